Background: an optimization exercise with open tools, aiming at small area. Do not read the settings as production practice.
RTL that was checked went through simulation tests only; none was proved equivalent to the original.
Order is by start time. A run may have started before the one above it ended, and the first run may already hold edits.
Not every run is shown, and edits may drop behaviour that the tests do not exercise.
For run 2, only the layout was checked, not whether the RTL still works.
Power is estimated from default activity; no workload was simulated.

==> design.v <==
package mips_pkg;
  localparam int unsigned DATA_W = 32;
  localparam int unsigned ADDR_W = 5;
  typedef logic [ADDR_W-1:0] reg_addr_t;
  localparam reg_addr_t REG_ZERO = reg_addr_t'(0);
  localparam reg_addr_t REG_RA   = reg_addr_t'(31);
  function automatic logic addr_hit(input logic en, input reg_addr_t wr_addr, input reg_addr_t rd_addr);
    addr_hit = en && (wr_addr != REG_ZERO) && (wr_addr == rd_addr);
  endfunction
endpackage
import mips_pkg::*;
module regfile_read_port
#(
  parameter int unsigned DATA_W   = mips_pkg::DATA_W,
  parameter int unsigned NUM_REGS = 32
) (
  input  logic                             clk,
  input  logic                             reset,
  input  logic                             rd_en_i,
  input  logic [mips_pkg::ADDR_W-1:0]                rd_addr_i,
  input  logic [NUM_REGS-1:0][DATA_W-1:0]  regs_i,
  input  logic                             wr_en_i,
  input  logic [mips_pkg::ADDR_W-1:0]                wr_addr_i,
  input  logic [DATA_W-1:0]                wr_data_i,
  output logic [DATA_W-1:0]                rd_data_o
);
  logic [DATA_W-1:0] rd_data_d, rd_data_q;
  logic unused_wr;
  assign unused_wr = ^{wr_en_i, wr_addr_i, wr_data_i};
  always_comb begin
    rd_data_d = '0;
    for (int unsigned i = 0; i < NUM_REGS; i++) begin
      if (rd_addr_i == ADDR_W'(i)) begin
        rd_data_d = regs_i[i];
      end
    end
    if (!rd_en_i) begin
      rd_data_d = rd_data_q;
    end
  end
  always_ff @(posedge clk or posedge reset) begin
    if (reset) begin
      rd_data_q <= '0;
    end else begin
      rd_data_q <= rd_data_d;
    end
  end
  assign rd_data_o = rd_data_q;
endmodule
import mips_pkg::*;
module register_file
#(
  parameter int unsigned DATA_W   = mips_pkg::DATA_W,
  parameter int unsigned NUM_REGS = 32
) (
  input  logic              clk,
  input  logic              reset,
  input  logic              RegWrite,
  input  logic [mips_pkg::ADDR_W-1:0] Write_Register,
  input  logic [DATA_W-1:0] Write_Data,
  input  logic [mips_pkg::ADDR_W-1:0] Read_Register1,
  input  logic [mips_pkg::ADDR_W-1:0] Read_Register2,
  input  logic              ReadEn,
  output logic [DATA_W-1:0] Read_Data1,
  output logic [DATA_W-1:0] Read_Data2,
  output logic              Read_Valid
);
  logic [NUM_REGS-1:0][DATA_W-1:0] regs_d, regs_q;
  logic                            valid_q;
  always_comb begin
    regs_d    = regs_q;
    regs_d[0] = '0;
    for (int unsigned i = 1; i < NUM_REGS; i++) begin
      if (RegWrite && (Write_Register == ADDR_W'(i))) begin
        regs_d[i] = Write_Data;
      end
    end
  end
  always_ff @(posedge clk or posedge reset) begin
    if (reset) begin
      regs_q  <= '0;
      valid_q <= 1'b0;
    end else begin
      regs_q  <= regs_d;
      valid_q <= ReadEn;
    end
  end
  regfile_read_port #(
    .DATA_W   (DATA_W),
    .NUM_REGS (NUM_REGS)
  ) u_rd_port1 (
    .clk       (clk),
    .reset     (reset),
    .rd_en_i   (ReadEn),
    .rd_addr_i (Read_Register1),
    .regs_i    (regs_q),
    .wr_en_i   (RegWrite),
    .wr_addr_i (Write_Register),
    .wr_data_i (Write_Data),
    .rd_data_o (Read_Data1)
  );
  regfile_read_port #(
    .DATA_W   (DATA_W),
    .NUM_REGS (NUM_REGS)
  ) u_rd_port2 (
    .clk       (clk),
    .reset     (reset),
    .rd_en_i   (ReadEn),
    .rd_addr_i (Read_Register2),
    .regs_i    (regs_q),
    .wr_en_i   (RegWrite),
    .wr_addr_i (Write_Register),
    .wr_data_i (Write_Data),
    .rd_data_o (Read_Data2)
  );
  assign Read_Valid = valid_q;
endmodule
==> run.sh <==
#!/bin/bash
# synth_recipe.tcl (not shown) runs the flow's synth.tcl, then flattens the netlist and writes it again
# the make line also repeats each setting of config.mk as NAME=value (left out here)
make -C /OpenROAD-flow-scripts/flow DESIGN_CONFIG=/design/flow/config.mk WORK_HOME=/design/flow/orfs CLKGATE_MAP_FILE= SYNTH_SCRIPT=/design/flow/synth_recipe.tcl finish
==> config.mk <==
export PLATFORM = sky130hd
export DESIGN_NAME = register_file
export DESIGN_NICKNAME = register_file
export VERILOG_FILES = /design/flow/design.v
export SDC_FILE = /design/flow/constraint.sdc
export NUM_CORES = 4
export LEC_CHECK = 0
export CAP_MARGIN = 20
export CORE_MARGIN = 2
export CORE_UTILIZATION = 40
export SLEW_MARGIN = 20
==> constraint.sdc <==
create_clock -name core_clock -period 5.0 [get_ports {clk}]
set_input_delay 1.0000 -clock core_clock [delete_from_list [all_inputs] [get_ports {clk}]]
set_output_delay 1.0000 -clock core_clock [all_outputs]
set_load 0.01 [all_outputs]
==> results.ini, run 1 <==
[cts]
clk_latency_ps=800
clk_pin_slew_worst_paths_ps=60
htree_levels=3
cts_made_buffers=121
root_buffer=clkbuf_16
cts.path.max_buffers=3
cts_sinks=1057
cts-hold-fix-buffers=0
cts_tree=done
cts_resized=0
post_cts_buffers=0

[setup_path]
crit_buf_inv=4
rr_startpoint=regs_q[351]
path_cells=buf_2 -> buf_4 -> and3b_1 -> buf_4 -> nand2_1 -> o22ai_1 -> or4_1 -> a221oi_1 -> buf_4 -> o31a_1
crit_family=simple AND/OR/NAND/NOR gates
crit_required_ps=5740
cp.arrival_ps=5060
start_kind=input pin
cp_common_cell=buf_4
cpMaxStageDelayCell=a221oi_1
r2r_end=u_rd_port2.rd_data_q[31]
crit_path_end_kind=flip-flop
regToRegSetupSlack_ps=1860
crit_cells=10
crit_start=Read_Register2[2]
worstPathMaxFanout=21
slowest_delay_ps=740
r2r_cells=6
critPathKind=in2reg
endpoint=u_rd_port2.rd_data_q[16]

[cells_and_area]
drive_gt1_share_pct=31.6
final_nets=5671
final_area_sq_um=67000
seq_area_sq_um=26500
syn_to_final_growth_pct=17.0
multi_input_area_sq_um=28900
stdcell_count=7621
nFillCells=13300

[synthesis]
yosys.area_share.simple_pct=8.21
yosys.area.top_type=dfrtp_1
synth_top_area_share_pct=46.2
syn_area_per_cell_sq_um=10.5
synth_mux_area_share_pct=21.9
synthTopCellsByCount=dfrtp_1, mux2_2, o21ai_0
synthAdderAreaFrac_pct=0
synth_nets=5506
synth_seq_area_share_pct=46.2
yosys_register_bits=1057
synth-edff-count=0
synth-xor-area-share_pct=0
synthesis.area_sq_um=57300
synth_comb_area_leader=multiplexers
ys_async_sr_fraction_pct=100
ys.warnings.count=2
synth.most_common_cell=dfrtp_1
ys_top_cells_by_area=dfrtp_1, mux2_2, o21ai_0, a21oi_1, clkbuf_1
synth_compound_area_share_pct=19.8
synthCells=5455
ys.flop_type=dfrtp_1
yosysUniqueCellTypes=91

[drt]
drt-wirelength-per-cell_um=43.5
drt-total-wl_mm=331
antenna_left=0
via_per_inst=7.21
post-route-drc-count=0
dr.pass1.iters=9
vias=55000
drtIter0Drc=9668

[placed_design]
io_buffers=115
place_area_sq_um=62800
dp_hpwl_mm=237
dp_cells=7387
place.gp.congestion=1.06

[die]
start_util_pct=40.4
ios=116
fp.dieH_um=382
coreArea_sq_um=142000
die_w_um=382
die_area_sq_um=146000
row_count=138

[power_and_ir_drop]
vdd_drop_max_mv=0.372
p_leak_nw=28.5
power_density_nw_per_um2=399

[global_route]
grt_pass1_vias=51400
grt_antenna_before_repair=42
groute.usage.overall_pct=44.1
grt.overflow.total=0
grt_start_max_net_pins=139
grt_pass1_wl_mm=448

[sta]
hold_ws_ps=504
min_period_over_period_pct=86.3
rsz0062_at_grt=no
finalSetupTns_ps=0
worst_pin_slew_ps=1300
timing.fmax_mhz=232
slew-limit-headroom_pct=12.6
min_period_ps=4320
hold_viol=0
slew_violations=0
finalSetupViolCount=0
fin_worst_skew_ps=63.6

[hold_path]
min_from=regs_q[1021]
holdCritPathClass=reg2reg

[run_status]
status=timing/DRC/antenna clean

[run]
cap_violations=0

-- how the worst min path moves through the flow --
stage / endpoint / slack, ps / cells after the start
global placement: regs_q[1021] / 480 / 1
detailed placement: regs_q[1021] / 490 / 1
global route: regs_q[597] / 520 / 1
floorplan: regs_q[1021] / 470 / 1
finish: regs_q[1021] / 500 / 1
CTS: regs_q[1021] / 500 / 1
-- per-layer routing --
metal	track usage (%)	wire, um
met1	57.4	125000
met2	60.9	133000
met5	0	281
met3	17.1	47000
met4	27.7	26300
-- registers in the layout, indices dropped and copies added (netlist names) --
register              count
regs_q                  992
u_rd_port1.rd_data_q     32
u_rd_port2.rd_data_q     32
valid_q                   1
-- stage by stage --
step | utilization, % | setup WS [ps] | power [W]
final | 47.2 | 683 | 0.0267
after global routing | 47.2 | 802 | 0.0273
after CTS | 47.2 | 1040 | 0.0264
after detailed placement | 44.2 | 207 | 0.0168
after global placement | 44.2 | -737 | 0.0167
after floorplan | - | -10580 | 0.0142
-- placed cells by master, fill, tap and decap left out, types with 44 or more instances in the layout --
cell type,count
o221ai_1,79
buf_4,425
dfrtp_1,1057
nand3_1,71
a21oi_1,355
o21ai_0,465
o22ai_1,195
a31oi_1,56
nand2_1,265
mux2_2,1016
a22o_1,44
clkbuf_16,123
a221oi_1,100
nor3_1,91
nor2_1,285
a22oi_1,116
mux2i_1,82
clkdlybuf4s50_1,99
-- kinds of logic after synthesis --
kind of cell / after synthesis
AO/OA/AOI/OAI: 1746
buffers and inverters: 557
flip-flops: 1057
multiplexers: 1113
AND/OR/NAND/NOR: 982
-- power by group --
part	total (W)	internal (W)	switching, W
combinational	0.00488	0.00217	0.00271
clock	0.00964	0.00564	0.00399
sequential	0.0122	0.0102	0.00200
total	0.0267	0.0180	0.00870
-- cell type report --
class	instances	share of cell area [%]
inverters	28	0.162
multi-input cells	3841	43.1
diodes	10	0.0373
well taps	1890	3.53
flip-flops and latches	1057	39.5
repair buffers	571	7.42
clock buffers	165	5.20
clock inverters	59	1.14
==> run 2, diff against run 1 <==
--- a/design.v
+++ b/design.v
@@ -18,23 +18,20 @@
   input  logic                             reset,
   input  logic                             rd_en_i,
-  input  logic [mips_pkg::ADDR_W-1:0]                rd_addr_i,
+  input  logic [mips_pkg::ADDR_W-1:0]      rd_addr_i,
   input  logic [NUM_REGS-1:0][DATA_W-1:0]  regs_i,
-  input  logic                             wr_en_i,
-  input  logic [mips_pkg::ADDR_W-1:0]                wr_addr_i,
-  input  logic [DATA_W-1:0]                wr_data_i,
+  input  logic [NUM_REGS-1:0]              valid_i,
   output logic [DATA_W-1:0]                rd_data_o
 );
-  logic [DATA_W-1:0] rd_data_d, rd_data_q;
-  logic unused_wr;
-  assign unused_wr = ^{wr_en_i, wr_addr_i, wr_data_i};
+  logic [DATA_W-1:0]   rd_data_d, rd_data_q;
+  logic [NUM_REGS-1:0] sel;
   always_comb begin
-    rd_data_d = '0;
     for (int unsigned i = 0; i < NUM_REGS; i++) begin
-      if (rd_addr_i == ADDR_W'(i)) begin
-        rd_data_d = regs_i[i];
-      end
+      sel[i] = rd_en_i && valid_i[i] && (rd_addr_i == mips_pkg::ADDR_W'(i));
     end
-    if (!rd_en_i) begin
-      rd_data_d = rd_data_q;
+  end
+  always_comb begin
+    rd_data_d = rd_en_i ? '0 : rd_data_q;
+    for (int unsigned i = 0; i < NUM_REGS; i++) begin
+      rd_data_d = rd_data_d | ({DATA_W{sel[i]}} & regs_i[i]);
     end
   end
@@ -66,12 +63,27 @@
   output logic              Read_Valid
 );
-  logic [NUM_REGS-1:0][DATA_W-1:0] regs_d, regs_q;
-  logic                            valid_q;
+  logic [NUM_REGS-1:0][DATA_W-1:0] regs_q;
+  logic [NUM_REGS-1:0]             we;
+  logic [NUM_REGS-1:0]             valid_q;
+  logic                            rvalid_q;
   always_comb begin
-    regs_d    = regs_q;
-    regs_d[0] = '0;
+    we = '0;
     for (int unsigned i = 1; i < NUM_REGS; i++) begin
-      if (RegWrite && (Write_Register == ADDR_W'(i))) begin
-        regs_d[i] = Write_Data;
+      we[i] = RegWrite && (Write_Register == mips_pkg::ADDR_W'(i));
+    end
+  end
+  assign regs_q[0]  = '0;
+  assign valid_q[0] = 1'b0;
+  for (genvar g = 1; g < NUM_REGS; g++) begin : g_reg
+    always_ff @(posedge clk) begin
+      if (we[g]) begin
+        regs_q[g] <= Write_Data;
+      end
+    end
+    always_ff @(posedge clk or posedge reset) begin
+      if (reset) begin
+        valid_q[g] <= 1'b0;
+      end else if (we[g]) begin
+        valid_q[g] <= 1'b1;
       end
     end
@@ -79,9 +91,7 @@
   always_ff @(posedge clk or posedge reset) begin
     if (reset) begin
-      regs_q  <= '0;
-      valid_q <= 1'b0;
+      rvalid_q <= 1'b0;
     end else begin
-      regs_q  <= regs_d;
-      valid_q <= ReadEn;
+      rvalid_q <= ReadEn;
     end
   end
@@ -95,7 +105,5 @@
     .rd_addr_i (Read_Register1),
     .regs_i    (regs_q),
-    .wr_en_i   (RegWrite),
-    .wr_addr_i (Write_Register),
-    .wr_data_i (Write_Data),
+    .valid_i   (valid_q),
     .rd_data_o (Read_Data1)
   );
@@ -109,9 +117,7 @@
     .rd_addr_i (Read_Register2),
     .regs_i    (regs_q),
-    .wr_en_i   (RegWrite),
-    .wr_addr_i (Write_Register),
-    .wr_data_i (Write_Data),
+    .valid_i   (valid_q),
     .rd_data_o (Read_Data2)
   );
-  assign Read_Valid = valid_q;
+  assign Read_Valid = rvalid_q;
 endmodule
==> run 2 against run 1 <==
Compared with the run above: clock-buffer cell count shrank 25; highest routed layer unchanged; critical endpoint is now u_rd_port2.rd_data_q[3]; still clean on timing, DRC and antenna; wire length rose by 8.7%; core utilization grew 1.2 points; fmax grew 14%.
==> results.ini, run 2 <==
[setup_path]
cp_common_cell=buf_4
start_kind=input pin
r2r_end=u_rd_port1.rd_data_q[21]
rr_startpoint=valid_q[1]
endpoint=u_rd_port2.rd_data_q[3]
cp.arrival_ps=4520  ; -540 ps
path_cells=clkdlybuf4s50_1 -> and4_2 -> and2_1 -> buf_4 -> buf_4 -> a22oi_1 -> nand3_1 -> or4_1
crit_buf_inv=3  ; -1
r2r_cells=6  ; unchanged
cpMaxStageDelayCell=and4_2
crit_required_ps=5720  ; -20 ps
slowest_delay_ps=1090  ; +350 ps
crit_start=Read_Register2[4]
crit_path_end_kind=flip-flop
worstPathMaxFanout=23  ; +9.5%
regToRegSetupSlack_ps=1730  ; -130 ps
crit_family=buffers and inverters
crit_cells=8  ; -2
critPathKind=in2reg

[run_status]
status=timing/DRC/antenna clean

[sta]
min_period_over_period_pct=76.0  ; -10 points
timing.fmax_mhz=263  ; +14%
slew-limit-headroom_pct=13.3  ; +0.64 points
slew_violations=0  ; unchanged
fin_worst_skew_ps=28.6  ; -35.0 ps
finalSetupViolCount=0  ; unchanged
finalSetupTns_ps=0  ; unchanged
hold_viol=0  ; unchanged
rsz0062_at_grt=no
min_period_ps=3800  ; -519 ps
worst_pin_slew_ps=1290  ; -1.65 ps

[cells_and_area]
regMostFlops=regs_q
final_nets=4046  ; -29%
final_common_cell=edfxtp_1
drive_gt1_share_pct=18.5  ; -13 points
reg_top3=regs_q: 992 flops, u_rd_port1.rd_data_q: 32 flops, u_rd_port2.rd_data_q: 32 flops
final_cell_mix=edfxtp_1, buf_4, nand3_1, a22oi_1, nand2_1
stdcell_count=5792  ; -24%
postLayoutCoreUtil_pct=48.5  ; +1.2 points
largest_reg_flops=992  ; unchanged
syn_to_final_growth_pct=20.3

[placed_design]
place.gp.congestion=1.07  ; +0.67%
dp_cells=5500  ; -26%
dp_hpwl_mm=231  ; -2.4%
io_buffers=115  ; unchanged

[synthesis]
synth.most_common_cell=edfxtp_1
synth_top_area_share_pct=60.7  ; +14 points
synth_mux_area_share_pct=0.0688  ; -22 points
synthAdderAreaFrac_pct=0  ; unchanged
syn_area_per_cell_sq_um=13.2  ; +26%
yosys.area.top_type=edfxtp_1
synth_seq_area_share_pct=65.6  ; +19 points
synth_nets=3772  ; -31%
ys_top_cells_by_area=edfxtp_1, dfrtp_1, a22oi_1, a32oi_1, nand3_1
synth_compound_area_share_pct=17.9  ; -1.9 points
synthTopCellsByCount=edfxtp_1, clkbuf_1, nand3_1
synth-xor-area-share_pct=0  ; unchanged
synth-edff-count=992  ; +992
synthCells=3721  ; -32%
ys.flop_type=edfxtp_1
yosysUniqueCellTypes=72  ; -21%
ys_async_sr_fraction_pct=8.82  ; -91 points
synthesis.area_sq_um=49100  ; -14%
yosys.area_share.simple_pct=13.3  ; +5.1 points
yosys_register_bits=1088  ; +2.9%
synth_comb_area_leader=compound AO/OA/AOI/OAI gates
ys.warnings.count=2  ; unchanged

[die]
row_count=128  ; -7.2%
die_area_sq_um=126000  ; -14%
start_util_pct=40.3  ; -0.078 points
die_w_um=354  ; -7.3%
coreArea_sq_um=122000  ; -14%
fp.dieH_um=354  ; -7.3%
ios=116  ; unchanged

[global_route]
global_route.usage.met3_pct=30.6  ; +13 points
groute.usage.overall_pct=56.0  ; +12 points
grt_pass1_vias=43300  ; -16%
grt.overflow.total=0  ; unchanged
grt_util_met1_pct=67.4  ; +10 points
grt_antenna_before_repair=68  ; +62%
grt_pass1_wl_mm=454  ; +1.3%
grt_start_max_net_pins=49  ; -65%
top_usage_layer=met2
grtUsageMet2_pct=72.9  ; +12 points

[cts]
root_buffer=clkbuf_16
cts.path.max_buffers=3  ; unchanged
cts_resized=0  ; unchanged
cts_made_buffers=117  ; -3.3%
clk_latency_ps=790  ; about the same
post_cts_buffers=0  ; unchanged
clk_pin_slew_worst_paths_ps=70  ; about the same
cts_tree=done
cts_sinks=1088  ; +2.9%
cts-hold-fix-buffers=0  ; unchanged
htree_levels=3  ; unchanged

[hold_path]
holdCritPathClass=reg2reg
min_from=regs_q[1006]

[drt]
antenna_left=0  ; unchanged
drt-total-wl_mm=360  ; +8.7%
post-route-drc-count=0  ; unchanged
via_per_inst=8.51  ; +18%
drt-wirelength-per-cell_um=62.2  ; +43%
drtIter0Drc=12700  ; +32%
vias=49300  ; -10%
dr.pass1.iters=9  ; unchanged

[power_and_ir_drop]
power_density_nw_per_um2=396  ; -0.55%
p_leak_nw=19.6  ; -31%
vdd_drop_max_mv=0.350  ; -6.0%
finalPower_w=0.0234  ; -12%

[run]
cap_violations=0  ; unchanged

## run 2: changes by cell type after synthesis, moves of 237 or more
cell,delta
mux2_2,-1013
edfxtp_1,+992
dfrtp_1,-961
o21ai_0,-389
a21oi_1,-293
nor2_1,-237
## run 2: worst min path at each step
stage | cells past startpoint | endpoint | slack [ps]
floorplan | 1 | valid_q[19] | 450
global placement | 2 | u_rd_port1.rd_data_q[22] | 510
detailed placement | 2 | u_rd_port2.rd_data_q[10] | 510
CTS | 2 | u_rd_port2.rd_data_q[14] | 520
global route | 2 | u_rd_port2.rd_data_q[10] | 560
finish | 2 | u_rd_port2.rd_data_q[14] | 530
## run 2: cell families (layout without fill, tap and decap cells)
group           after synthesis  count (layout)
compound gates             1116            1116
buf+inv                     379             753
flops                      1088            1088
mux                           3               3
other cells                   0              72
simple gates               1135            1135
## run 2: worst min-delay path, stage by stage, from the launching register on
cell      delay, ps
edfxtp_1        350
a21oi_1          70
nand4_1          80
## run 2: per-layer routing
metal,routed length (um),vias to the layer above
li1,-,16100
met1,122000,24400
met2,137000,6612
met3,62800,2114
met4,37600,26
met5,572,-
## run 2: area by class of cell
class                   instances  area, sq um
diodes                         72          180
well taps                    1625         2030
inverters                      12         50.0
fillers                     10700        62800
clock inverters                79          885
clock buffers                 140         3150
multi-input cells            2254        15900
flip-flops and latches       1088        32200
repair buffers                522         4640
## run 2: stage by stage
step | hold WS, ps | setup WS (ps) | cell area (sq um)
after global routing | 556 | 1360 | 58900
final | 532 | 1200 | 59100
after CTS | 522 | 1500 | 58900
after global placement | 507 | 676 | 54900
after detailed placement | 507 | 672 | 54900
after floorplan | 446 | 1490 | 49100
## run 2: report_power, final
group	switching, W	internal, W	leakage (nW)
registers	0.000401	0.0102	10.1
logic	0.00255	0.000865	7.46
clock network	0.00406	0.00536	1.96
total	0.00701	0.0164	19.6
==> run 3, diff against run 2 <==
--- a/design.v
+++ b/design.v
@@ -10,4 +10,34 @@
 endpackage
 import mips_pkg::*;
+module rf_aoi222 (
+  input  logic a0, b0, a1, b1, a2, b2,
+  output logic y
+);
+  assign y = ~((a0 & b0) | (a1 & b1) | (a2 & b2));
+endmodule
+module rf_aoi22 (
+  input  logic a0, b0, a1, b1,
+  output logic y
+);
+  assign y = ~((a0 & b0) | (a1 & b1));
+endmodule
+module rf_nand4 (
+  input  logic a, b, c, d,
+  output logic y
+);
+  assign y = ~(a & b & c & d);
+endmodule
+module rf_nand3 (
+  input  logic a, b, c,
+  output logic y
+);
+  assign y = ~(a & b & c);
+endmodule
+module rf_or3 (
+  input  logic a, b, c,
+  output logic y
+);
+  assign y = a | b | c;
+endmodule
 module regfile_read_port
 #(
@@ -23,16 +53,44 @@
   output logic [DATA_W-1:0]                rd_data_o
 );
-  logic [DATA_W-1:0]   rd_data_d, rd_data_q;
-  logic [NUM_REGS-1:0] sel;
+  localparam int unsigned NUM_TERMS  = NUM_REGS;
+  localparam int unsigned NUM_GROUPS = (NUM_TERMS + 2) / 3;
+  logic [DATA_W-1:0]                rd_data_d, rd_data_q;
+  logic [NUM_TERMS-1:0]             sel;
+  logic [NUM_TERMS-1:0][DATA_W-1:0] term;
+  logic [NUM_GROUPS-1:0][DATA_W-1:0] grp_n;
   always_comb begin
-    for (int unsigned i = 0; i < NUM_REGS; i++) begin
-      sel[i] = rd_en_i && valid_i[i] && (rd_addr_i == mips_pkg::ADDR_W'(i));
+    sel[0]  = !rd_en_i;
+    term[0] = rd_data_q;
+    for (int unsigned i = 1; i < NUM_TERMS; i++) begin
+      sel[i]  = rd_en_i && valid_i[i] && (rd_addr_i == mips_pkg::ADDR_W'(i));
+      term[i] = regs_i[i];
     end
   end
-  always_comb begin
-    rd_data_d = rd_en_i ? '0 : rd_data_q;
-    for (int unsigned i = 0; i < NUM_REGS; i++) begin
-      rd_data_d = rd_data_d | ({DATA_W{sel[i]}} & regs_i[i]);
+  for (genvar b = 0; b < DATA_W; b++) begin : g_bit
+    for (genvar g = 0; g < NUM_GROUPS; g++) begin : g_grp
+      if (3 * g + 2 < NUM_TERMS) begin : g_3
+        rf_aoi222 u_aoi (
+          .a0 (sel[3*g]),   .b0 (term[3*g][b]),
+          .a1 (sel[3*g+1]), .b1 (term[3*g+1][b]),
+          .a2 (sel[3*g+2]), .b2 (term[3*g+2][b]),
+          .y  (grp_n[g][b])
+        );
+      end else if (3 * g + 1 < NUM_TERMS) begin : g_2
+        rf_aoi22 u_aoi (
+          .a0 (sel[3*g]),   .b0 (term[3*g][b]),
+          .a1 (sel[3*g+1]), .b1 (term[3*g+1][b]),
+          .y  (grp_n[g][b])
+        );
+      end else begin : g_1
+        assign grp_n[g][b] = ~(sel[3*g] & term[3*g][b]);
+      end
     end
+  end
+  for (genvar b = 0; b < DATA_W; b++) begin : g_red
+    logic p0, p1, p2;
+    rf_nand4 u_p0 (.a(grp_n[0][b]), .b(grp_n[1][b]), .c(grp_n[2][b]),  .d(grp_n[3][b]), .y(p0));
+    rf_nand4 u_p1 (.a(grp_n[4][b]), .b(grp_n[5][b]), .c(grp_n[6][b]),  .d(grp_n[7][b]), .y(p1));
+    rf_nand3 u_p2 (.a(grp_n[8][b]), .b(grp_n[9][b]), .c(grp_n[10][b]), .y(p2));
+    rf_or3   u_or (.a(p0), .b(p1), .c(p2), .y(rd_data_d[b]));
   end
   always_ff @(posedge clk or posedge reset) begin
--- a/config.mk
+++ b/config.mk
@@ -6,6 +6,7 @@
 export NUM_CORES = 4
 export LEC_CHECK = 0
-export CAP_MARGIN = 20
+export CAP_MARGIN = 0
 export CORE_MARGIN = 2
-export CORE_UTILIZATION = 40
-export SLEW_MARGIN = 20
+export CORE_UTILIZATION = 65
+export SLEW_MARGIN = 0
+export SYNTH_HIERARCHICAL = 1
==> run 3 against run 2 <==
Compared with the run above: global-route usage fell by 12 points; total power fell by 18%; first-iteration DRC count fell by 24%; worst hold slack got worse by 38 ps; core utilization rose by 27 points; non-clock buffer count fell by 282; wire length fell by 59%; sequential cell count did not move; die area fell by 47%; sequential power barely moved; critical path type unchanged; critical endpoint is now u_rd_port2.rd_data_q[2]; largest cell class unchanged; largest power group unchanged.
==> results.ini, run 3 <==
[cells_and_area]
final_cell_mix=edfxtp_1, a222oi_1, nand4_1, buf_4, clkdlybuf4s50_1
drive_gt1_share_pct=14.6  ; -3.9 points
reg_top3=regs_q: 992 flops, u_rd_port1.rd_data_q: 32 flops, u_rd_port2.rd_data_q: 32 flops
syn_to_final_growth_pct=15.6
nFillCells=3700  ; -65%
largest_reg_flops=992  ; unchanged
regMostFlops=regs_q
final_nets=2617  ; -35%
stdcell_count=3515  ; -39%
final_common_cell=edfxtp_1
final_area_sq_um=48800  ; -17%

[setup_path]
r2r_cells=5  ; -1
rr_startpoint=valid_q[2]
regToRegSetupSlack_ps=2390  ; +660 ps
critPathKind=in2reg
worstPathMaxFanout=32  ; +39%
crit_required_ps=5540  ; -180 ps
crit_start=ReadEn
start_kind=input pin
endpoint=u_rd_port2.rd_data_q[2]
r2r_end=u_rd_port1.rd_data_q[15]
cp.arrival_ps=4150  ; -370 ps
crit_path_end_kind=flip-flop

[sta]
worst_pin_slew_ps=1380  ; +85.0 ps
finalSetupViolCount=0  ; unchanged
finalSetupTns_ps=0  ; unchanged
hold_ws_ps=494  ; -37.5 ps
min_period_ps=3610  ; -186 ps
slew-limit-headroom_pct=7.72  ; -5.6 points
min_period_over_period_pct=72.3  ; -3.7 points
fin_worst_skew_ps=25.5  ; -3.07 ps
rsz0062_at_grt=no
timing.fmax_mhz=277  ; +5.1%
slew_violations=0  ; unchanged
hold_viol=0  ; unchanged

[placed_design]
dp_cells=3316  ; -40%
io_buffers=115  ; unchanged
place_area_sq_um=45500  ; -17%
dp_hpwl_mm=86.2  ; -63%
place.gp.congestion=0.997  ; -7.0%

[global_route]
grt_pass1_vias=29600  ; -32%
grt_antenna_before_repair=20  ; -71%
grt.overflow.total=0  ; unchanged
groute.usage.overall_pct=44.1  ; -12 points
grt_pass1_wl_mm=209  ; -54%
grt_start_max_net_pins=33  ; -33%

[cts]
cts_tree=done
cts_resized=0  ; unchanged
clk_pin_slew_worst_paths_ps=60  ; about the same
root_buffer=clkbuf_16
post_cts_buffers=0  ; unchanged
cts_made_buffers=103  ; -12%
cts_sinks=1088  ; unchanged
htree_levels=3  ; unchanged
cts-hold-fix-buffers=0  ; unchanged
cts.path.max_buffers=3  ; unchanged
clk_latency_ps=670  ; -120 ps

[die]
fp.dieH_um=259  ; -27%
coreArea_sq_um=64300  ; -47%
start_util_pct=65.6  ; +25 points
ios=116  ; unchanged
die_w_um=259  ; -27%
row_count=93  ; -27%
die_area_sq_um=67000  ; -47%

[power_and_ir_drop]
p_leak_nw=15.8  ; -19%
vdd_drop_max_mv=0.361  ; +3.1%
power_density_nw_per_um2=396  ; -0.20%

[run_status]
status=timing/DRC/antenna clean

[synthesis]
ys.warnings.count=8  ; +6
synth_nets=2293  ; -39%
synthCells=2242  ; -40%
synthesis.area_sq_um=42200  ; -14%
syn_area_per_cell_sq_um=18.8  ; +43%

[drt]
drtIter0Drc=9675  ; -24%
drt-total-wl_mm=149  ; -59%
drt-wirelength-per-cell_um=42.5  ; -32%
vias=31300  ; -37%
dr.pass1.iters=14  ; +5
post-route-drc-count=0  ; unchanged
via_per_inst=8.89  ; +4.5%
antenna_left=0  ; unchanged

[hold_path]
holdCritPathClass=reg2reg

[run]
cap_violations=0  ; unchanged

[run 3: worst min path at each step]
| stage | to | cells after the start | slack (ps) | startpoint |
|---|---|---|---|---|
| global placement | valid_q[1] | 1 | 470 | valid_q[1] |
| floorplan | valid_q[8] | 1 | 450 | valid_q[8] |
| detailed placement | valid_q[1] | 1 | 470 | valid_q[1] |
| CTS | valid_q[1] | 1 | 490 | valid_q[1] |
| global route | valid_q[7] | 1 | 510 | valid_q[7] |
| finish | valid_q[10] | 1 | 490 | valid_q[10] |
[run 3: critical path: stages]
cell and delay [ps]:
clkdlybuf4s50_1 610, buf_4 280, and4bb_2 270, and3_1 210, buf_4 330, a222oi_1 410
nand4_1 500, or3_1 530
[run 3: layout make-up]
cell class	count	area, sq um	area share [%]
Clock buffer	159	2990	6.13
Multi-Input combinational cell	1128	10100	20.8
Clock inverter	36	280	0.575
Tap cell	855	1070	2.19
Antenna cell	4	10.0	0.0205
Timing Repair Buffer	240	2090	4.28
Sequential cell	1088	32200	66.0
Inverter	5	18.8	0.0385
[run 3: metrics by stage]
| step | total power [W] | setup slack (ps) | utilization (%) |
|---|---|---|---|
| 6_report | 0.0193 | 1390 | 75.8 |
| 5_1_grt | 0.0196 | 1370 | 75.8 |
| 4_1_cts | 0.0192 | 1580 | 75.8 |
| 3_5_place_dp | 0.0118 | 887 | 70.7 |
| 3_3_place_gp | 0.0117 | 935 | 70.7 |
| 2_1_floorplan | 0.0109 | 1420 | - |
[run 3: metal layers]
layer	share of wire, %	up-vias	track usage (%)
met5	0.070	-	0
met1	32	15400	60.1
met3	20	551	17.9
met4	4.2	16	15.6
li1	-	11700	-
met2	44	3598	65.0
[run 3: power breakdown]
| part | internal, W | leakage (nW) | switching, W | total [W] |
|---|---|---|---|---|
| Combinational | 0.000440 | 4.04 | 0.000730 | 0.00117 |
| Clock | 0.00427 | 1.60 | 0.00334 | 0.00761 |
| Sequential | 0.0102 | 10.1 | 0.000321 | 0.0105 |
| Total | 0.0149 | 15.8 | 0.00439 | 0.0193 |
==> run 4, diff against run 3 <==
--- a/design.v
+++ b/design.v
@@ -16,10 +16,4 @@
   assign y = ~((a0 & b0) | (a1 & b1) | (a2 & b2));
 endmodule
-module rf_aoi22 (
-  input  logic a0, b0, a1, b1,
-  output logic y
-);
-  assign y = ~((a0 & b0) | (a1 & b1));
-endmodule
 module rf_nand4 (
   input  logic a, b, c, d,
@@ -28,9 +22,9 @@
   assign y = ~(a & b & c & d);
 endmodule
-module rf_nand3 (
-  input  logic a, b, c,
+module rf_tail (
+  input  logic n0, n1, a0, b0, a1, b1,
   output logic y
 );
-  assign y = ~(a & b & c);
+  assign y = ~(n0 & n1 & ~((a0 & b0) | (a1 & b1)));
 endmodule
 module rf_or3 (
@@ -54,5 +48,5 @@
 );
   localparam int unsigned NUM_TERMS  = NUM_REGS;
-  localparam int unsigned NUM_GROUPS = (NUM_TERMS + 2) / 3;
+  localparam int unsigned NUM_GROUPS = NUM_TERMS / 3;
   logic [DATA_W-1:0]                rd_data_d, rd_data_q;
   logic [NUM_TERMS-1:0]             sel;
@@ -76,12 +70,4 @@
           .y  (grp_n[g][b])
         );
-      end else if (3 * g + 1 < NUM_TERMS) begin : g_2
-        rf_aoi22 u_aoi (
-          .a0 (sel[3*g]),   .b0 (term[3*g][b]),
-          .a1 (sel[3*g+1]), .b1 (term[3*g+1][b]),
-          .y  (grp_n[g][b])
-        );
-      end else begin : g_1
-        assign grp_n[g][b] = ~(sel[3*g] & term[3*g][b]);
       end
     end
@@ -91,5 +77,6 @@
     rf_nand4 u_p0 (.a(grp_n[0][b]), .b(grp_n[1][b]), .c(grp_n[2][b]),  .d(grp_n[3][b]), .y(p0));
     rf_nand4 u_p1 (.a(grp_n[4][b]), .b(grp_n[5][b]), .c(grp_n[6][b]),  .d(grp_n[7][b]), .y(p1));
-    rf_nand3 u_p2 (.a(grp_n[8][b]), .b(grp_n[9][b]), .c(grp_n[10][b]), .y(p2));
+    rf_tail  u_p2 (.n0(grp_n[8][b]), .n1(grp_n[9][b]),
+                   .a0(sel[30]), .b0(term[30][b]), .a1(sel[31]), .b1(term[31][b]), .y(p2));
     rf_or3   u_or (.a(p0), .b(p1), .c(p2), .y(rd_data_d[b]));
   end
==> flow/run.sh (new file) <==
#!/bin/bash
set -e
export BUFFER_PORTS_ARGS="-buffer_cell sky130_fd_sc_hd__buf_1"
export CTS_ARGS="-sink_clustering_enable -repair_clock_nets -dont_use_dummy_load -buf_list sky130_fd_sc_hd__clkbuf_8 -sink_clustering_size 16 -sink_clustering_max_diameter 50"
bash standard.sh > standard.log 2>&1
==> standard.sh (new file) <==
#!/bin/bash
# synth_recipe.tcl (not shown) runs the flow's synth.tcl, then flattens the netlist and writes it again
# the make line also repeats each setting of config.mk as NAME=value (left out here)
make -C /OpenROAD-flow-scripts/flow DESIGN_CONFIG=/design/flow/config.mk WORK_HOME=/design/flow/orfs CLKGATE_MAP_FILE= SYNTH_SCRIPT=/design/flow/synth_recipe.tcl "${@:-finish}"
--- a/config.mk
+++ b/config.mk
@@ -6,7 +6,7 @@
 export NUM_CORES = 4
 export LEC_CHECK = 0
-export CAP_MARGIN = 0
+export CAP_MARGIN = 10
 export CORE_MARGIN = 2
-export CORE_UTILIZATION = 65
-export SLEW_MARGIN = 0
+export CORE_UTILIZATION = 55
+export SLEW_MARGIN = 10
 export SYNTH_HIERARCHICAL = 1
removed: run.sh
==> run 4 against run 3 <==
Compared with the run above: still clean on timing, DRC and antenna; clock power shrank 38%; clock-buffer cell count shrank 52; via count shrank 2.3%; area after synthesis shrank 0.76%; die area grew 17%; critical path depth shrank 2; total power shrank 16%; sequential cell count is the same; fmax grew 5.7%; critical path type unchanged.
==> results.ini, run 4 <==
[global_route]
grt.overflow.total=0  ; unchanged
grt_pass1_wl_mm=223  ; +6.7%
groute.usage.overall_pct=40.9  ; -3.1 points
grt_start_max_net_pins=33  ; unchanged
grt_antenna_before_repair=9  ; -55%
grt_pass1_vias=29300  ; -0.87%

[drt]
dr.pass1.iters=12  ; -2
routed-wl-met3_mm=24.1  ; -20%
via_per_inst=8.68  ; -2.4%
vias=30600  ; -2.3%
antenna_left=0  ; unchanged
routed.top_layer=met5
drtIter0Drc=7927  ; -18%
wl_met2_mm=70.0  ; +7.2%
drt-total-wl_mm=162  ; +8.6%
post-route-drc-count=0  ; unchanged
m1WireLength_mm=53.7  ; +13%
drt-wirelength-per-cell_um=46.1  ; +8.4%

[cells_and_area]
regMostFlops=regs_q
reg_top3=regs_q: 992 flops, u_rd_port1.rd_data_q: 32 flops, u_rd_port2.rd_data_q: 32 flops
syn_to_final_growth_pct=9.71
largest_reg_flops=992  ; unchanged
final_common_cell=edfxtp_1
drive_gt1_share_pct=12.3  ; -2.3 points
postLayoutCoreUtil_pct=60.7  ; -15 points
final_area_sq_um=46000  ; -5.8%
final_nets=2590  ; -1.0%
final_cell_mix=edfxtp_1, a222oi_1, nand4_1, buf_1, clkbuf_8

[sta]
layout_setup_ws_ps=1580  ; +195 ps
hold_ws_ps=309  ; -185 ps
fin_worst_skew_ps=61.7  ; +36.2 ps
min_period_over_period_pct=68.4  ; -3.9 points
timing.fmax_mhz=293  ; +5.7%
min_period_ps=3420  ; -195 ps
slew-limit-headroom_pct=10.9  ; +3.2 points
rsz0062_at_grt=no
worst_pin_slew_ps=1340  ; -44.0 ps
slew_violations=0  ; unchanged
finalSetupViolCount=0  ; unchanged
hold_viol=0  ; unchanged
finalSetupTns_ps=0  ; unchanged

[cts]
cts-hold-fix-buffers=0  ; unchanged
htree_levels=3  ; unchanged
post_cts_buffers=0  ; unchanged
root_buffer=clkbuf_8
cts.path.max_buffers=3  ; unchanged
cts_resized=0  ; unchanged
clk_pin_slew_worst_paths_ps=90  ; +30 ps
clk_latency_ps=780  ; +110 ps
cts_tree=done
cts_made_buffers=107  ; +3.9%
cts_sinks=1088  ; unchanged

[hold_path]
holdCritPathClass=in2async

[die]
ios=116  ; unchanged
start_util_pct=55.3  ; -10 points
die_area_sq_um=78400  ; +17%
coreArea_sq_um=75700  ; +18%
fp.dieH_um=280  ; +8.2%
die_w_um=280  ; +8.2%
row_count=101  ; +8.6%

[synthesis]
synthCells=2242  ; unchanged
ys.warnings.count=8  ; unchanged
synth_nets=2293  ; unchanged
synthesis.area_sq_um=41900  ; -0.76%
syn_area_per_cell_sq_um=18.7  ; -0.76%

[power_and_ir_drop]
internal_power_w=0.0124  ; -17%
power_frac_seq_pct=64.6  ; +10 points
swShare_pct=23.4  ; +0.68 points
p_leak_nw=14.4  ; -8.5%
power_density_nw_per_um2=351  ; -11%
pwr-share-comb_pct=6.1  ; about the same
clock_power_share_pct=29.3  ; -10 points
p_switching_w=0.00378  ; -14%
vdd_drop_max_mv=0.235  ; -35%

[setup_path]
critPathKind=in2reg
start_kind=input pin
crit_path_end_kind=flip-flop
crit_buf_inv=1  ; -2
path_cells=buf_1 -> nor4b_2 -> and4_2 -> a222oi_1 -> nand4_1 -> or3_1
cpMaxStageDelayCell=and4_2
crit_required_ps=5690  ; +150 ps
crit_family=simple AND/OR/NAND/NOR gates
slowest_delay_ps=1050  ; +440 ps
worstPathMaxFanout=32  ; unchanged
cp.arrival_ps=4110  ; -40 ps

[placed_design]
place_area_sq_um=44500  ; -2.3%
io_buffers=115  ; unchanged
place_ws_ps=1000  ; +116 ps
place.gp.congestion=0.933  ; -6.4%
dp_hpwl_mm=90.9  ; +5.5%

[run]
cap_violations=0  ; unchanged

[run_status]
status=timing/DRC/antenna clean

[run 4: worst paths after layout]
path	end	start	cells after the start	slack, ps
max in group asynchronous	u_rd_port1.rd_data_q[23]	reset	3	3970
min in group core_clock	valid_q[3]	valid_q[3]	1	480
max	u_rd_port1.rd_data_q[7]	ReadEn	6	1580
min	valid_q[23]	reset	2	310
min reg2reg	valid_q[3]	valid_q[3]	1	480
max reg2reg	u_rd_port1.rd_data_q[7]	valid_q[14]	4	2220
[run 4: metal layers]
metal	GRT usage (%)	vias up
met5	0	-
met4	30.2	4
met3	11.3	608
met2	60.0	3163
met1	52.6	15200
li1	-	11500
[run 4: through the flow]
stage | instances | total power [W]
finish | 3521 | 0.0161
floorplan | 2242 | 0.0109
global route | 3516 | 0.0165
global placement | 3408 | 0.0115
detailed placement | 3408 | 0.0116
CTS | 3515 | 0.0161
[run 4: area by class of cell]
type	instances	area [sq um]
diodes	6	15.0
clock buffers	107	1470
fillers	5570	29700
inverters	5	18.8
multi-input cells	1128	9890
flip-flops and latches	1088	32200
well taps	978	1220
repair buffers	209	1140
[run 4: power groups by stage]
stage	registers [W]	logic, W	clock network [W]
4_1_cts	0.0104	0.000958	0.00475
5_1_grt	0.0104	0.00101	0.00505
6_report	0.0104	0.000986	0.00473
3_3_place_gp	0.0106	0.000941	0
3_5_place_dp	0.0106	0.000959	0
2_1_floorplan	0.0105	0.000369	0
==> run 5, diff against run 4 <==
==> run.sh (new file) <==
#!/bin/bash
# synth_recipe.tcl (not shown) runs the flow's synth.tcl, then flattens the netlist and writes it again
# the make line also repeats each setting of config.mk as NAME=value (left out here)
make -C /OpenROAD-flow-scripts/flow DESIGN_CONFIG=/design/flow/config.mk WORK_HOME=/design/flow/orfs CLKGATE_MAP_FILE= SYNTH_SCRIPT=/design/flow/synth_recipe.tcl finish
--- a/config.mk
+++ b/config.mk
@@ -6,7 +6,10 @@
 export NUM_CORES = 4
 export LEC_CHECK = 0
-export CAP_MARGIN = 10
+export CAP_MARGIN = 0
 export CORE_MARGIN = 2
 export CORE_UTILIZATION = 55
-export SLEW_MARGIN = 10
+export CTS_BUF_LIST = sky130_fd_sc_hd__clkbuf_8
+export CTS_CLUSTER_DIAMETER = 50
+export CTS_CLUSTER_SIZE = 16
+export SLEW_MARGIN = 0
 export SYNTH_HIERARCHICAL = 1
removed: flow/run.sh
removed: standard.sh
==> run 5 against run 4 <==
Compared with the run above: clock skew is 26 ps lower; area after synthesis stayed put; register-to-register slack worse by 30 ps.
==> results.ini, run 5 <==
[placed_design]
place.gp.congestion=0.925  ; -0.86%
dp_hpwl_mm=94.2  ; +3.6%
place_ws_ps=651  ; -351 ps
io_buffers=115  ; unchanged

[die]
ios=116  ; unchanged
die_w_um=280  ; unchanged
die_area_sq_um=78400  ; unchanged
row_count=101  ; unchanged
fp.dieH_um=280  ; unchanged
start_util_pct=55.3  ; unchanged
coreArea_sq_um=75700  ; unchanged

[cells_and_area]
largest_reg_flops=992  ; unchanged
final_common_cell=edfxtp_1
reg_top3=regs_q: 992 flops, u_rd_port1.rd_data_q: 32 flops, u_rd_port2.rd_data_q: 32 flops
final_nets=2605  ; +0.58%
final_cell_mix=edfxtp_1, a222oi_1, nand4_1, clkdlybuf4s50_1, clkbuf_8
regMostFlops=regs_q
syn_to_final_growth_pct=13.8
drive_gt1_share_pct=15.3  ; +3.0 points

[power_and_ir_drop]
power_density_nw_per_um2=369  ; +5.0%
pwr-share-comb_pct=6.1  ; about the same
internal_power_w=0.0132  ; +6.6%
vdd_drop_max_mv=0.271  ; +15%
power_frac_seq_pct=59.3  ; -5.3 points
swShare_pct=25.1  ; +1.6 points
p_leak_nw=15.2  ; +5.5%
clock_power_share_pct=34.6  ; +5.3 points
p_switching_w=0.00441  ; +17%

[sta]
slew-limit-headroom_pct=12.5  ; +1.6 points
finalSetupViolCount=0  ; unchanged
timing.fmax_mhz=264  ; -9.9%
slew_violations=0  ; unchanged
layout_setup_ws_ps=1210  ; -374 ps
min_period_over_period_pct=75.8  ; +7.5 points
hold_viol=0  ; unchanged
worst_pin_slew_ps=1310  ; -24.1 ps
rsz0062_at_grt=no
finalSetupTns_ps=0  ; unchanged
min_period_ps=3790  ; +374 ps
fin_worst_skew_ps=35.4  ; -26.3 ps

[cts]
cts_resized=0  ; unchanged
cts.path.max_buffers=3  ; unchanged
cts_sinks=1088  ; unchanged
cts_made_buffers=108  ; +0.93%
cts-hold-fix-buffers=0  ; unchanged
clk_latency_ps=770  ; about the same
root_buffer=clkbuf_8
cts_tree=done
clk_pin_slew_worst_paths_ps=90  ; about the same
post_cts_buffers=0  ; unchanged
htree_levels=3  ; unchanged

[setup_path]
crit_cells=7  ; +1
worstPathMaxFanout=24  ; -25%
r2r_end=u_rd_port2.rd_data_q[23]
crit_start=ReadEn
r2r_cells=5  ; +1
start_kind=input pin
regToRegSetupSlack_ps=2190  ; -30 ps
critPathKind=in2reg
crit_required_ps=5650  ; -40 ps
slowest_delay_ps=760  ; -290 ps
crit_buf_inv=2  ; +1
crit_family=simple AND/OR/NAND/NOR gates
endpoint=u_rd_port2.rd_data_q[23]
crit_path_end_kind=flip-flop
rr_startpoint=valid_q[1]
cp.arrival_ps=4440  ; +330 ps
cpMaxStageDelayCell=clkdlybuf4s50_1
path_cells=clkdlybuf4s50_1 -> nor4b_2 -> and3_2 -> buf_4 -> a222oi_1 -> nand4_1 -> or3_1

[synthesis]
synthCells=2242  ; unchanged
ys.warnings.count=8  ; unchanged
synthesis.area_sq_um=41900  ; unchanged
syn_area_per_cell_sq_um=18.7  ; unchanged
synth_nets=2293  ; unchanged

[run_status]
status=timing/DRC/antenna clean

[drt]
drt-wirelength-per-cell_um=43.8  ; -4.9%
vias=30800  ; +0.88%
dr.pass1.iters=12  ; unchanged
antenna_left=0  ; unchanged
via_per_inst=8.49  ; -2.2%
post-route-drc-count=0  ; unchanged
drt-total-wl_mm=159  ; -1.9%
drtIter0Drc=7648  ; -3.5%

[global_route]
grt_util_met1_pct=50.0  ; -2.6 points
grt_pass1_wl_mm=219  ; -1.5%
global_route.usage.met3_pct=14.6  ; +3.3 points
grtUsageMet2_pct=60.6  ; +0.55 points
top_usage_layer=met2
grt.overflow.total=0  ; unchanged
grt_pass1_vias=30200  ; +2.9%
grt_antenna_before_repair=9  ; unchanged
grt_start_max_net_pins=33  ; unchanged
groute.usage.overall_pct=40.0  ; -0.98 points

[run]
cap_violations=0  ; unchanged

[hold_path]
holdCritPathClass=reg2reg
hold_depth=1

## run 5: changes by cell type in the layout (fill, tap and decap cells not counted), sizes merged
cell and delta:
bufinv +6, clkbuf -2, buf -96, clkinvlp +18
clkdlybuf4s50 +115, clkinv +21, inv +48
## run 5: power groups by stage
stage	sequential (W)	combinational, W	clock, W
6_report	0.0104	0.00108	0.00609
5_1_grt	0.0104	0.00112	0.00646
3_3_place_gp	0.0106	0.00103	0
3_5_place_dp	0.0106	0.00105	0
2_1_floorplan	0.0105	0.000369	0
4_1_cts	0.0104	0.00105	0.00611
## run 5: worst min-delay path by stage
| stage | startpoint | endpoint | slack (ps) |
|---|---|---|---|
| floorplan | valid_q[8] | valid_q[8] | 450 |
| global placement | valid_q[26] | valid_q[26] | 470 |
| detailed placement | valid_q[26] | valid_q[26] | 470 |
| CTS | valid_q[26] | valid_q[26] | 490 |
| global route | valid_q[3] | valid_q[3] | 520 |
| finish | valid_q[26] | valid_q[26] | 500 |
## run 5: area by class of cell
cell class / instances / area, sq um
Sequential cell: 1088 / 32200
Fill cell: 5464 / 28000
Multi-Input combinational cell: 1128 / 9880
Timing Repair Buffer: 223 / 1970
Clock buffer: 110 / 1510
Tap cell: 978 / 1220
Clock inverter: 93 / 865
Inverter: 5 / 18.8
Antenna cell: 6 / 15.0
## run 5: layer usage
metal	vias up	share of wire [%]
met5	-	0.050
met4	10	6.1
met3	617	16
met2	3031	45
met1	15500	33
li1	11700	-
## run 5: through the flow
stage | hold WS (ps) | cell area (sq um) | power (W) | cells | utilization, %
global route | 523 | 47700 | 0.0180 | 3629 | 63.0
global placement | 469 | 45300 | 0.0116 | 3422 | 59.8
floorplan | 448 | 41900 | 0.0109 | 2242 | -
CTS | 494 | 47700 | 0.0176 | 3625 | 63.0
finish | 499 | 47700 | 0.0176 | 3631 | 63.0
detailed placement | 471 | 45300 | 0.0117 | 3422 | 59.8
==> run 6, diff against run 5 <==
==> flow/run.sh (new file) <==
#!/bin/bash
set -e
export BUFFER_PORTS_ARGS="-buffer_cell sky130_fd_sc_hd__buf_1"
export CTS_ARGS="-sink_clustering_enable -repair_clock_nets -dont_use_dummy_load -buf_list sky130_fd_sc_hd__clkbuf_8 -sink_clustering_size 18 -sink_clustering_max_diameter 60"
bash standard.sh > standard.log 2>&1
==> standard.sh (new file) <==
#!/bin/bash
# synth_recipe.tcl (not shown) runs the flow's synth.tcl, then flattens the netlist and writes it again
# the make line also repeats each setting of config.mk as NAME=value (left out here)
make -C /OpenROAD-flow-scripts/flow DESIGN_CONFIG=/design/flow/config.mk WORK_HOME=/design/flow/orfs CLKGATE_MAP_FILE= SYNTH_SCRIPT=/design/flow/synth_recipe.tcl "${@:-finish}"
==> config.mk (replaced) <==
export PLATFORM = sky130hd
export DESIGN_NAME = register_file
export DESIGN_NICKNAME = register_file
export VERILOG_FILES = /design/flow/design.v
export SDC_FILE = /design/flow/constraint.sdc
export NUM_CORES = 4
export LEC_CHECK = 0
export CAP_MARGIN = 10
export CORE_MARGIN = 2
export CORE_UTILIZATION = 50
export SLEW_MARGIN = 10
export SYNTH_HIERARCHICAL = 1
removed: run.sh
==> run 6 against run 5 <==
Compared with the run above: critical path depth grew 1; largest power group unchanged; clock-buffer cell count shrank 28; largest cell class unchanged; first-iteration DRC count grew 5.2%; still clean; critical endpoint is now u_rd_port2.rd_data_q[19].
==> results.ini, run 6 <==
[run_status]
status=timing/DRC/antenna clean

[placed_design]
dp_hpwl_mm=88.2  ; -6.4%
place_ws_ps=1250  ; +595 ps
io_buffers=115  ; unchanged
place.gp.congestion=0.966  ; +4.5%

[sta]
timing.fmax_mhz=318  ; +21%
fin_worst_skew_ps=91.1  ; +55.6 ps
hold_viol=0  ; unchanged
min_period_over_period_pct=62.9  ; -13 points
slew-limit-headroom_pct=19.2  ; +6.6 points
finalSetupTns_ps=0  ; unchanged
slew_violations=0  ; unchanged
worst_pin_slew_ps=1210  ; -99.7 ps
finalSetupViolCount=0  ; unchanged
rsz0062_at_grt=no
hold_ws_ps=261  ; -238 ps
layout_setup_ws_ps=1850  ; +646 ps
min_period_ps=3150  ; -646 ps

[global_route]
grt_start_max_net_pins=33  ; unchanged
grt_antenna_before_repair=4  ; -5
groute.usage.overall_pct=34.6  ; -5.4 points
grt_pass1_vias=29300  ; -3.0%
grt_pass1_wl_mm=212  ; -3.4%
grt.overflow.total=0  ; unchanged

[drt]
via_per_inst=8.29  ; -2.4%
post-route-drc-count=0  ; unchanged
drtIter0Drc=8042  ; +5.2%
antenna_left=0  ; unchanged
vias=30000  ; -2.6%
drt-total-wl_mm=152  ; -4.2%
drt-wirelength-per-cell_um=42.0  ; -4.1%
dr.pass1.iters=14  ; +2

[power_and_ir_drop]
swShare_pct=23.3  ; -1.8 points
vdd_drop_max_mv=0.220  ; -19%
pwr-share-comb_pct=6.2  ; about the same
internal_power_w=0.0119  ; -9.4%
clock_power_share_pct=27.0  ; -7.6 points
p_leak_nw=14.5  ; -5.1%
power_density_nw_per_um2=339  ; -8.1%
power_frac_seq_pct=66.8  ; +7.5 points
p_switching_w=0.00362  ; -18%

[cts]
cts_resized=0  ; unchanged
cts.path.max_buffers=3  ; unchanged
cts_made_buffers=82  ; -24%
htree_levels=3  ; unchanged
root_buffer=clkbuf_8
cts-hold-fix-buffers=0  ; unchanged
post_cts_buffers=0  ; unchanged
cts_sinks=1088  ; unchanged
clk_pin_slew_worst_paths_ps=110  ; +20 ps
clk_latency_ps=750  ; -20 ps
cts_tree=done

[cells_and_area]
reg_top3=regs_q: 992 flops, u_rd_port1.rd_data_q: 32 flops, u_rd_port2.rd_data_q: 32 flops
final_common_cell=edfxtp_1
drive_gt1_share_pct=11.0  ; -4.3 points
largest_reg_flops=992  ; unchanged
regMostFlops=regs_q
final_cell_mix=edfxtp_1, a222oi_1, nand4_1, buf_4, buf_1
final_nets=2595  ; -0.38%
nFillCells=6539  ; +20%
syn_to_final_growth_pct=9.68

[setup_path]
cp.arrival_ps=3780  ; -660 ps
crit_required_ps=5630  ; -20 ps
worstPathMaxFanout=22  ; -8.3%
crit_path_end_kind=flip-flop
critPathKind=in2reg
start_kind=input pin

[synthesis]
ys.warnings.count=8  ; unchanged
synthesis.area_sq_um=41900  ; unchanged
syn_area_per_cell_sq_um=18.7  ; unchanged
synthCells=2242  ; unchanged
synth_nets=2293  ; unchanged

[die]
coreArea_sq_um=83300  ; +10%
fp.dieH_um=293  ; +4.8%
start_util_pct=50.3  ; -5.0 points
ios=116  ; unchanged
row_count=106  ; +5.0%
die_w_um=293  ; +4.8%
die_area_sq_um=86100  ; +9.9%

[run]
cap_violations=0  ; unchanged

[hold_path]
holdCritPathClass=in2async

## run 6: metal layers
metal  global-route usage (%)  routed length [um]
met1                     45.5               51800
met2                     51.8               67200
met3                     7.98               21500
met4                     22.8               11900
met5                        0                  13
## run 6: final cells by class
cell class / count / area (sq um) / share of cell area [%]
sequential: 1088 / 32200 / 70.1
clock buffer: 82 / 1130 / 2.46
multi-input combinational: 1128 / 9830 / 21.4
timing repair buffer: 239 / 1410 / 3.07
tap: 1080 / 1350 / 2.94
antenna: 3 / 7.51 / 0.0163
inverter: 5 / 18.8 / 0.0409
## run 6: power by group through the flow
stage / Combinational [W] / Sequential (W) / Clock [W]
after global routing: 0.00100 / 0.0104 / 0.00453
final: 0.000963 / 0.0104 / 0.00420
after CTS: 0.000943 / 0.0104 / 0.00423
after global placement: 0.000921 / 0.0106 / 0
after detailed placement: 0.000944 / 0.0106 / 0
after floorplan: 0.000369 / 0.0105 / 0
## run 6: stage by stage
stage          power, W  cell area [sq um]  instances  util, %
2_1_floorplan    0.0109              41900       2242        -
3_3_place_gp     0.0115              44800       3540     53.8
3_5_place_dp     0.0115              44800       3540     53.8
4_1_cts          0.0156              45900       3622     55.1
5_1_grt          0.0159              45900       3623     55.2
6_report         0.0156              45900       3625     55.2
## run 6: worst paths after layout
path,from,end,slack [ps],depth (start not counted)
setup reg to reg,valid_q[14],u_rd_port1.rd_data_q[23],2370,4
hold reg to reg,valid_q[31],valid_q[31],500,1
hold / removal,reset,valid_q[13],260,2
min in group core_clock,valid_q[31],valid_q[31],500,1
setup / recovery,ReadEn,u_rd_port2.rd_data_q[19],1850,8
max in group asynchronous,reset,u_rd_port2.rd_data_q[2],3940,3
## run 6: worst max-delay path, stage by stage
cell and delay [ps]:
buf_1 200, buf_4 230, and4bb_2 260, and3_2 450
buf_4 320, a222oi_1 520, nand4_1 320, or3_1 450
==> run 7, diff against run 6 <==
--- a/config.mk
+++ b/config.mk
@@ -8,5 +8,5 @@
 export CAP_MARGIN = 10
 export CORE_MARGIN = 2
-export CORE_UTILIZATION = 50
+export CORE_UTILIZATION = 60
 export SLEW_MARGIN = 10
 export SYNTH_HIERARCHICAL = 1
==> run 7 against run 6 <==
Compared with the run above: largest cell class unchanged; critical endpoint is now u_rd_port1.rd_data_q[16]; clock skew shrank 21 ps; register-to-register slack got worse by 440 ps; clock power fell by 3%; total power decreased by 0.41%; sequential cell count unchanged; combinational power is 2.6% higher; core utilization increased by 11 points; via count grew 1.6%; setup slack got worse by 580 ps.
==> results.ini, run 7 <==
[cells_and_area]
final_common_cell=edfxtp_1
drive_gt1_share_pct=11.3  ; +0.29 points
reg_top3=regs_q: 992 flops, u_rd_port1.rd_data_q: 32 flops, u_rd_port2.rd_data_q: 32 flops
regMostFlops=regs_q
largest_reg_flops=992  ; unchanged
final_cell_mix=edfxtp_1, a222oi_1, buf_4, nand4_1, buf_1
postLayoutCoreUtil_pct=66.6  ; +11 points
syn_to_final_growth_pct=9.45
final_nets=2610  ; +0.58%

[global_route]
grt_pass1_wl_mm=213  ; +0.33%
grt.overflow.total=0  ; unchanged
groute.usage.overall_pct=42.5  ; +8.0 points
grt_start_max_net_pins=33  ; unchanged
grt_pass1_vias=28700  ; -1.8%
grt_antenna_before_repair=7  ; +3

[drt]
drt-total-wl_mm=154  ; +1.4%
drt-wirelength-per-cell_um=44.2  ; +5.0%
antenna_left=0  ; unchanged
drtIter0Drc=8898  ; +11%
via_per_inst=8.73  ; +5.3%
vias=30500  ; +1.6%
post-route-drc-count=0  ; unchanged
dr.pass1.iters=14  ; unchanged

[sta]
timing.fmax_mhz=268  ; -16%
min_period_ps=3730  ; +585 ps
min_period_over_period_pct=74.6  ; +12 points
hold_viol=0  ; unchanged
slew-limit-headroom_pct=4.23  ; -15 points
finalSetupViolCount=0  ; unchanged
fin_worst_skew_ps=70.3  ; -20.7 ps
finalSetupTns_ps=0  ; unchanged
rsz0062_at_grt=no
slew_violations=0  ; unchanged
worst_pin_slew_ps=1440  ; +224 ps

[power_and_ir_drop]
vdd_drop_max_mv=0.303  ; +38%
power_density_nw_per_um2=338  ; -0.19%
p_leak_nw=14.5  ; +0.54%
clock_power_share_pct=26.3  ; -0.7 points
internal_power_w=0.0119  ; -0.74%
p_switching_w=0.00365  ; +0.70%
power_frac_seq_pct=67.4  ; +0.6 points
pwr-share-comb_pct=6.4  ; +0.2 points
swShare_pct=23.5  ; +0.26 points

[synthesis]
synthesis.area_sq_um=41900  ; unchanged
syn_area_per_cell_sq_um=18.7  ; unchanged
synth_nets=2293  ; unchanged
synthCells=2242  ; unchanged
ys.warnings.count=8  ; unchanged

[setup_path]
crit_required_ps=5630  ; about the same
worstPathMaxFanout=18  ; -18%
crit_start=Read_Register1[3]
rr_startpoint=valid_q[21]
r2r_cells=5  ; +1
regToRegSetupSlack_ps=1930  ; -440 ps
start_kind=input pin
cp.arrival_ps=4360  ; +580 ps
crit_path_end_kind=flip-flop
critPathKind=in2reg

[cts]
cts_sinks=1088  ; unchanged
cts-hold-fix-buffers=0  ; unchanged
post_cts_buffers=0  ; unchanged
clk_pin_slew_worst_paths_ps=110  ; about the same
cts_resized=0  ; unchanged
root_buffer=clkbuf_8
cts.path.max_buffers=3  ; unchanged
cts_made_buffers=77  ; -6.1%
htree_levels=3  ; unchanged
clk_latency_ps=740  ; about the same
cts_tree=done

[die]
ios=116  ; unchanged
fp.dieH_um=268  ; -8.6%
die_w_um=268  ; -8.6%
start_util_pct=60.9  ; +11 points
die_area_sq_um=71900  ; -16%
coreArea_sq_um=68800  ; -17%
row_count=96  ; -9.4%

[placed_design]
place.gp.congestion=0.960  ; -0.62%
dp_hpwl_mm=93.6  ; +6.2%
io_buffers=115  ; unchanged

[hold_path]
holdCritPathClass=in2async

[run_status]
status=timing/DRC/antenna clean

[run]
cap_violations=0  ; unchanged

==> run 7: changes by cell type in the layout (fill, tap and decap cells not counted), moves of 2 or more <==
| cell | change |
|---|---|
| clkbuf_2 | -2 |
| and3_1 | +5 |
| buf_4 | +20 |
| clkbuf_8 | -5 |
| diode_2 | +7 |
| and3_2 | -5 |
==> run 7: final timing paths <==
path	endpoint
worst max register to register	u_rd_port1.rd_data_q[16]
worst min register to register	valid_q[18]
worst min-delay path	valid_q[2]
worst max-delay path	u_rd_port1.rd_data_q[16]
min in group core_clock	valid_q[18]
max in group asynchronous	u_rd_port2.rd_data_q[24]
==> run 7: stage by stage <==
stage	setup WS, ps	hold slack, ps	std cells	total power, W	area, sq um
floorplan	1420	448	2242	0.0109	41900
global placement	778	465	3410	0.0116	44700
detailed placement	752	470	3410	0.0116	44700
CTS	1530	207	3487	0.0155	45800
global route	1390	232	3492	0.0158	45800
finish	1270	247	3498	0.0155	45800
==> run 7: power by group through the flow <==
stage               clock (W)  combinational [W]  sequential, W
CTS                   0.00408           0.000956         0.0104
global route          0.00437            0.00101         0.0104
detailed placement          0           0.000957         0.0106
global placement            0           0.000937         0.0106
floorplan                   0           0.000369         0.0105
finish                0.00407           0.000988         0.0104
==> run 7: critical path, stage by stage <==
cell,delay (ps)
buf_1,410
and4b_1,300
and3_1,560
buf_4,400
a222oi_1,660
nand4_1,520
or3_1,500
==> run 7: cell type report <==
| class | instances | area [sq um] |
|---|---|---|
| Clock buffer | 77 | 1060 |
| Timing Repair Buffer | 259 | 1560 |
| Sequential cell | 1088 | 32200 |
| Fill cell | 4812 | 23000 |
| Multi-Input combinational cell | 1128 | 9830 |
| Antenna cell | 10 | 25.0 |
| Inverter | 5 | 20.0 |
| Tap cell | 931 | 1160 |
==> run 7: per-layer routing <==
metal | GRT usage [%] | up-vias | wire (um)
met1 | 56.5 | 15100 | 49400
met4 | 31.2 | 2 | 14600
met5 | 0 | - | 7
met3 | 9.68 | 572 | 24100
li1 | - | 11600 | -
met2 | 62.3 | 3236 | 66400
==> run 8, diff against run 7 <==
--- a/design.v
+++ b/design.v
@@ -91,4 +91,10 @@
 endmodule
 import mips_pkg::*;
+module rf_ao22 (
+  input  logic a0, b0, a1, b1,
+  output logic y
+);
+  assign y = (a0 & b0) | (a1 & b1);
+endmodule
 module register_file
 #(
@@ -109,11 +115,14 @@
 );
   logic [NUM_REGS-1:0][DATA_W-1:0] regs_q;
-  logic [NUM_REGS-1:0]             we;
+  logic [NUM_REGS-1:0][DATA_W-1:0] regs_d;
+  logic [NUM_REGS-1:0]             we, hold;
   logic [NUM_REGS-1:0]             valid_q;
   logic                            rvalid_q;
   always_comb begin
-    we = '0;
+    we   = '0;
+    hold = '1;
     for (int unsigned i = 1; i < NUM_REGS; i++) begin
-      we[i] = RegWrite && (Write_Register == mips_pkg::ADDR_W'(i));
+      we[i]   = RegWrite && (Write_Register == mips_pkg::ADDR_W'(i));
+      hold[i] = !(RegWrite && (Write_Register == mips_pkg::ADDR_W'(i)));
     end
   end
@@ -121,8 +130,13 @@
   assign valid_q[0] = 1'b0;
   for (genvar g = 1; g < NUM_REGS; g++) begin : g_reg
+    for (genvar b = 0; b < DATA_W; b++) begin : g_bit
+      rf_ao22 u_next (
+        .a0 (we[g]),   .b0 (Write_Data[b]),
+        .a1 (hold[g]), .b1 (regs_q[g][b]),
+        .y  (regs_d[g][b])
+      );
+    end
     always_ff @(posedge clk) begin
-      if (we[g]) begin
-        regs_q[g] <= Write_Data;
-      end
+      regs_q[g] <= regs_d[g];
     end
     always_ff @(posedge clk or posedge reset) begin
==> flow/run.sh (replaced) <==
#!/bin/bash
set -e
export BUFFER_PORTS_ARGS="-buffer_cell sky130_fd_sc_hd__buf_1"
export CTS_ARGS="-sink_clustering_enable -repair_clock_nets -dont_use_dummy_load -buf_list sky130_fd_sc_hd__clkbuf_8 -sink_clustering_size 16 -sink_clustering_max_diameter 60"
bash standard.sh > standard.log 2>&1
--- a/config.mk
+++ b/config.mk
@@ -8,5 +8,5 @@
 export CAP_MARGIN = 10
 export CORE_MARGIN = 2
-export CORE_UTILIZATION = 60
+export CORE_UTILIZATION = 45
 export SLEW_MARGIN = 10
 export SYNTH_HIERARCHICAL = 1
==> run 8 against run 7 <==
Compared with the run above: combinational power grew 140%; core utilization down 16 points; total power grew 22%; area after synthesis down 2.3%; worst hold slack worse by 40 ps; design area fell by 1.4%; critical path depth grew 1; setup slack better by 100 ps; global-route usage is essentially flat; clock-buffer cell count rose by 13; critical path type unchanged; critical endpoint is now u_rd_port2.rd_data_q[16]; largest cell class unchanged; largest power group unchanged.
==> results.ini, run 8 <==
[power_and_ir_drop]
swShare_pct=29.7  ; +6.2 points
clock_power_share_pct=23.9  ; -2.4 points
power_density_nw_per_um2=418  ; +24%
p_leak_nw=18.2  ; +25%
vdd_drop_max_mv=0.213  ; -30%
internal_power_w=0.0133  ; +12%
p_switching_w=0.00562  ; +54%
power_frac_seq_pct=63.3  ; -4.1 points
pwr-share-comb_pct=12.8  ; +6.4 points

[placed_design]
place.gp.congestion=0.996  ; +3.8%
place_area_sq_um=43900  ; -1.8%
dp_cells=4666  ; +37%
dp_hpwl_mm=123  ; +31%
io_buffers=115  ; unchanged

[drt]
drt-total-wl_mm=208  ; +35%
drtIter0Drc=10500  ; +18%
post-route-drc-count=0  ; unchanged
dr.pass1.iters=14  ; unchanged
drt-wirelength-per-cell_um=43.7  ; -1.1%
vias=41200  ; +35%
via_per_inst=8.64  ; -1.0%
antenna_left=0  ; unchanged

[synthesis]
syn_area_per_cell_sq_um=12.4  ; -33%
synthesis.area_sq_um=40900  ; -2.3%
ys.warnings.count=8  ; unchanged
synth_nets=3339  ; +46%
synthCells=3288  ; +47%

[setup_path]
start_kind=input pin
crit_required_ps=5700  ; +70 ps
crit_buf_inv=3  ; +1
regToRegSetupSlack_ps=1940  ; about the same
crit_family=simple AND/OR/NAND/NOR gates
slowest_delay_ps=1040  ; +380 ps
crit_path_end_kind=flip-flop
crit_start=Read_Register2[0]
worstPathMaxFanout=19  ; +1
cp.arrival_ps=4330  ; -30 ps
cp_common_cell=buf_4
path_cells=buf_1 -> nor2b_1 -> buf_4 -> and3_1 -> buf_4 -> a222oi_1 -> nand3_1 -> or3_1
rr_startpoint=valid_q[28]
critPathKind=in2reg
cpMaxStageDelayCell=and3_1

[sta]
fin_worst_skew_ps=91.0  ; +20.7 ps
finalSetupTns_ps=0  ; unchanged
rsz0062_at_grt=no
slew-limit-headroom_pct=7.51  ; +3.3 points
slew_violations=0  ; unchanged
min_period_ps=3630  ; -102 ps
timing.fmax_mhz=276  ; +2.8%
hold_viol=0  ; unchanged
worst_pin_slew_ps=1390  ; -49.2 ps
min_period_over_period_pct=72.6  ; -2.0 points
finalSetupViolCount=0  ; unchanged

[die]
ios=116  ; unchanged
fp.dieH_um=306  ; +14%
die_w_um=306  ; +14%
die_area_sq_um=93400  ; +30%
start_util_pct=45.5  ; -15 points
row_count=110  ; +15%
coreArea_sq_um=90000  ; +31%

[hold_path]
holdCritPathClass=in2async

[cells_and_area]
multi_input_area_sq_um=18800  ; +92%
stdcell_count=4773  ; +36%
final_nets=3633  ; +39%
final_cell_mix=a22o_1, dfxtp_1, a222oi_1, nand4_1, buf_4
syn_to_final_growth_pct=10.4
largest_reg_flops=992  ; unchanged
reg_top3=regs_q: 992 flops, u_rd_port1.rd_data_q: 32 flops, u_rd_port2.rd_data_q: 32 flops
seq_area_sq_um=22300  ; -31%
nFillCells=7863  ; +63%
regMostFlops=regs_q
drive_gt1_share_pct=8.74  ; -2.5 points
final_area_sq_um=45200  ; -1.4%

[cts]
root_buffer=clkbuf_8
post_cts_buffers=0  ; unchanged
cts-hold-fix-buffers=0  ; unchanged
cts_resized=0  ; unchanged
htree_levels=3  ; unchanged
clk_pin_slew_worst_paths_ps=100  ; about the same
cts_sinks=1088  ; unchanged
cts_tree=done
cts_made_buffers=90  ; +17%
cts.path.max_buffers=3  ; unchanged
clk_latency_ps=790  ; +50 ps

[global_route]
grt_pass1_wl_mm=290  ; +37%
grt_start_max_net_pins=33  ; unchanged
groute.usage.overall_pct=42.6  ; about the same
grt.overflow.total=0  ; unchanged
grt_antenna_before_repair=32  ; +25
grt_pass1_vias=39200  ; +36%

[run]
cap_violations=0  ; unchanged

[run_status]
status=timing/DRC/antenna clean

[run 8: final timing paths]
kind                       depth (start not counted)                  endpoint
min in group core_clock                            1                valid_q[6]
min                                                2  u_rd_port2.rd_data_q[13]
max in group asynchronous                          3  u_rd_port2.rd_data_q[10]
max reg2reg                                        5  u_rd_port1.rd_data_q[26]
max                                                8  u_rd_port2.rd_data_q[16]
min reg2reg                                        1                valid_q[6]
[run 8: area by class of cell]
cell class / count / area share, %
sequential: 1088 / 49.3
multi-input combinational: 2168 / 41.7
tap: 1176 / 3.26
timing repair buffer: 229 / 2.93
clock buffer: 90 / 2.74
antenna: 17 / 0.0941
inverter: 5 / 0.0415
[run 8: stage by stage]
step	hold WS (ps)	worst slack, ps	utilization, %	total power [W]
after floorplan	433	1390	-	0.0131
after global placement	442	849	48.8	0.0142
after detailed placement	453	839	48.8	0.0144
after CTS	167	1630	50.2	0.0187
after global routing	185	1490	50.2	0.0195
final	207	1370	50.2	0.0189
[run 8: routing by layer]
metal	up-vias	global-route usage (%)	wire, um
li1	15800	-	-
met1	20200	53.2	71600
met2	4271	60.4	84300
met3	1020	14.6	33200
met4	16	32.1	19200
met5	-	0	108
[run 8: power groups by stage]
stage | registers, W | logic, W | clock network (W)
3_3_place_gp | 0.0119 | 0.00225 | 0
6_report | 0.0120 | 0.00242 | 0.00452
5_1_grt | 0.0121 | 0.00256 | 0.00483
4_1_cts | 0.0119 | 0.00235 | 0.00451
2_1_floorplan | 0.0116 | 0.00155 | 0
3_5_place_dp | 0.0120 | 0.00234 | 0

## port drivers added, routing unchanged
How much do the figures lean on ideal ports? The routed layouts below were timed once more, with nothing changed but the port constraints.
Step 1, drivers: a clkbuf_16 drives clk and a buf_2 each remaining input, both assumed.
Step 2 moves the port delays by t, midway between the first and last clock arrival at a register: inputs arrive t later, outputs are due t later. That takes back most of the time a late clock gives input paths.
Three values: ideal, step 1, step 2; two values: the first two.
run	t, ns	setup slack, ns	worst setup path after step 2	clock arrival spread, ns	worst slew at a driven data input, ns
run 1	0.850	0.683 / 0.705 / -0.145	input to register	0.071 / 0.072	0.13
run 2	0.857	1.202 / 1.254 / 0.397	input to register	0.033 / 0.033	0.06
run 3	0.720	1.387 / 1.431 / 0.711	input to register	0.028 / 0.029	0.09
run 4	0.802	1.582 / 1.605 / 0.802	input to register	0.083 / 0.083	0.10
run 5	0.820	1.208 / 1.244 / 0.424	input to register	0.047 / 0.046	0.14
run 6	0.777	1.854 / 1.894 / 1.117	input to register	0.104 / 0.104	0.05
run 7	0.772	1.269 / 1.302 / 0.531	input to register	0.071 / 0.071	0.08
run 8	0.833	1.371 / 1.370 / 0.537	input to register	0.117 / 0.116	0.18
With both steps, setup timing fails in run 1, where it was met with ideal ports. For run 8, which loses most, drivers alone change the setup slack by -0.001 ns; drivers and shift together by -0.834 ns.
